This is an optimization exercise on Yosys and OpenROAD, whose aim is small area, a short achievable clock period and few clock cycles, not a production implementation. Function was checked by simulation only, so behaviour that the tests miss may differ from the original. Order is by start time. A run may have started before the one above it ended, and the first run may already hold edits. Not every run is shown, and edits may drop behaviour that the tests do not exercise. Power and IR drop assume default switching activity.

`flow/config.mk`:
```
export PLATFORM = sky130hd
export DESIGN_NAME = ex_stage
export DESIGN_NICKNAME = ex_stage
export VERILOG_FILES = /design/flow/design.v
export SDC_FILE = /design/flow/constraint.sdc
export NUM_CORES = 4
export LEC_CHECK = 0
export CAP_MARGIN = 20
export CORE_MARGIN = 2
export CORE_UTILIZATION = 40
export SLEW_MARGIN = 20
```
`flow/constraint.sdc`:
```
create_clock -name core_clock -period 7.0 [get_ports {clock}]
set_input_delay 1.4000 -clock core_clock [delete_from_list [all_inputs] [get_ports {clock}]]
set_output_delay 1.4000 -clock core_clock [all_outputs]
set_load 0.01 [all_outputs]
```
`flow/design.v`:
```
package ex_pkg;
    localparam int unsigned XLEN = 32;
    localparam int unsigned CTRL_ALU_OP_LSB   = 0;
    localparam int unsigned CTRL_FUNCT3_LSB   = 4;
    localparam int unsigned CTRL_USE_IMM_BIT  = 7;
    localparam int unsigned CTRL_BR_BIT       = 8;
    localparam int unsigned CTRL_JAL_BIT      = 9;
    localparam int unsigned CTRL_JALR_BIT     = 10;
    localparam int unsigned CTRL_LUI_BIT      = 11;
    localparam int unsigned CTRL_AUIPC_BIT    = 12;
    localparam int unsigned CTRL_MEM_READ_BIT = 13;
    localparam int unsigned CTRL_MEM_WRITE_BIT= 14;
    localparam int unsigned CTRL_REG_WRITE_BIT= 15;
    localparam int unsigned CTRL_MULDIV_BIT   = 16;
    localparam int unsigned CTRL_VALID_BIT    = 31;
    typedef enum logic [3:0] {
        ALU_ADD  = 4'd0,
        ALU_SUB  = 4'd1,
        ALU_SLL  = 4'd2,
        ALU_SLT  = 4'd3,
        ALU_SLTU = 4'd4,
        ALU_XOR  = 4'd5,
        ALU_SRL  = 4'd6,
        ALU_SRA  = 4'd7,
        ALU_OR   = 4'd8,
        ALU_AND  = 4'd9
    } alu_op_e;
    typedef struct packed {
        logic        valid;
        logic [13:0] rsvd;
        logic        muldiv;
        logic        reg_write;
        logic        mem_write;
        logic        mem_read;
        logic        auipc;
        logic        lui;
        logic        jalr;
        logic        jal;
        logic        br;
        logic        use_imm;
        logic [2:0]  funct3;
        alu_op_e     alu_op;
    } ctrl_t;
    localparam logic [2:0] F3_BEQ  = 3'd0;
    localparam logic [2:0] F3_BNE  = 3'd1;
    localparam logic [2:0] F3_BLT  = 3'd4;
    localparam logic [2:0] F3_BGE  = 3'd5;
    localparam logic [2:0] F3_BLTU = 3'd6;
    localparam logic [2:0] F3_BGEU = 3'd7;
    localparam logic [2:0] MD_MUL    = 3'd0;
    localparam logic [2:0] MD_MULH   = 3'd1;
    localparam logic [2:0] MD_MULHSU = 3'd2;
    localparam logic [2:0] MD_MULHU  = 3'd3;
    localparam logic [2:0] MD_DIV    = 3'd4;
    localparam logic [2:0] MD_DIVU   = 3'd5;
    localparam logic [2:0] MD_REM    = 3'd6;
    localparam logic [2:0] MD_REMU   = 3'd7;
    typedef enum logic [1:0] {
        MD_IDLE = 2'd0,
        MD_BUSY = 2'd1,
        MD_DONE = 2'd2
    } md_state_e;
    localparam logic [5:0]  MD_ITERS         = 6'd32;
    localparam logic [31:0] DIV_ZERO_QUO     = 32'hFFFF_FFFF;
    localparam logic [31:0] DIV_OVF_DIVIDEND = 32'h8000_0000;
    localparam logic [31:0] DIV_OVF_DIVISOR  = 32'hFFFF_FFFF;
    localparam logic [31:0] DIV_OVF_QUO      = 32'h8000_0000;
    localparam logic [31:0] DIV_OVF_REM      = 32'h0000_0000;
endpackage
module muldiv_iter
(
    input  logic        clock,
    input  logic        reset,
    input  logic        start,
    input  logic [2:0]  op,
    input  logic [31:0] a,
    input  logic [31:0] b,
    output logic        busy_c,
    output logic        done_c,
    output logic [31:0] result_c
);
    ex_pkg::md_state_e   state_q, state_d;
    logic [5:0]  count_q, count_d;
    logic [63:0] acc_q, acc_d;           
    logic [31:0] opnd_q, opnd_d;         
    logic [2:0]  op_q, op_d;
    logic        neg_q, neg_d;           
    logic        rneg_q, rneg_d;         
    logic [31:0] dividend_q, dividend_d;
    logic        div_zero_q, div_zero_d;
    logic        ovf_q, ovf_d;
    logic        ld_is_div, ld_a_signed, ld_b_signed, ld_a_neg, ld_b_neg;
    logic [31:0] ld_mag_a, ld_mag_b;
    always_comb begin
        ld_is_div   = op[2];
        ld_a_signed = ld_is_div ? ~op[0] : (op != ex_pkg::MD_MULHU);
        ld_b_signed = ld_is_div ? ~op[0] : ((op == ex_pkg::MD_MUL) || (op == ex_pkg::MD_MULH));
        ld_a_neg    = ld_a_signed & a[31];
        ld_b_neg    = ld_b_signed & b[31];
        ld_mag_a    = ld_a_neg ? (32'd0 - a) : a;
        ld_mag_b    = ld_b_neg ? (32'd0 - b) : b;
    end
    logic [32:0] mul_sum;
    logic [63:0] mul_step;
    logic [32:0] div_shift;
    logic        div_ge;
    logic [31:0] div_sub;
    logic [63:0] div_step;
    always_comb begin
        mul_sum   = {1'b0, acc_q[63:32]} + (acc_q[0] ? {1'b0, opnd_q} : 33'd0);
        mul_step  = {mul_sum, acc_q[31:1]};
        div_shift = {acc_q[63:32], acc_q[31]};
        div_ge    = (div_shift >= {1'b0, opnd_q});
        div_sub   = div_shift[31:0] - opnd_q;
        div_step  = {(div_ge ? div_sub : div_shift[31:0]), acc_q[30:0], div_ge};
    end
    always_comb begin
        state_d    = state_q;
        count_d    = count_q;
        acc_d      = acc_q;
        opnd_d     = opnd_q;
        op_d       = op_q;
        neg_d      = neg_q;
        rneg_d     = rneg_q;
        dividend_d = dividend_q;
        div_zero_d = div_zero_q;
        ovf_d      = ovf_q;
        case (state_q)
            ex_pkg::MD_IDLE: begin
                if (start) begin
                    state_d    = ex_pkg::MD_BUSY;
                    count_d    = ex_pkg::MD_ITERS;
                    acc_d      = {32'd0, (ld_is_div ? ld_mag_a : ld_mag_b)};
                    opnd_d     = ld_is_div ? ld_mag_b : ld_mag_a;
                    op_d       = op;
                    neg_d      = ld_a_neg ^ ld_b_neg;
                    rneg_d     = ld_a_neg;
                    dividend_d = a;
                    div_zero_d = (b == 32'd0);
                    ovf_d      = ld_is_div & ld_a_signed & (a == ex_pkg::DIV_OVF_DIVIDEND)
                                 & (b == ex_pkg::DIV_OVF_DIVISOR);
                end
            end
            ex_pkg::MD_BUSY: begin
                count_d = count_q - 6'd1;
                acc_d   = op_q[2] ? div_step : mul_step;
                if (count_q == 6'd1) begin
                    state_d = ex_pkg::MD_DONE;
                end
            end
            ex_pkg::MD_DONE: begin
                state_d = ex_pkg::MD_IDLE;
            end
            default: begin
                state_d = ex_pkg::MD_IDLE;
            end
        endcase
    end
    always_ff @(posedge clock) begin
        if (reset) begin
            state_q    <= ex_pkg::MD_IDLE;
            count_q    <= 6'd0;
            acc_q      <= 64'd0;
            opnd_q     <= 32'd0;
            op_q       <= 3'd0;
            neg_q      <= 1'b0;
            rneg_q     <= 1'b0;
            dividend_q <= 32'd0;
            div_zero_q <= 1'b0;
            ovf_q      <= 1'b0;
        end else begin
            state_q    <= state_d;
            count_q    <= count_d;
            acc_q      <= acc_d;
            opnd_q     <= opnd_d;
            op_q       <= op_d;
            neg_q      <= neg_d;
            rneg_q     <= rneg_d;
            dividend_q <= dividend_d;
            div_zero_q <= div_zero_d;
            ovf_q      <= ovf_d;
        end
    end
    logic [63:0] prod_c;
    logic [31:0] quo_c, rem_c;
    always_comb begin
        prod_c = neg_q ? (64'd0 - acc_q) : acc_q;
        quo_c  = neg_q ? (32'd0 - acc_q[31:0]) : acc_q[31:0];
        rem_c  = rneg_q ? (32'd0 - acc_q[63:32]) : acc_q[63:32];
        if (div_zero_q) begin
            quo_c = ex_pkg::DIV_ZERO_QUO;
            rem_c = dividend_q;
        end else if (ovf_q) begin
            quo_c = ex_pkg::DIV_OVF_QUO;
            rem_c = ex_pkg::DIV_OVF_REM;
        end
        result_c = 32'd0;
        if (state_q == ex_pkg::MD_DONE) begin
            if (!op_q[2]) begin
                result_c = (op_q == ex_pkg::MD_MUL) ? prod_c[31:0] : prod_c[63:32];
            end else begin
                result_c = op_q[1] ? rem_c : quo_c;
            end
        end
    end
    assign busy_c = (state_q == ex_pkg::MD_BUSY);
    assign done_c = (state_q == ex_pkg::MD_DONE);
endmodule
module ex_stage
#(
    parameter bit ENABLE_MULDIV = 1'b1
) (
    input  logic        clock,
    input  logic        reset,
    input  logic [31:0] d1_in,
    input  logic [31:0] d2_in,
    input  logic [4:0]  rd_in,
    input  logic [31:0] imm_in,
    input  logic [31:0] ctrl_in,
    input  logic [31:0] pc_in,
    output logic        branch,
    output logic [31:0] branch_target,
    output logic        stall,
    output logic [31:0] result_out,
    output logic [31:0] store_data_out,
    output logic [4:0]  rd_out,
    output logic        mem_read_out,
    output logic        mem_write_out,
    output logic        reg_write_out,
    output logic [2:0]  mem_size_out
);
    ex_pkg::ctrl_t       ctrl;
    logic        unused_rsvd;
    logic [31:0] op_b_c;
    logic [4:0]  shamt_c;
    logic [31:0] alu_c;
    logic        cond_c;
    logic        stall_c;
    logic        branch_c;
    logic [31:0] target_c;
    logic [31:0] result_c;
    logic        md_done_c;
    logic [31:0] md_result_c;
    assign ctrl        = ex_pkg::ctrl_t'(ctrl_in);
    assign unused_rsvd = ^ctrl.rsvd;
    assign op_b_c      = ctrl.use_imm ? imm_in : d2_in;
    assign shamt_c     = op_b_c[4:0];
    always_comb begin
        alu_c = 32'd0;
        case (ctrl.alu_op)
            ex_pkg::ALU_ADD:  alu_c = d1_in + op_b_c;
            ex_pkg::ALU_SUB:  alu_c = d1_in - op_b_c;
            ex_pkg::ALU_SLL:  alu_c = d1_in << shamt_c;
            ex_pkg::ALU_SLT:  alu_c = {31'd0, ($signed(d1_in) < $signed(op_b_c))};
            ex_pkg::ALU_SLTU: alu_c = {31'd0, (d1_in < op_b_c)};
            ex_pkg::ALU_XOR:  alu_c = d1_in ^ op_b_c;
            ex_pkg::ALU_SRL:  alu_c = d1_in >> shamt_c;
            ex_pkg::ALU_SRA:  alu_c = 32'($signed(d1_in) >>> shamt_c);
            ex_pkg::ALU_OR:   alu_c = d1_in | op_b_c;
            ex_pkg::ALU_AND:  alu_c = d1_in & op_b_c;
            default:  alu_c = 32'd0;
        endcase
    end
    always_comb begin
        cond_c = 1'b0;
        case (ctrl.funct3)
            ex_pkg::F3_BEQ:  cond_c = (d1_in == d2_in);
            ex_pkg::F3_BNE:  cond_c = (d1_in != d2_in);
            ex_pkg::F3_BLT:  cond_c = ($signed(d1_in) < $signed(d2_in));
            ex_pkg::F3_BGE:  cond_c = ($signed(d1_in) >= $signed(d2_in));
            ex_pkg::F3_BLTU: cond_c = (d1_in < d2_in);
            ex_pkg::F3_BGEU: cond_c = (d1_in >= d2_in);
            default: cond_c = 1'b0;
        endcase
    end
    assign branch_c = ctrl.valid & ~ctrl.muldiv
                      & (ctrl.jal | ctrl.jalr | (ctrl.br & cond_c));
    assign target_c = ctrl.jalr ? ((d1_in + imm_in) & ~32'd1)
                                : (pc_in + imm_in);
    assign stall_c  = ctrl.valid & ctrl.muldiv & ~md_done_c;
    if (ENABLE_MULDIV) begin : g_md
        logic md_start_c;
        logic md_busy_unused;
        assign md_start_c = ctrl.valid & ctrl.muldiv;
        muldiv_iter u_muldiv (
            .clock    (clock),
            .reset    (reset),
            .start    (md_start_c),
            .op       (ctrl.funct3),
            .a        (d1_in),
            .b        (d2_in),
            .busy_c   (md_busy_unused),
            .done_c   (md_done_c),
            .result_c (md_result_c)
        );
    end else begin : g_no_md
        assign md_done_c   = 1'b1;
        assign md_result_c = 32'd0;
    end
    always_comb begin
        if (ctrl.jal || ctrl.jalr) begin
            result_c = pc_in + 32'd4;
        end else if (ctrl.lui) begin
            result_c = imm_in;
        end else if (ctrl.auipc) begin
            result_c = pc_in + imm_in;
        end else if (ctrl.muldiv) begin
            result_c = md_result_c;
        end else begin
            result_c = alu_c;
        end
    end
    logic [31:0] result_q, result_d;
    logic [31:0] store_data_q, store_data_d;
    logic [4:0]  rd_q, rd_d;
    logic        mem_read_q, mem_read_d;
    logic        mem_write_q, mem_write_d;
    logic        reg_write_q, reg_write_d;
    logic [2:0]  mem_size_q, mem_size_d;
    always_comb begin
        result_d     = 32'd0;
        store_data_d = 32'd0;
        rd_d         = 5'd0;
        mem_read_d   = 1'b0;
        mem_write_d  = 1'b0;
        reg_write_d  = 1'b0;
        mem_size_d   = 3'd0;
        if (!stall_c) begin
            result_d     = result_c;
            store_data_d = d2_in;
            rd_d         = rd_in;
            mem_read_d   = ctrl.valid & ctrl.mem_read;
            mem_write_d  = ctrl.valid & ctrl.mem_write;
            reg_write_d  = ctrl.valid & ctrl.reg_write;
            mem_size_d   = ctrl.funct3;
        end
    end
    always_ff @(posedge clock) begin
        if (reset) begin
            result_q     <= 32'd0;
            store_data_q <= 32'd0;
            rd_q         <= 5'd0;
            mem_read_q   <= 1'b0;
            mem_write_q  <= 1'b0;
            reg_write_q  <= 1'b0;
            mem_size_q   <= 3'd0;
        end else begin
            result_q     <= result_d;
            store_data_q <= store_data_d;
            rd_q         <= rd_d;
            mem_read_q   <= mem_read_d;
            mem_write_q  <= mem_write_d;
            reg_write_q  <= reg_write_d;
            mem_size_q   <= mem_size_d;
        end
    end
    assign branch         = branch_c;
    assign branch_target  = target_c;
    assign stall          = stall_c;
    assign result_out     = result_q;
    assign store_data_out = store_data_q;
    assign rd_out         = rd_q;
    assign mem_read_out   = mem_read_q;
    assign mem_write_out  = mem_write_q;
    assign reg_write_out  = reg_write_q;
    assign mem_size_out   = mem_size_q;
endmodule
```
`flow/run.sh`:
```
#!/bin/bash
# synth_recipe.tcl (not shown) runs the flow's synth.tcl, then flattens the netlist and writes it again
# the make line also repeats each setting of config.mk as NAME=value (left out here)
make -C /OpenROAD-flow-scripts/flow DESIGN_CONFIG=/design/flow/config.mk WORK_HOME=/design/flow/orfs CLKGATE_MAP_FILE= SYNTH_SCRIPT=/design/flow/synth_recipe.tcl finish
```
==> results of run 1 <==
[sequential cells by signal, indices dropped and copies added, names as in the netlist]
register,flops
g_md.u_muldiv.acc_q,64
result_q,32
store_data_q,32
mem_read_q,1
g_md.u_muldiv.ovf_q,1
g_md.u_muldiv.dividend_q,32
g_md.u_muldiv.op_q,3
reg_write_q,1
g_md.u_muldiv.div_zero_q,1
rd_q,5
mem_write_q,1
g_md.u_muldiv.opnd_q,32
g_md.u_muldiv.rneg_q,1
mem_size_q,3
g_md.u_muldiv.state_q,2
g_md.u_muldiv.neg_q,1
g_md.u_muldiv.count_q,6
[worst paths after layout]
check	from	end	slack, ps	depth (start not counted)
worst max register to register	g_md.u_muldiv.acc_q[21]	result_q[26]	1770	12
worst max-delay path	d2_in[2]	branch	130	14
worst min register to register	g_md.u_muldiv.opnd_q[14]	g_md.u_muldiv.opnd_q[14]	450	2
worst min-delay path	g_md.u_muldiv.opnd_q[14]	g_md.u_muldiv.opnd_q[14]	450	2
[worst register-to-register path, stage by stage (launching register included)]
cell      delay [ps]
dfxtp_1          440
or4_1            640
nor4_1           610
nand3_1          590
or2_1            460
or3_1            380
o41ai_1          310
xor2_1           140
a21oi_1          500
a211oi_1         210
buf_4            200
a221oi_1         480
buf_4            200
[routing by layer]
metal | share of wire [%] | routed length [um]
met5 | 0.057 | 105
met4 | 7.7 | 14100
met3 | 9.7 | 17800
met2 | 44 | 80100
met1 | 39 | 71700
[layout make-up]
type | count | area (sq um)
Fill cell | 8154 | 40300
Clock buffer | 37 | 837
Tap cell | 1040 | 1300
Timing Repair Buffer | 523 | 4600
Inverter | 215 | 807
Antenna cell | 2 | 5.00
Clock inverter | 17 | 241
Sequential cell | 218 | 4370
Multi-Input combinational cell | 3744 | 25100
[what timing repair did]
item	in CTS	in global routing
hold buffers	0	0
pin swaps	1	5
gates resized for setup	1	7
hold endpoints to repair	0	0
setup buffers	1	0
endpoints found under the setup margin	1	4
[cells by family after synthesis]
| logic type | Yosys count |
|---|---|
| AOI/OAI and AO/OA | 1544 |
| muxes | 209 |
| adders and majority gates | 271 |
| buffers and inverters | 541 |
| DFF | 218 |
| xor gates and xnor gates | 291 |
| and+or+nand+nor | 1429 |
[cell usage after synthesis, types with 41 or more instances]
| master | n | area (sq um) |
|---|---|---|
| nand2_1 | 482 | 1810 |
| nor2_1 | 436 | 1640 |
| a21oi_1 | 429 | 2150 |
| o21ai_0 | 335 | 1680 |
| clkbuf_1 | 269 | 1010 |
| ha_1 | 265 | 3320 |
| dfxtp_1 | 218 | 4360 |
| inv_1 | 209 | 785 |
| xnor2_1 | 171 | 1500 |
| mux2i_1 | 159 | 1590 |
| xor2_1 | 120 | 1050 |
| nor3_1 | 106 | 531 |
| nand3_1 | 89 | 445 |
| a211oi_1 | 81 | 608 |
| a21o_1 | 67 | 503 |
| o211ai_1 | 61 | 458 |
| a31oi_1 | 60 | 375 |
| o31ai_1 | 52 | 390 |
| nand4_1 | 51 | 319 |
| o21a_1 | 50 | 375 |
| a22oi_1 | 43 | 323 |
| nor2b_1 | 41 | 257 |
[metrics by stage]
step / std cells / setup TNS (ps) / setup slack, ps / util [%] / total power (uW)
3_5_place_dp: 5738 / -21.5 / -21.5 / 46.6 / 4360
5_1_grt: 5794 / -47.6 / -47.6 / 48.0 / 6410
4_1_cts: 5793 / 0 / 58.8 / 48.0 / 6100
6_report: 5796 / 0 / 131 / 48.1 / 6190
3_3_place_gp: 5738 / -76.7 / -76.7 / 46.6 / 4380
2_1_floorplan: 4503 / 0 / 1080 / - / 3130
[power by group through the flow]
| stage | clock network (uW) | logic, uW | registers, uW |
|---|---|---|---|
| 2_1_floorplan | 0 | 1740 | 1390 |
| 3_3_place_gp | 0 | 2950 | 1430 |
| 5_1_grt | 1790 | 3210 | 1410 |
| 3_5_place_dp | 0 | 2940 | 1430 |
| 6_report | 1730 | 3050 | 1400 |
| 4_1_cts | 1740 | 2950 | 1400 |
==> results.py, run 1 <==
metrics = {
    "run_status": {
        "run_status": "no timing/DRC/antenna violations",
    },
    "drt": {
        "drc": 0,
        "wl_per_cell_um": 31.7,
        "wirelength_um": 184000,
        "vias": 37800,
        "firstDrtPassIters": 7,
        "drtAntennaViolNets": 0,
        "vias_per_cell": 6.52,
        "drtIter0Drc": 4152,
    },
    "global_route": {
        "grt_use_met2_pct": 68.9,
        "grt_pass1_wl_um": 259000,
        "grt_pass1_vias": 35400,
        "grt_most_used_layer": "met2",
        "grtUsageMet3_pct": 9.66,
        "grtUsageMet1_pct": 53.3,
        "overflow": 0,
        "grt_max_degree": 74,
        "antenna_found_initial": 14,
        "grt.total_usage_pct": 43.5,
    },
    "synth": {
        "synth_fa_ha_area_share_pct": 10.9,
        "synth-compound-area-share_pct": 31.7,
        "syn-num-nets": 4941,
        "synthMuxAreaShare_pct": 8.06,
        "synth.distinct_cells": 90,
        "synth_comb_area_leader": "compound AO/OA/AOI/OAI gates",
        "synth_area_sq_um": 31400,
        "yosys.area_share.xor_xnor_pct": 8.11,
        "syn-instance-count": 4503,
        "synth_warnings": 2,
        "synthFlopType": "dfxtp_1",
        "synth_seq_cells": 218,
        "avgSynthCellArea_sq_um": 6.98,
        "synth_edf_count": 0,
        "yosysSeqAreaShare_pct": 13.9,
        "yosys.area_share.simple_pct": 20.7,
        "synthArstFlopShare_pct": 0,
    },
    "worst_setup_path": {
        "crit_slowest_cell": "clkdlybuf4s50_1",
        "path_cells": "clkdlybuf4s50_1 > inv_1 > ha_1 > o21ai_0 > a21o_1 > a21oi_1 > o21ai_0 > a21oi_1 > buf_4 > a211oi_1 > xnor2_1 > or4_1 > a32o_1 > clkdlybuf4s50_1",
        "critical_path_peak_fanout": 5,
        "end_kind": "output pin",
        "cpPeakStageDelay_ps": 810,
        "crit_buf_inv": 4,
        "worstPathRequired_ps": 5600,
        "path_delay_family": "buffers and inverters",
        "startpoint_type": "primary input",
        "crit_arrival_ps": 5470,
        "path_class": "in2out",
    },
    "power": {
        "combPwrFrac_pct": 49.3,
        "swShare_pct": 44.1,
        "p_sw_uw": 2730,
        "p_per_area_nw_per_um2": 166,
        "ir_worst_vdd_v": 0.000211,
        "clkPwrFrac_pct": 28.0,
        "sequentialPowerShare_pct": 22.7,
        "intPower_uw": 3460,
        "p_leak_uw": 0.0151,
    },
    "cts": {
        "cts.clk_slew.worst_paths_ps": 50,
        "cts_max_level": 1,
        "cts_tree": "built",
        "clock-sinks": 218,
        "clock_path_buffers": 3,
        "cts_root_buf": "clkbuf_16",
        "cts_buffers": 30,
        "insertion_delay_ps": 640,
    },
    "floorplanning": {
        "ios": 276,
        "die-area_sq_um": 80800,
        "die_y_um": 284,
        "initial_core_util_pct": 40.5,
        "core_sq_um": 77600,
        "die_width_um": 284,
        "rows": 102,
    },
    "placement": {
        "place_hpwl_um": 148000,
        "place.gp.congestion": 1.05,
        "placed_cell_area_sq_um": 36100,
        "io_buffers": 261,
    },
    "sta": {
        "tightest_slew_ps": 1360,
        "max_freq_mhz": 146,
        "fin_skew_ps": 27.8,
        "maxSlewViolCount": 0,
        "post-route-period-util_pct": 98.1,
        "hold_violations": 0,
        "max_slew_margin_pct": 9.25,
        "finalSetupViolCount": 0,
        "whs_ps": 451,
        "period_needed_ps": 6870,
    },
    "min_path": {
        "hp-class": "reg2reg",
    },
    "flow_run": {
        "drv_cap": 0,
    },
    "finish": {
        "fin_nets": 5170,
        "syn_to_final_growth_pct": 18.7,
        "drive_above_1_share_pct": 9.15,
        "mostFrequentLayoutCell": "nand2_1",
        "stdcell_area_sq_um": 37300,
        "layout_common_cells": "482 x nand2_1, 430 x nor2_1, 427 x a21oi_1",
    },
}
Testbench counts, summed over its fixed seeds: cycles 91,009.
==> run 2, diff against run 1 <==
==> flow/design.v (replaced) <==
package ex_pkg;
    localparam int CTRL_USE_IMM_BIT   = 7;
    localparam int CTRL_BR_BIT        = 8;
    localparam int CTRL_JAL_BIT       = 9;
    localparam int CTRL_JALR_BIT      = 10;
    localparam int CTRL_LUI_BIT       = 11;
    localparam int CTRL_AUIPC_BIT     = 12;
    localparam int CTRL_MEM_READ_BIT  = 13;
    localparam int CTRL_MEM_WRITE_BIT = 14;
    localparam int CTRL_REG_WRITE_BIT = 15;
    localparam int CTRL_MULDIV_BIT    = 16;
    localparam int CTRL_VALID_BIT     = 31;
    localparam logic [3:0] ALU_ADD  = 4'd0;
    localparam logic [3:0] ALU_SUB  = 4'd1;
    localparam logic [3:0] ALU_SLL  = 4'd2;
    localparam logic [3:0] ALU_SLT  = 4'd3;
    localparam logic [3:0] ALU_SLTU = 4'd4;
    localparam logic [3:0] ALU_XOR  = 4'd5;
    localparam logic [3:0] ALU_SRL  = 4'd6;
    localparam logic [3:0] ALU_SRA  = 4'd7;
    localparam logic [3:0] ALU_OR   = 4'd8;
    localparam logic [3:0] ALU_AND  = 4'd9;
endpackage
module muldiv_iter
(
    input  logic        clock,
    input  logic        reset,
    input  logic        start,       
    input  logic [2:0]  op,
    input  logic [31:0] a,
    input  logic [31:0] b,
    input  logic [31:0] lq,          
    output logic [4:0]  sh_amt,      
    input  logic [31:0] sh_res,
    output logic        last_c,      
    output logic [31:0] next_c       
);
    localparam int W = 42;
    logic        busy_q;             
    logic        negph_q;            
    logic [4:0]  cnt_q;
    logic [33:0] h_q;                
    logic [32:0] d_q;                
    logic        sub_q;              
    logic        rneg_q;             
    logic        qneg_q;             
    logic         div_c, div_q;        
    assign div_c = op[2];
    logic         a_sgn_m, b_sgn_m, bext, mul_ext;
    logic [2:0]   mi;
    logic [8:0]   bw, bw_nx, bw_q;     
    logic [32:0]  ax;
    logic [3:0]   one, two, neg;
    logic [33:0]  sel [4];
    logic [W-1:0] hsrc, hin, r0, r1, r2m, r3;
    logic         cin;
    logic [W-1:0] s1, c1, s2, c2, s3, c3, m1, m2, m3, tm;
    function automatic logic [W-1:0] maj(input logic [W-1:0] x, input logic [W-1:0] y,
                                         input logic [W-1:0] z);
        maj = (x & y) | (x & z) | (y & z);
    endfunction
    always_comb begin
        a_sgn_m = ~(op[1] & op[0]);           
        b_sgn_m = ~op[1];                     
        bext    = b_sgn_m & b[31];
        mul_ext = ~b_sgn_m & b[31];           
        mi      = cnt_q[2:0];
        bw      = bw_q;
        if (!busy_q)           bw_nx = {b[7:0], 1'b0};
        else if (mi == 3'd0)   bw_nx = b[15:7];
        else if (mi == 3'd1)   bw_nx = b[23:15];
        else if (mi == 3'd2)   bw_nx = b[31:23];
        else                   bw_nx = {{8{bext}}, b[31]};
        ax = d_q;
        for (int j = 0; j < 4; j++) begin
            one[j] = bw[2*j+1] ^ bw[2*j];
            two[j] = (bw[2*j+2] & ~bw[2*j+1] & ~bw[2*j]) | (~bw[2*j+2] & bw[2*j+1] & bw[2*j]);
            neg[j] = bw[2*j+2];
        end
        if (div_q) begin
            one = {3'b000, ~negph_q};
            two = 4'b0000;
            neg = {3'b000, sub_q & ~negph_q};
        end
        for (int j = 0; j < 4; j++) begin
            sel[j] = (one[j] ? {ax[32], ax} : 34'd0) | (two[j] ? {ax, 1'b0} : 34'd0);
            sel[j] = sel[j] ^ {34{neg[j]}};
        end
        hsrc = negph_q ? ~{{(W-32){1'b0}}, lq} : {{(W-34){h_q[33]}}, h_q};
        hin  = (div_q | (mi != 3'd0)) ? hsrc : '0;
        cin  = neg[0] | (div_q & negph_q);
        r0  = {{(W-34){sel[0][33]}}, sel[0]};
        r1  = {{(W-36){sel[1][33]}}, sel[1], {2{neg[1]}}};
        r2m = {{(W-38){sel[2][33]}}, sel[2], {4{neg[2]}}};
        r3  = {{(W-40){sel[3][33]}}, sel[3], {6{neg[3]}}};
        s1 = r1 ^ r2m ^ r3;   m1 = maj(r1, r2m, r3);  c1 = {m1[W-2:0], neg[1]};
        s2 = s1 ^ c1 ^ hin;   m2 = maj(s1, c1, hin);  c2 = {m2[W-2:0], neg[2]};
        s3 = s2 ^ c2 ^ r0;    m3 = maj(s2, c2, r0);   c3 = {m3[W-2:0], neg[3]};
    end
    sk_add #(.N(W)) u_mul_add (.a (s3), .b (c3), .cin (cin), .s (tm), .cout (), .p (), .g ());
    function automatic logic [5:0] clz32(input logic [31:0] x);
        logic [15:0] v1; logic [15:0] c1;
        logic [7:0]  v2; logic [1:0] c2 [8];
        logic [3:0]  v3; logic [2:0] c3 [4];
        logic [1:0]  v4; logic [3:0] c4 [2];
        logic [4:0]  c5;
        for (int i = 0; i < 16; i++) begin
            v1[i] = x[2*i+1] | x[2*i];
            c1[i] = ~x[2*i+1];
        end
        for (int i = 0; i < 8; i++) begin
            v2[i] = v1[2*i+1] | v1[2*i];
            c2[i] = v1[2*i+1] ? {1'b0, c1[2*i+1]} : {1'b1, c1[2*i]};
        end
        for (int i = 0; i < 4; i++) begin
            v3[i] = v2[2*i+1] | v2[2*i];
            c3[i] = v2[2*i+1] ? {1'b0, c2[2*i+1]} : {1'b1, c2[2*i]};
        end
        for (int i = 0; i < 2; i++) begin
            v4[i] = v3[2*i+1] | v3[2*i];
            c4[i] = v3[2*i+1] ? {1'b0, c3[2*i+1]} : {1'b1, c3[2*i]};
        end
        c5 = v4[1] ? {1'b0, c4[1]} : {1'b1, c4[0]};
        clz32 = (v4[1] | v4[0]) ? {1'b0, c5} : 6'd32;
    endfunction
    logic        a_neg, b_neg, bz;
    logic [5:0]  clz_a, clz_b;
    logic [6:0]  dest;
    logic [4:0]  sft;
    logic        ok1, t1z, quick;
    logic [34:0] t1, q1;
    logic [31:0] qn;
    always_comb begin
        a_neg = ~op[0] & a[31];
        b_neg = ~op[0] & b[31];
        bz    = (b == 32'd0);
        clz_a = clz32(a ^ {32{a_neg}});
        clz_b = clz32(b ^ {32{b_neg}});
        dest  = {1'b0, clz_b} - {1'b0, clz_a} + {6'd0, a_neg};
        if (bz || dest[6])        sft = 5'd0;
        else if (dest[5])         sft = 5'd31;
        else                      sft = dest[4:0];
        sh_amt = sft;
        quick  = dest[6] & ~bz;            
        t1  = tm[34:0];
        t1z = &(~((s3[34:0] ^ c3[34:0]) ^ {s3[33:0] | c3[33:0], cin}));
        ok1 = rneg_q ? (t1[34] | t1z) : ~t1[34];
        q1  = ok1 ? t1 : {h_q[33], h_q};
        qn  = {lq[30:0], ok1};
    end
    logic mul_last, div_end;
    always_comb begin
        mul_last = busy_q & ~div_c & (((mi == 3'd3) & ~mul_ext) | mi[2]);
        div_end  = busy_q & div_c & ~negph_q & (cnt_q == 5'd0);
        last_c   = mul_last | (div_end & ~qneg_q) | (busy_q & negph_q) | (~busy_q & div_c & quick);
        if (!div_c) begin
            if (op[1:0] == 2'd0)  next_c = {tm[7:0], lq[31:8]};
            else if (cnt_q[2])    next_c = tm[31:0];
            else                  next_c = tm[39:8];
        end else if (!busy_q)     next_c = quick ? (a & {32{op[1]}}) : {32{bz}};
        else if (negph_q)         next_c = t1[31:0];
        else if (op[1])           next_c = q1[31:0];
        else                      next_c = qn;
    end
    always_ff @(posedge clock) begin
        if (reset) begin
            busy_q  <= 1'b0;
            negph_q <= 1'b0;
        end else begin
            busy_q  <= start & ~last_c;
            negph_q <= start & div_end & qneg_q;
        end
    end
    always_ff @(posedge clock) begin
        bw_q  <= bw_nx;
        div_q <= div_c;
        if (!busy_q)    d_q <= div_c ? {b_neg, sh_res} : {a_sgn_m & a[31], a};
        else if (div_c) d_q <= {d_q[32], d_q[32:1]};
        if (!div_c) begin
            cnt_q <= busy_q ? {2'b0, mi + 3'd1} : 5'd0;
            h_q   <= tm[W-1:8];
        end else if (!busy_q) begin
            cnt_q  <= sft;
            h_q    <= {{2{a_neg}}, a};
            sub_q  <= ~(a_neg ^ b_neg);
            rneg_q <= a_neg;
            qneg_q <= ~bz & ~op[1] & (a_neg ^ b_neg);
        end else begin
            cnt_q <= cnt_q - 5'd1;
            h_q   <= q1[33:0];
        end
    end
endmodule
module ex_stage
(
    input  logic        clock,
    input  logic        reset,
    input  logic [31:0] d1_in,
    input  logic [31:0] d2_in,
    input  logic [4:0]  rd_in,
    input  logic [31:0] imm_in,
    input  logic [31:0] ctrl_in,
    input  logic [31:0] pc_in,
    output logic        branch,
    output logic [31:0] branch_target,
    output logic        stall,
    output logic [31:0] result_out,
    output logic [31:0] store_data_out,
    output logic [4:0]  rd_out,
    output logic        mem_read_out,
    output logic        mem_write_out,
    output logic        reg_write_out,
    output logic [2:0]  mem_size_out
);
    logic [3:0]  alu_op;
    logic [2:0]  funct3;
    logic        use_imm, br, jal, jalr, lui, auipc, mem_rd, mem_wr, reg_wr, muldiv, valid;
    assign alu_op  = ctrl_in[3:0];
    assign funct3  = ctrl_in[6:4];
    assign use_imm = ctrl_in[ex_pkg::CTRL_USE_IMM_BIT];
    assign br      = ctrl_in[ex_pkg::CTRL_BR_BIT];
    assign jal     = ctrl_in[ex_pkg::CTRL_JAL_BIT];
    assign jalr    = ctrl_in[ex_pkg::CTRL_JALR_BIT];
    assign lui     = ctrl_in[ex_pkg::CTRL_LUI_BIT];
    assign auipc   = ctrl_in[ex_pkg::CTRL_AUIPC_BIT];
    assign mem_rd  = ctrl_in[ex_pkg::CTRL_MEM_READ_BIT];
    assign mem_wr  = ctrl_in[ex_pkg::CTRL_MEM_WRITE_BIT];
    assign reg_wr  = ctrl_in[ex_pkg::CTRL_REG_WRITE_BIT];
    assign muldiv  = ctrl_in[ex_pkg::CTRL_MULDIV_BIT];
    assign valid   = ctrl_in[ex_pkg::CTRL_VALID_BIT];
    logic [31:0] op_b;
    assign op_b = use_imm ? imm_in : d2_in;
    logic        do_sub;
    logic [32:0] sum;
    logic        lt_s, lt_u;
    logic [31:0] xor_v;
    logic        eq;
    assign do_sub = br | (alu_op[0] & ~alu_op[2] & ~alu_op[3]) | (alu_op[2] & ~alu_op[0]);
    logic [31:0] add_p, add_g;
    sk_add #(.N(32)) u_alu_add (
        .a (d1_in), .b (op_b ^ {32{do_sub}}), .cin (do_sub), .s (sum[31:0]), .cout (sum[32]),
        .p (add_p), .g (add_g)
    );
    assign lt_u   = ~sum[32];
    assign lt_s   = (d1_in[31] ^ op_b[31]) ? d1_in[31] : sum[31];
    assign xor_v  = add_p;                   
    assign eq     = &add_p;                  
    logic [4:0]  md_sh;
    logic [31:0] sh_x, sh_xr, sh_y;
    logic [4:0]  sh_n;
    logic        sh_left, sh_arith;
    logic [32:0] sh_t;
    function automatic logic [31:0] rev32(input logic [31:0] x);
        logic [31:0] r;
        for (int i = 0; i < 32; i++) r[i] = x[31 - i];
        rev32 = r;
    endfunction
    assign sh_x     = muldiv ? d2_in : d1_in;
    assign sh_n     = muldiv ? md_sh : op_b[4:0];
    assign sh_left  = muldiv | (alu_op == ex_pkg::ALU_SLL);
    assign sh_arith = (alu_op == ex_pkg::ALU_SRA);
    assign sh_xr    = sh_left ? rev32(sh_x) : sh_x;
    assign sh_t     = $signed({sh_arith & sh_xr[31], sh_xr}) >>> sh_n;
    assign sh_y     = sh_left ? rev32(sh_t[31:0]) : sh_t[31:0];
    logic [31:0] alu_c;
    always_comb begin
        case (alu_op)
            ex_pkg::ALU_ADD, ex_pkg::ALU_SUB:                 alu_c = sum[31:0];
            ex_pkg::ALU_SLL, ex_pkg::ALU_SRL, ex_pkg::ALU_SRA: alu_c = sh_y;
            ex_pkg::ALU_SLT:  alu_c = {31'd0, lt_s};
            ex_pkg::ALU_SLTU: alu_c = {31'd0, lt_u};
            ex_pkg::ALU_XOR:  alu_c = xor_v;
            ex_pkg::ALU_OR:   alu_c = add_p | add_g;
            default:          alu_c = add_g;
        endcase
    end
    logic cond_c;
    assign cond_c = funct3[2] ? ((funct3[1] ? lt_u : lt_s) ^ funct3[0])
                             : (~funct3[1] & (eq ^ funct3[0]));
    logic [31:0] pc_imm;
    sk_add #(.N(32)) u_pc_add (
        .a (pc_in), .b (imm_in), .cin (1'b0), .s (pc_imm), .cout (), .p (), .g ()
    );
    assign branch        = valid & (jal | jalr | (br & cond_c));
    assign branch_target = jalr ? {sum[31:1], 1'b0} : pc_imm;
    logic md_last, md_start;
    logic [31:0] md_result;
    assign md_start = valid & muldiv;
    muldiv_iter u_muldiv (
        .clock    (clock),
        .reset    (reset),
        .start    (md_start),
        .op       (funct3),
        .a        (d1_in),
        .b        (d2_in),
        .lq       (result_q),
        .sh_amt   (md_sh),
        .sh_res   (sh_y),
        .last_c   (md_last),
        .next_c   (md_result)
    );
    logic stall_c;
    assign stall_c = md_start & ~md_last;
    assign stall   = stall_c;
    logic [31:0] result_c;
    logic [31:0] result_q, store_data_q;
    always_comb begin
        if (muldiv)      result_c = md_result;
        else if (jal | jalr) result_c = pc_in + 32'd4;
        else if (lui)    result_c = imm_in;
        else if (auipc)  result_c = pc_imm;
        else             result_c = alu_c;
    end
    logic [4:0]  rd_q;
    logic [2:0]  mem_size_q;
    logic        mem_read_q, mem_write_q, reg_write_q;
    always_ff @(posedge clock) begin
        if (reset) begin
            mem_read_q  <= 1'b0;
            mem_write_q <= 1'b0;
            reg_write_q <= 1'b0;
        end else begin
            mem_read_q  <= valid & mem_rd & ~stall_c;
            mem_write_q <= valid & mem_wr & ~stall_c;
            reg_write_q <= valid & reg_wr & ~stall_c;
        end
    end
    always_ff @(posedge clock) begin
        result_q     <= result_c;
        store_data_q <= d2_in;
        rd_q         <= rd_in;
        mem_size_q   <= funct3;
    end
    assign result_out     = result_q;
    assign store_data_out = store_data_q;
    assign rd_out         = rd_q;
    assign mem_read_out   = mem_read_q;
    assign mem_write_out  = mem_write_q;
    assign reg_write_out  = reg_write_q;
    assign mem_size_out   = mem_size_q;
endmodule
module sk_add #(
    parameter int N = 32
) (
    input  logic [N-1:0] a,
    input  logic [N-1:0] b,
    input  logic         cin,
    output logic [N-1:0] s,
    output logic         cout,
    output logic [N-1:0] p,      
    output logic [N-1:0] g       
);
    logic [N-1:0] g0, p0, gg, pp;
    always_comb begin
        g0 = a & b;
        p0 = a ^ b;
        gg = g0;
        pp = p0;
        gg[0] = g0[0] | (p0[0] & cin);
        for (int d = 1; d < N; d = d * 2) begin
            for (int i = 0; i < N; i++) begin
                if (((i / d) % 2) == 1) begin
                    gg[i] = gg[i] | (pp[i] & gg[(i / d) * d - 1]);
                    pp[i] = pp[i] & pp[(i / d) * d - 1];
                end
            end
        end
        s    = p0 ^ {gg[N-2:0], cin};
        cout = gg[N-1];
        p    = p0;
        g    = g0;
    end
endmodule
==> flow/flow/run.sh (new file) <==
#!/bin/bash
# The standard ORFS layout (standard.sh), with two changes to how it is made:
# port buffers use buf_4 instead of the default delay buffer, and the
# resizer may change a cell's footprint when it repairs timing.
set -euo pipefail
export BUFFER_PORTS_ARGS="-buffer_cell sky130_fd_sc_hd__buf_4"
bash standard.sh MATCH_CELL_FOOTPRINT=0 finish > standard.log 2>&1
==> flow/standard.sh (new file) <==
#!/bin/bash
# synth_recipe.tcl (not shown) runs the flow's synth.tcl, then flattens the netlist and writes it again
# the make line also repeats each setting of config.mk as NAME=value (left out here)
make -C /OpenROAD-flow-scripts/flow DESIGN_CONFIG=/design/flow/config.mk WORK_HOME=/design/flow/orfs CLKGATE_MAP_FILE= SYNTH_SCRIPT=/design/flow/synth_recipe.tcl "${@:-finish}"
--- a/flow/config.mk
+++ b/flow/config.mk
@@ -6,6 +6,8 @@
 export NUM_CORES = 4
 export LEC_CHECK = 0
+export ABC_AREA = 1
 export CAP_MARGIN = 20
 export CORE_MARGIN = 2
 export CORE_UTILIZATION = 40
+export SETUP_SLACK_MARGIN = 0.5
 export SLEW_MARGIN = 20
removed: flow/run.sh
==> run 2 against run 1 <==
- still clean on timing, DRC and antenna
- synthesized cell count rose by 1.2%
- via count is 6.2% lower
- worst hold slack gained 65 ps
- register-to-register slack got worse by 1100 ps
- core utilization increased by 3.0 points
- sequential cell count down 57
- synthesized area fell by 8.0%
- clock-buffer cell count shrank 20
- setup slack better by 430 ps
- maximum frequency increased by 6.7%
==> results.py, run 2 <==
metrics = {
    "cts": {
        "cts_buffers": 17,
        "cts.clk_slew.worst_paths_ps": 70,
        "insertion_delay_ps": 500,
        "clock-sinks": 161,
        "clock_path_buffers": 2,
        "cts_max_level": 4,
        "cts_root_buf": "clkbuf_16",
        "cts_tree": "built",
        "ctsHoldBuffers": 0,
    },
    "min_path": {
        "hp-class": "reg2reg",
        "hold_path_startpoint": "u_muldiv.cnt_q[0]",
    },
    "synth": {
        "yosysMostFrequentCell": "nand2_1",
        "syn-instance-count": 4557,
        "yosysTopAreaCell": "nand2_1",
        "synthArstFlopShare_pct": 0,
        "synth.area.top_cells": "nand2_1 12%, fa_1 9.6%, inv_1 8.6%, dfxtp_1 8.5%, ha_1 8.1%",
        "synth_edf_count": 38,
        "synth_common_cells": "937 x nand2_1, 661 x inv_1, 441 x nand3_1",
        "synthFlopType": "dfxtp_1",
        "synth_top_cell_area_share_pct": 12.2,
        "synth_seq_cells": 161,
        "avgSynthCellArea_sq_um": 6.34,
        "syn-num-nets": 5050,
        "synth.distinct_cells": 67,
        "synth_area_sq_um": 28900,
        "synth_warnings": 11,
        "yosysSeqAreaShare_pct": 12.5,
    },
    "sta": {
        "fin_skew_ps": 24.7,
        "post-route-period-util_pct": 92.0,
        "hold_violations": 0,
        "max_freq_mhz": 155,
        "tns_ps": 0,
        "whs_ps": 515,
        "max_slew_margin_pct": 19.1,
        "maxSlewViolCount": 0,
        "period_needed_ps": 6440,
        "tightest_slew_ps": 1200,
        "finalSetupViolCount": 0,
        "rsz0062_at_grt": "true",
    },
    "placement": {
        "place.gp.congestion": 1.08,
        "place_hpwl_um": 121000,
        "io_buffers": 261,
        "dp.cells": 5876,
    },
    "finish": {
        "drive_above_1_share_pct": 21.1,
        "mostFrequentLayoutCell": "nand2_1",
        "reg_top3": "u_muldiv.h_q (34), u_muldiv.d_q (33)",
        "syn_to_final_growth_pct": 26.4,
        "top_register": "u_muldiv.h_q",
        "layout_common_cells": "899 x nand2_1, 644 x inv_1, 619 x buf_4",
        "fin_nets": 5495,
        "fin_cells": 5969,
        "fillerInstances": 7375,
        "largest_reg_flops": 34,
    },
    "worst_setup_path": {
        "r2r_slack_ps": 700,
        "startpoint_type": "primary input",
        "path_class": "in2out",
        "end_kind": "output pin",
        "crit_slowest_cell": "fa_2",
        "crit_arrival_ps": 5040,
        "critical_path_peak_fanout": 4,
        "cpPeakStageDelay_ps": 420,
        "startpoint": "d1_in[31]",
        "reg2reg_from": "u_muldiv.bw_q[6]",
        "worstPathRequired_ps": 5600,
    },
    "floorplanning": {
        "die-area_sq_um": 74400,
        "ios": 276,
        "rows": 98,
        "die_width_um": 273,
        "die_y_um": 273,
        "initial_core_util_pct": 40.4,
        "core_sq_um": 71500,
    },
    "drt": {
        "vias": 35500,
        "drtIter0Drc": 5153,
        "drtAntennaViolNets": 0,
        "firstDrtPassIters": 6,
        "vias_per_cell": 5.94,
        "drc": 0,
        "wl_per_cell_um": 25.8,
        "wirelength_um": 154000,
    },
    "global_route": {
        "grt_pass1_wl_um": 215000,
        "grt_max_degree": 89,
        "grt_pass1_vias": 32000,
        "antenna_found_initial": 10,
        "grt.total_usage_pct": 39.6,
        "overflow": 0,
    },
    "flow_run": {
        "drv_cap": 0,
    },
    "run_status": {
        "run_status": "no timing/DRC/antenna violations",
    },
}
## run 2: what timing repair did
action	CTS	global route
gates resized for setup	31	293
pin swaps	6	69
gates cloned	1	9
endpoints found under the setup margin	44	92
setup buffers	12	35
## run 2: cells by family after synthesis
family | count (synthesis) | share of synthesized area (%)
and+or+nand+nor | 1736 | 25.9
buffers and inverters | 957 | 13.0
xor gates and xnor gates | 282 | 8.55
muxes | 3 | 0.104
DFF | 161 | 12.5
AOI/OAI and AO/OA | 1092 | 22.2
adders and majority gates | 326 | 17.7
## run 2: worst paths after layout
| path | to | cells after the start |
|---|---|---|
| worst max-delay path | stall | 27 |
| worst min-delay path | u_muldiv.cnt_q[0] | 1 |
| worst max register to register | result_q[25] | 31 |
| worst min register to register | u_muldiv.cnt_q[0] | 1 |
## run 2: stage by stage
step / utilization, % / area (sq um) / setup slack (ps)
floorplan: - / 28900 / 620
global placement: 47.4 / 33900 / -419
detailed placement: 47.4 / 33900 / -381
CTS: 48.6 / 34700 / 499
global route: 51.1 / 36500 / 316
finish: 51.1 / 36500 / 562
## run 2: layer usage
| layer | GRT usage (%) | vias to the layer above | part of all wire, % |
|---|---|---|---|
| li1 | - | 15900 | - |
| met1 | 51.5 | 16600 | 38 |
| met2 | 57.2 | 2444 | 41 |
| met3 | 11.1 | 474 | 13 |
| met4 | 25.9 | 2 | 7.8 |
| met5 | 0 | - | 0.036 |
## run 2: critical path, delay by kind of cell
| family | cells | cell delay [ps] |
|---|---|---|
| buf+inv | 9 | 1060 |
| fa+ha+maj | 2 | 790 |
| compound gates | 4 | 730 |
| simple gates | 11 | 880 |
| xor+xnor | 1 | 160 |
## run 2: cell type report
| cell class | count | area [sq um] | area share (%) |
|---|---|---|---|
| multi-input combinational | 3439 | 22800 | 62.5 |
| timing repair buffer | 676 | 5580 | 15.3 |
| sequential | 161 | 3610 | 9.89 |
| inverter | 707 | 2670 | 7.31 |
| tap | 950 | 1190 | 3.25 |
| clock buffer | 17 | 425 | 1.16 |
| clock inverter | 15 | 201 | 0.552 |
| antenna | 4 | 10.0 | 0.0274 |
Testbench counts for the RTL of run 2, summed over its fixed seeds: cycles 28,102.
Power of run 2 is not shown: default switching activity piles up to over one toggle a cycle in this logic, so the estimate is an artifact.
==> run 3, diff against run 2 <==
==> flow/flow/run.sh (replaced) <==
#!/bin/bash
# The standard ORFS layout (standard.sh), with two changes to how it is made:
# port buffers use buf_2 instead of the default delay buffer, and the
# resizer may change a cell's footprint when it repairs timing.
set -euo pipefail
export BUFFER_PORTS_ARGS="-buffer_cell sky130_fd_sc_hd__buf_2"
bash standard.sh MATCH_CELL_FOOTPRINT=0 finish > standard.log 2>&1
--- a/flow/config.mk
+++ b/flow/config.mk
@@ -9,5 +9,5 @@
 export CAP_MARGIN = 20
 export CORE_MARGIN = 2
-export CORE_UTILIZATION = 40
+export CORE_UTILIZATION = 48
 export SETUP_SLACK_MARGIN = 0.5
 export SLEW_MARGIN = 20
==> run 3 against run 2 <==
- still clean on timing, DRC and antenna
- routed wire length increased by 1.1%
- sequential share of layout area about the same
- clock skew about the same
- critical endpoint unchanged
- critical path depth increased by 3
- clock-buffer cell count unchanged
- first-iteration DRC count decreased by 3.8%
- global-route usage increased by 8.4 points
- register-to-register slack about the same
- sequential cell count unchanged
- synthesized cell count unchanged
==> results.py, run 3 <==
metrics = {
    "sta": {
        "tightest_slew_ps": 1230,
        "maxSlewViolCount": 0,
        "period_needed_ps": 6440,
        "max_freq_mhz": 155,
        "rsz0062_at_grt": "true",
        "fin_ws_ps": 557,
        "fin_skew_ps": 24.9,
        "finalSetupViolCount": 0,
        "max_slew_margin_pct": 17.0,
        "post-route-period-util_pct": 92.0,
        "tns_ps": 0,
        "hold_violations": 0,
    },
    "cts": {
        "cts_buffers": 17,
        "cts_max_level": 4,
        "cts_root_buf": "clkbuf_16",
        "cts_tree": "built",
        "insertion_delay_ps": 500,
        "clock_path_buffers": 2,
        "clock-sinks": 161,
        "cts.clk_slew.worst_paths_ps": 70,
    },
    "worst_setup_path": {
        "end_kind": "output pin",
        "cpPeakStageDelay_ps": 400,
        "critical_path_peak_fanout": 6,
        "crit_arrival_ps": 5040,
        "worstPathRequired_ps": 5600,
        "startpoint_type": "primary input",
        "path_class": "in2out",
        "crit_slowest_cell": "fa_2",
        "r2r_slack_ps": 710,
    },
    "global_route": {
        "antenna_found_initial": 12,
        "grt_pass1_wl_um": 219000,
        "grt_most_used_layer": "met2",
        "grtUsageMet3_pct": 18.2,
        "grt_use_met2_pct": 68.1,
        "overflow": 0,
        "grt_pass1_vias": 32500,
        "grtUsageMet1_pct": 60.5,
        "grt.total_usage_pct": 48.0,
        "grt_max_degree": 71,
    },
    "synth": {
        "syn-instance-count": 4557,
        "yosysTopAreaCell": "nand2_1",
        "synth_warnings": 11,
        "yosysSeqAreaShare_pct": 12.5,
        "synthFlopType": "dfxtp_1",
        "synth_seq_cells": 161,
        "synth.area.top_cells": "nand2_1 12%, fa_1 9.6%, inv_1 8.6%, dfxtp_1 8.5%, ha_1 8.1%",
        "synth.distinct_cells": 67,
        "synth_area_sq_um": 28900,
        "synthArstFlopShare_pct": 0,
        "yosysMostFrequentCell": "nand2_1",
        "synth_top_cell_area_share_pct": 12.2,
        "avgSynthCellArea_sq_um": 6.34,
        "syn-num-nets": 5050,
        "synth_common_cells": "937 x nand2_1, 661 x inv_1, 441 x nand3_1",
        "synth_edf_count": 38,
    },
    "finish": {
        "top_register": "u_muldiv.h_q",
        "fin_cells": 5850,
        "fin_nets": 5551,
        "stdcell_area_sq_um": 36600,
        "syn_to_final_growth_pct": 26.7,
        "register_area_sq_um": 3610,
        "multi_input_area_sq_um": 23300,
        "drive_above_1_share_pct": 23.7,
        "largest_reg_flops": 34,
        "reg_top3": "u_muldiv.h_q (34), u_muldiv.d_q (33)",
        "mostFrequentLayoutCell": "nand2_1",
        "fillerInstances": 5827,
        "layout_common_cells": "865 x nand2_1, 644 x inv_1, 402 x buf_4",
    },
    "drt": {
        "wl_per_cell_um": 26.6,
        "drtAntennaViolNets": 0,
        "drc": 0,
        "wirelength_um": 156000,
        "vias": 36000,
        "drtIter0Drc": 4959,
        "vias_per_cell": 6.15,
        "firstDrtPassIters": 7,
    },
    "min_path": {
        "hp-class": "reg2reg",
    },
    "floorplanning": {
        "die_y_um": 249,
        "rows": 89,
        "initial_core_util_pct": 48.8,
        "die_width_um": 249,
        "die-area_sq_um": 62200,
        "ios": 276,
        "core_sq_um": 59200,
    },
    "placement": {
        "io_buffers": 261,
        "place.gp.congestion": 1.10,
        "place_hpwl_um": 121000,
        "dp.cells": 5748,
        "placed_cell_area_sq_um": 33400,
        "pre_cts_slack_ps": -249,
    },
    "run_status": {
        "run_status": "no timing/DRC/antenna violations",
    },
    "flow_run": {
        "drv_cap": 0,
    },
}
==> run 3: worst paths after layout <==
check	start	endpoint	depth (start not counted)
hold / removal	u_muldiv.cnt_q[0]	u_muldiv.cnt_q[0]	1
hold reg to reg	u_muldiv.cnt_q[0]	u_muldiv.cnt_q[0]	1
setup / recovery	d1_in[31]	stall	30
setup reg to reg	u_muldiv.div_q	result_q[25]	31
==> run 3: metal layers <==
metal	vias to the layer above	wire length [um]
li1	16100	-
met1	16800	57900
met2	2543	62000
met3	544	22800
met4	4	12700
met5	-	72
==> run 3: layout make-up <==
cell class,count,area share [%]
timing repair buffer,732,14.9
antenna,6,0.0410
multi-input combinational,3439,63.5
sequential,161,9.87
clock inverter,15,0.557
tap,773,2.64
inverter,707,7.29
clock buffer,17,1.16
==> run 3: logic make-up after synthesis <==
| logic type | count (synthesis) | synth area share [%] |
|---|---|---|
| buf+inv | 957 | 13.0 |
| fa+ha+maj | 326 | 17.7 |
| xor+xnor | 282 | 8.55 |
| flops | 161 | 12.5 |
| mux | 3 | 0.104 |
| compound gates | 1092 | 22.2 |
| simple gates | 1736 | 25.9 |
==> run 3: per-stage QoR <==
step | hold slack, ps | utilization, %
finish | 528 | 61.8
global route | 550 | 61.8
CTS | 520 | 58.0
detailed placement | 488 | 56.4
global placement | 499 | 56.4
floorplan | 460 | -
==> run 3: repair_timing <==
action | in CTS | in global routing
gates cloned | 1 | 5
hold buffers | 0 | 0
pin swaps | 11 | 101
gates resized for setup | 52 | 384
setup buffers | 13 | 42
setup endpoints to repair | 38 | 104
==> run 3: worst max-delay path, delay by kind of cell <==
kind	cells	cell delay, ps
compound gates	6	820
xor+xnor	1	220
fa+ha+maj	3	720
buf+inv	10	1070
simple gates	10	800
Power of run 3 is not shown: the default activity estimate is doubtful for this run.
==> run 4, diff against run 3 <==
--- a/flow/design.v
+++ b/flow/design.v
@@ -49,5 +49,6 @@
     logic         a_sgn_m, b_sgn_m, bext, mul_ext;
     logic [2:0]   mi;
-    logic [8:0]   bw, bw_nx, bw_q;     
+    logic [8:0]   bw_nx;               
+    logic [3:0]   one_nx, two_nx, neg_nx, one_q, two_q, neg_q;
     logic [32:0]  ax;
     logic [3:0]   one, two, neg;
@@ -66,5 +67,4 @@
         mul_ext = ~b_sgn_m & b[31];           
         mi      = cnt_q[2:0];
-        bw      = bw_q;
         if (!busy_q)           bw_nx = {b[7:0], 1'b0};
         else if (mi == 3'd0)   bw_nx = b[15:7];
@@ -74,8 +74,12 @@
         ax = d_q;
         for (int j = 0; j < 4; j++) begin
-            one[j] = bw[2*j+1] ^ bw[2*j];
-            two[j] = (bw[2*j+2] & ~bw[2*j+1] & ~bw[2*j]) | (~bw[2*j+2] & bw[2*j+1] & bw[2*j]);
-            neg[j] = bw[2*j+2];
-        end
+            one_nx[j] = bw_nx[2*j+1] ^ bw_nx[2*j];
+            two_nx[j] = (bw_nx[2*j+2] & ~bw_nx[2*j+1] & ~bw_nx[2*j])
+                      | (~bw_nx[2*j+2] & bw_nx[2*j+1] & bw_nx[2*j]);
+            neg_nx[j] = bw_nx[2*j+2];
+        end
+        one = one_q;
+        two = two_q;
+        neg = neg_q;
         if (div_q) begin
             one = {3'b000, ~negph_q};
@@ -129,4 +133,6 @@
     logic [4:0]  sft;
     logic        ok1, t1z, quick;
+    logic [31:0] a_m, b_m, a2;
+    logic [7:0]  na, nb, sna;
     logic [34:0] t1, q1;
     logic [31:0] qn;
@@ -135,6 +141,8 @@
         b_neg = ~op[0] & b[31];
         bz    = (b == 32'd0);
-        clz_a = clz32(a ^ {32{a_neg}});
-        clz_b = clz32(b ^ {32{b_neg}});
+        a_m   = a ^ {32{a_neg}};
+        b_m   = b ^ {32{b_neg}};
+        clz_a = clz32(a_m);
+        clz_b = clz32(b_m);
         dest  = {1'b0, clz_b} - {1'b0, clz_a} + {6'd0, a_neg};
         if (bz || dest[6])        sft = 5'd0;
@@ -142,5 +150,11 @@
         else                      sft = dest[4:0];
         sh_amt = sft;
-        quick  = dest[6] & ~bz;            
+        a2 = a_neg ? {a_m[30:0], 1'b1} : a_m;
+        for (int i = 0; i < 8; i++) begin
+            na[i] = |a2[4*i +: 4];
+            nb[i] = |b_m[4*i +: 4];
+        end
+        for (int i = 0; i < 8; i++) sna[i] = |(na >> i);
+        quick = |(nb & ~sna);
         t1  = tm[34:0];
         t1z = &(~((s3[34:0] ^ c3[34:0]) ^ {s3[33:0] | c3[33:0], cin}));
@@ -173,5 +187,7 @@
     end
     always_ff @(posedge clock) begin
-        bw_q  <= bw_nx;
+        one_q <= one_nx;
+        two_q <= two_nx;
+        neg_q <= neg_nx;
         div_q <= div_c;
         if (!busy_q)    d_q <= div_c ? {b_neg, sh_res} : {a_sgn_m & a[31], a};
@@ -236,5 +252,5 @@
     logic [31:0] xor_v;
     logic        eq;
-    assign do_sub = br | (alu_op[0] & ~alu_op[2] & ~alu_op[3]) | (alu_op[2] & ~alu_op[0]);
+    assign do_sub = br | (~alu_op[3] & (alu_op[0] ^ alu_op[2]));
     logic [31:0] add_p, add_g;
     sk_add #(.N(32)) u_alu_add (
==> flow/flow/run.sh (replaced) <==
#!/bin/bash
# The standard ORFS layout (standard.sh), with two changes to how it is made:
# port buffers use buf_4 instead of the default delay buffer, and the
# resizer may change a cell's footprint when it repairs timing.
set -euo pipefail
export BUFFER_PORTS_ARGS="-buffer_cell sky130_fd_sc_hd__buf_4"
bash standard.sh MATCH_CELL_FOOTPRINT=0 finish > standard.log 2>&1
--- a/flow/config.mk
+++ b/flow/config.mk
@@ -9,5 +9,5 @@
 export CAP_MARGIN = 20
 export CORE_MARGIN = 2
-export CORE_UTILIZATION = 48
+export CORE_UTILIZATION = 40
 export SETUP_SLACK_MARGIN = 0.5
 export SLEW_MARGIN = 20
==> run 4 against run 3 <==
- still clean on timing, DRC and antenna
- synthesized area rose by 0.90%
- global-route usage decreased by 9.0 points
- final cell count rose by 1.8%
- setup slack gained 96 ps
- register-to-register slack improved by 140 ps
- synthesized cell count increased by 0.70%
- highest routed layer unchanged
==> results.py, run 4 <==
metrics = {
    "run_status": {
        "run_status": "no timing/DRC/antenna violations",
    },
    "sta": {
        "rsz0062_at_grt": "true",
        "maxSlewViolCount": 0,
        "finalSetupViolCount": 0,
        "whs_ps": 517,
        "tightest_slew_ps": 1030,
        "hold_violations": 0,
        "period_needed_ps": 6350,
        "max_slew_margin_pct": 30.5,
        "post-route-period-util_pct": 90.7,
        "tns_ps": 0,
        "max_freq_mhz": 158,
        "fin_skew_ps": 29.7,
    },
    "drt": {
        "vias": 35200,
        "drtAntennaViolNets": 0,
        "wirelength_um": 152000,
        "firstDrtPassIters": 9,
        "vias_per_cell": 5.91,
        "wl_per_cell_um": 25.5,
        "drc": 0,
        "drtIter0Drc": 4529,
    },
    "global_route": {
        "overflow": 0,
        "grt_pass1_wl_um": 214000,
        "grt_use_met2_pct": 58.3,
        "grt.total_usage_pct": 39.1,
        "grtUsageMet3_pct": 10.1,
        "grtUsageMet1_pct": 50.1,
        "grt_pass1_vias": 31900,
        "grt_most_used_layer": "met2",
        "antenna_found_initial": 13,
        "grt_max_degree": 72,
    },
    "worst_setup_path": {
        "crit_arrival_ps": 6790,
        "critical_path_peak_fanout": 8,
        "worstPathRequired_ps": 7450,
        "crit_slowest_cell": "fa_2",
        "worst-r2r-cell-count": 32,
        "cpPeakStageDelay_ps": 340,
        "path_class": "in2reg",
        "startpoint_type": "primary input",
        "startpoint": "d1_in[31]",
        "reg2reg_from": "u_muldiv.div_q",
        "cpMostUsedCell": "nand2_1",
        "end_kind": "flop",
    },
    "cts": {
        "cts_tree": "built",
        "cts.clk_slew.worst_paths_ps": 90,
        "cts_buffers": 17,
        "insertion_delay_ps": 510,
        "clock_path_buffers": 2,
        "cts_max_level": 4,
        "clock-sinks": 164,
        "cts_root_buf": "clkbuf_16",
        "ctsHoldBuffers": 0,
    },
    "floorplanning": {
        "initial_core_util_pct": 40.6,
        "die_y_um": 274,
        "rows": 98,
        "die_width_um": 274,
        "core_sq_um": 71900,
        "die-area_sq_um": 75000,
        "ios": 276,
    },
    "finish": {
        "stdcell_area_sq_um": 36500,
        "fin_nets": 5477,
        "layout_common_cells": "865 x nand2_1, 672 x inv_1, 575 x buf_4",
        "mostFrequentLayoutCell": "nand2_1",
        "final_core_util_pct": 50.9,
        "drive_above_1_share_pct": 20.9,
        "syn_to_final_growth_pct": 25.4,
        "fillerInstances": 7541,
        "reg_top3": "u_muldiv.h_q (34), u_muldiv.d_q (33)",
        "register_area_sq_um": 3670,
        "largest_reg_flops": 34,
        "multi_input_area_sq_um": 23300,
        "top_register": "u_muldiv.h_q",
    },
    "placement": {
        "place.gp.congestion": 1.03,
        "io_buffers": 261,
        "placed_cell_area_sq_um": 33800,
        "place_hpwl_um": 118000,
    },
    "synth": {
        "avgSynthCellArea_sq_um": 6.35,
        "yosysTopAreaCell": "nand2_1",
        "synthArstFlopShare_pct": 0,
        "synth_warnings": 11,
        "synthFlopType": "dfxtp_1",
        "synth_area_sq_um": 29100,
        "yosysSeqAreaShare_pct": 12.6,
        "synth_comb_area_leader": "simple AND/OR/NAND/NOR gates",
        "synth_common_cells": "906 x nand2_1, 683 x inv_1, 533 x nand3_1",
        "yosys.area_share.simple_pct": 27.2,
        "synth-compound-area-share_pct": 20.4,
        "synth_top_cell_area_share_pct": 11.7,
        "yosysMostFrequentCell": "nand2_1",
        "synth.distinct_cells": 73,
        "synth_fa_ha_area_share_pct": 17.6,
        "synth_seq_cells": 164,
        "syn-instance-count": 4589,
        "synthMuxAreaShare_pct": 0.288,
        "synth_edf_count": 38,
        "yosys.area_share.xor_xnor_pct": 8.65,
        "synth.area.top_cells": "nand2_1 12%, fa_1 9.5%, nand3_1 9.2%, inv_1 8.8%, dfxtp_1 8.7%",
        "syn-num-nets": 5083,
    },
    "flow_run": {
        "drv_cap": 0,
    },
    "min_path": {
        "holdPathStages": 1,
        "hold_path_startpoint": "u_muldiv.cnt_q[0]",
        "hp-class": "reg2reg",
    },
}
run 4: cell types whose count changed in the layout (fill, tap and decap cells not counted), sizes merged, moves of 12 or more:
cell,before,now
nand2,959,928
o21ai,398,354
buf,723,607
inv,678,705
nand3,447,538
o211ai,78,62
o22ai,187,175
o21bai,26,13
run 4: kinds of logic (layout without fill, tap and decap cells):
| group | count (synthesis) | count (layout) |
|---|---|---|
| AND/OR/NAND/NOR | 1806 | 1807 |
| AO/OA/AOI/OAI | 1017 | 1017 |
| buffers and inverters | 980 | 1386 |
| adder cells (fa/ha/maj) | 327 | 327 |
| XOR/XNOR | 287 | 287 |
| flip-flops | 164 | 164 |
| multiplexers | 8 | 8 |
| other | 0 | 8 |
run 4: area by class of cell:
type	count	share of cell area [%]
antenna	8	0.0548
clock buffer	20	1.31
clock inverter	12	0.291
inverter	740	7.66
multi-input combinational	3446	63.7
sequential	164	10.0
tap	950	3.25
timing repair buffer	614	13.7
run 4: worst max-delay path, delay by kind of cell:
family                     cells  cell delay [ps]
adders and majority gates      3              780
and+or+nand+nor               28             3340
buffers and inverters          8              830
AOI/OAI and AO/OA              3              410
run 4: metal layers:
| metal | vias to the layer above | wire length (um) | part of all wire (%) |
|---|---|---|---|
| met5 | - | 25 | 0.016 |
| met4 | 4 | 11800 | 7.7 |
| met3 | 476 | 18700 | 12 |
| met2 | 2319 | 63000 | 41 |
| met1 | 16400 | 58400 | 38 |
| li1 | 16000 | - | - |
run 4: timing repair:
action	4_1_cts	5_1_grt
setup buffers	2	30
resized for setup	16	353
setup endpoints to repair	7	68
cloned	0	9
pin swaps	2	91
run 4: path summary, 6_finish.rpt:
kind	end	slack [ps]
worst max-delay path	result_q[28]	650
worst min-delay path	u_muldiv.cnt_q[0]	520
worst min register to register	u_muldiv.cnt_q[0]	520
worst max register to register	result_q[27]	850
run 4: through the flow:
step	worst slack [ps]	cells
after global placement	-6.81	5873
after CTS	474	5907
after global routing	340	5946
after floorplan	581	4589
after detailed placement	-35.5	5873
final	654	5954
Testbench counts for the RTL of run 4, summed over its fixed seeds: cycles 28,210.
Power of run 4 is not shown: default switching activity piles up to over one toggle a cycle in this logic, so the estimate is an artifact.
==> run 5, diff against run 4 <==
==> flow/flow/run.sh (replaced) <==
#!/bin/bash
# The standard ORFS layout (standard.sh), with two changes to how it is made:
# port buffers use buf_1 instead of the default delay buffer, and the
# resizer may change a cell's footprint when it repairs timing.
set -euo pipefail
export BUFFER_PORTS_ARGS="-buffer_cell sky130_fd_sc_hd__buf_1"
bash standard.sh MATCH_CELL_FOOTPRINT=0 finish > standard.log 2>&1
==> run 5 against run 4 <==
- global-route usage grew 0.41 points
- final area shrank 0.18%
- synthesized cell count unchanged
- clock skew decreased by 9.4 ps
- sequential share of layout area is essentially flat
- die area unchanged
- synthesized area unchanged
- final cell count grew 1.9%
- register-to-register slack worse by 150 ps
- worst hold slack got worse by 1.4 ps
- critical path depth down 17
- critical path type is now in2out
- critical endpoint is now branch
==> results.py, run 5 <==
metrics = {
    "finish": {
        "mostFrequentLayoutCell": "nand2_1",
        "layout_common_cells": "863 x nand2_1, 673 x inv_1, 416 x buf_4",
        "drive_above_1_share_pct": 17.4,
        "top_register": "u_muldiv.h_q",
        "fin_cells": 6070,
        "final_core_util_pct": 50.8,
        "reg_top3": "u_muldiv.h_q (34), u_muldiv.d_q (33)",
        "fin_nets": 5593,
        "largest_reg_flops": 34,
        "syn_to_final_growth_pct": 25.1,
    },
    "floorplanning": {
        "ios": 276,
        "die_y_um": 274,
        "rows": 98,
        "initial_core_util_pct": 40.6,
        "die_width_um": 274,
        "die-area_sq_um": 75000,
        "core_sq_um": 71900,
    },
    "synth": {
        "synth_seq_cells": 164,
        "synth_warnings": 11,
        "synth_common_cells": "906 x nand2_1, 683 x inv_1, 533 x nand3_1",
        "synth_edf_count": 38,
        "yosysMostFrequentCell": "nand2_1",
        "synth_area_sq_um": 29100,
        "synth.area.top_cells": "nand2_1 12%, fa_1 9.5%, nand3_1 9.2%, inv_1 8.8%, dfxtp_1 8.7%",
        "yosysTopAreaCell": "nand2_1",
        "synthArstFlopShare_pct": 0,
        "synthFlopType": "dfxtp_1",
        "synth.distinct_cells": 73,
        "syn-instance-count": 4589,
        "avgSynthCellArea_sq_um": 6.35,
        "synth_top_cell_area_share_pct": 11.7,
        "syn-num-nets": 5083,
        "yosysSeqAreaShare_pct": 12.6,
    },
    "flow_run": {
        "drv_cap": 0,
    },
    "worst_setup_path": {
        "path_class": "in2out",
        "startpoint_type": "primary input",
        "crit_slowest_cell": "buf_1",
        "critical_path_peak_fanout": 7,
        "crit_buf_inv": 6,
        "end_kind": "output pin",
        "worstPathRequired_ps": 5600,
        "crit_arrival_ps": 5020,
        "cpPeakStageDelay_ps": 370,
        "path_delay_family": "compound AO/OA/AOI/OAI gates",
    },
    "sta": {
        "maxSlewViolCount": 0,
        "period_needed_ps": 6420,
        "finalSetupViolCount": 0,
        "max_slew_margin_pct": 32.7,
        "tightest_slew_ps": 1010,
        "max_freq_mhz": 156,
        "fin_skew_ps": 20.3,
        "post-route-period-util_pct": 91.7,
        "hold_violations": 0,
        "rsz0062_at_grt": "true",
    },
    "placement": {
        "io_buffers": 261,
        "place.gp.congestion": 1.04,
        "place_hpwl_um": 120000,
        "dp.cells": 5982,
    },
    "drt": {
        "drtAntennaViolNets": 0,
        "wirelength_um": 154000,
        "drtIter0Drc": 4695,
        "drc": 0,
        "firstDrtPassIters": 8,
        "vias": 35500,
        "wl_per_cell_um": 25.3,
        "vias_per_cell": 5.85,
    },
    "cts": {
        "cts_buffers": 17,
        "cts_tree": "built",
        "clock-sinks": 164,
        "cts_max_level": 4,
        "cts.clk_slew.worst_paths_ps": 80,
        "insertion_delay_ps": 530,
        "cts_root_buf": "clkbuf_16",
        "clock_path_buffers": 2,
    },
    "global_route": {
        "grt_pass1_wl_um": 216000,
        "grt.total_usage_pct": 39.5,
        "grt_max_degree": 71,
        "grt_pass1_vias": 32200,
        "antenna_found_initial": 12,
        "overflow": 0,
    },
    "run_status": {
        "run_status": "no timing/DRC/antenna violations",
    },
    "min_path": {
        "hp-class": "reg2reg",
    },
}
run 5: cell counts after synthesis:
Identical to the previous run, type by type.
run 5: what timing repair did:
item,in CTS,in global routing
gates cloned,0,10
hold buffers,0,0
setup buffers,2,36
gates resized for setup,20,369
setup endpoints to repair,41,76
pin swaps,1,104
run 5: per-layer routing:
layer / vias up / part of all wire (%) / track usage, %
met5: - / 0.067 / 0
met4: 16 / 7.5 / 24.2
met3: 464 / 12 / 10.3
met2: 2174 / 42 / 58.7
met1: 16700 / 39 / 50.9
li1: 16200 / - / -
run 5: worst register-to-register path, delay by kind of cell (launching register included):
| kind | cells | cell delay, ps |
|---|---|---|
| AOI/OAI and AO/OA | 2 | 690 |
| adders and majority gates | 5 | 2180 |
| buffers and inverters | 2 | 290 |
| DFF | 1 | 400 |
| and+or+nand+nor | 22 | 2630 |
run 5: final timing paths:
kind	endpoint	depth (start not counted)	slack, ps	from
hold / removal	u_muldiv.cnt_q[0]	1	520	u_muldiv.cnt_q[0]
setup reg to reg	result_q[16]	31	700	u_muldiv.cnt_q[0]
hold reg to reg	u_muldiv.cnt_q[0]	1	520	u_muldiv.cnt_q[0]
setup / recovery	branch	25	580	ctrl_in[0]
run 5: kinds of logic (layout without fill, tap and decap cells):
logic type | count (synthesis) | after routing | synth area share (%)
and+or+nand+nor | 1806 | 1808 | 27.2
AOI/OAI and AO/OA | 1017 | 1017 | 20.4
buffers and inverters | 980 | 1501 | 13.3
adders and majority gates | 327 | 327 | 17.6
xor gates and xnor gates | 287 | 287 | 8.65
DFF | 164 | 164 | 12.6
muxes | 8 | 8 | 0.288
other | 0 | 8 | 0
run 5: area by class of cell:
| class | instances | area, sq um |
|---|---|---|
| clock inverters | 12 | 136 |
| multi-input cells | 3447 | 23200 |
| diodes | 8 | 20.0 |
| inverters | 740 | 2800 |
| clock buffers | 20 | 468 |
| fillers | 7664 | 35400 |
| well taps | 950 | 1190 |
| flip-flops and latches | 164 | 3670 |
| repair buffers | 729 | 4980 |
run 5: stage by stage:
step	setup TNS [ps]	worst slack, ps	area [sq um]	hold WS, ps
after floorplan	0	581	29100	460
after global placement	-4070	-258	33600	488
after detailed placement	-5900	-312	33600	496
after CTS	0	396	34300	511
after global routing	0	400	36500	530
final	0	582	36500	516
Power of run 5 is left out for the same reason.
==> run 6, diff against run 5 <==
==> flow/design.v: back to that of run 2 <==
==> flow/flow/run.sh (replaced) <==
#!/bin/bash
# The standard ORFS layout (standard.sh), with two changes to how it is made:
# port buffers use buf_4 instead of the default delay buffer, and the
# resizer may change a cell's footprint when it repairs timing.
set -euo pipefail
export BUFFER_PORTS_ARGS="-buffer_cell sky130_fd_sc_hd__buf_4"
bash standard.sh MATCH_CELL_FOOTPRINT=0 finish > standard.log 2>&1
--- a/flow/config.mk
+++ b/flow/config.mk
@@ -10,4 +10,5 @@
 export CORE_MARGIN = 2
 export CORE_UTILIZATION = 40
-export SETUP_SLACK_MARGIN = 0.5
+export SETUP_SLACK_MARGIN = 0.6
 export SLEW_MARGIN = 20
+export TNS_END_PERCENT = 10
==> run 6 against run 5 <==
- first-iteration DRC count up 7.2%
- setup slack worse by 30 ps
- clock-buffer cell count is 3 lower
- highest routed layer unchanged
- maximum frequency decreased by 0.46%
- critical path depth increased by 1
- final area is 0.69% higher
- non-clock buffer count down 49
- clock skew grew 7.7 ps
- final cell count shrank 1.6%
- critical path type unchanged
- via count decreased by 0.20%
==> results.py, run 6 <==
metrics = {
    "run_status": {
        "run_status": "no timing/DRC/antenna violations",
    },
    "floorplanning": {
        "die-area_sq_um": 74400,
        "core_sq_um": 71500,
        "ios": 276,
        "initial_core_util_pct": 40.4,
        "die_width_um": 273,
        "rows": 98,
        "die_y_um": 273,
    },
    "min_path": {
        "hp-class": "reg2reg",
    },
    "synth": {
        "avgSynthCellArea_sq_um": 6.34,
        "synth.area.top_cells": "nand2_1 12%, fa_1 9.6%, inv_1 8.6%, dfxtp_1 8.5%, ha_1 8.1%",
        "syn-num-nets": 5050,
        "synthFlopType": "dfxtp_1",
        "synth_seq_cells": 161,
        "synth_common_cells": "937 x nand2_1, 661 x inv_1, 441 x nand3_1",
        "syn-instance-count": 4557,
        "synth_warnings": 11,
        "yosysSeqAreaShare_pct": 12.5,
        "synth_area_sq_um": 28900,
        "synth_edf_count": 38,
        "synth_top_cell_area_share_pct": 12.2,
        "synthArstFlopShare_pct": 0,
        "yosysMostFrequentCell": "nand2_1",
        "synth.distinct_cells": 67,
        "yosysTopAreaCell": "nand2_1",
    },
    "sta": {
        "max_freq_mhz": 155,
        "fin_skew_ps": 28.1,
        "tightest_slew_ps": 1170,
        "hold_violations": 0,
        "maxSlewViolCount": 0,
        "max_slew_margin_pct": 20.9,
        "finalSetupViolCount": 0,
        "fin_ws_ps": 552,
        "period_needed_ps": 6450,
        "rsz0062_at_grt": "true",
        "post-route-period-util_pct": 92.1,
    },
    "drt": {
        "vias_per_cell": 5.93,
        "wirelength_um": 154000,
        "drc": 0,
        "firstDrtPassIters": 8,
        "vias": 35400,
        "drtAntennaViolNets": 0,
        "drtIter0Drc": 5035,
        "wl_per_cell_um": 25.8,
    },
    "flow_run": {
        "drv_cap": 0,
    },
    "worst_setup_path": {
        "worstPathRequired_ps": 5600,
        "r2r_slack_ps": 650,
        "crit_arrival_ps": 5050,
        "cpPeakStageDelay_ps": 420,
        "end_kind": "output pin",
        "path_class": "in2out",
        "startpoint_type": "primary input",
        "critical_path_peak_fanout": 4,
        "crit_slowest_cell": "fa_2",
    },
    "placement": {
        "pre_cts_slack_ps": -381,
        "place.gp.congestion": 1.08,
        "place_hpwl_um": 121000,
        "io_buffers": 261,
    },
    "global_route": {
        "grt.total_usage_pct": 39.7,
        "grt_use_met2_pct": 57.3,
        "grt_most_used_layer": "met2",
        "grtUsageMet3_pct": 10.6,
        "grtUsageMet1_pct": 51.8,
        "antenna_found_initial": 12,
        "grt_pass1_wl_um": 216000,
        "grt_pass1_vias": 32100,
        "grt_max_degree": 89,
        "overflow": 0,
    },
    "cts": {
        "cts_root_buf": "clkbuf_16",
        "cts.clk_slew.worst_paths_ps": 70,
        "insertion_delay_ps": 500,
        "clock-sinks": 161,
        "ctsHoldBuffers": 0,
        "cts_buffers": 17,
        "cts_tree": "built",
        "cts_max_level": 4,
        "clock_path_buffers": 2,
    },
    "finish": {
        "syn_to_final_growth_pct": 27.1,
        "fillerInstances": 7360,
        "layout_common_cells": "895 x nand2_1, 645 x inv_1, 621 x buf_4",
        "top_register": "u_muldiv.h_q",
        "fin_nets": 5499,
        "largest_reg_flops": 34,
        "mostFrequentLayoutCell": "nand2_1",
        "reg_top3": "u_muldiv.h_q (34), u_muldiv.d_q (33)",
        "drive_above_1_share_pct": 21.5,
    },
}
run 6: metrics by stage:
step                      hold WS [ps]  cells  cell area (sq um)  TNS (ps)  util (%)
final                              522   5971              36700         0      51.4
after global routing               568   5969              36700         0      51.4
after CTS                          513   5925              34900         0      48.8
after detailed placement           509   5876              33900     -8140      47.4
after global placement             493   5876              33900     -9110      47.4
after floorplan                    460   4557              28900         0         -
run 6: metal layers:
metal | share of wire, % | routed length [um]
met5 | 0.0084 | 13
met1 | 38 | 57900
met2 | 40 | 62400
met4 | 8.1 | 12500
met3 | 14 | 21300
run 6: cells by family after synthesis:
group / share of synthesized area [%]
adder cells (fa/ha/maj): 17.7
AO/OA/AOI/OAI: 22.2
XOR/XNOR: 8.55
AND/OR/NAND/NOR: 25.9
buffers and inverters: 13.0
multiplexers: 0.104
flip-flops: 12.5
run 6: final timing paths:
path / cells past startpoint / startpoint / endpoint
max: 26 / ctrl_in[4] / stall
min: 1 / u_muldiv.cnt_q[0] / u_muldiv.cnt_q[0]
max reg2reg: 29 / u_muldiv.div_q / result_q[28]
min reg2reg: 1 / u_muldiv.cnt_q[0] / u_muldiv.cnt_q[0]
run 6: layout make-up:
cell class / instances / area, sq um / area share [%]
clock inverters: 15 / 201 / 0.548
flip-flops and latches: 161 / 3610 / 9.83
multi-input cells: 3439 / 23000 / 62.6
diodes: 2 / 5.00 / 0.0136
well taps: 950 / 1190 / 3.24
inverters: 707 / 2680 / 7.31
repair buffers: 680 / 5640 / 15.3
clock buffers: 17 / 425 / 1.16
run 6: worst max-delay path, delay by kind of cell:
family | cells | cell delay (ps)
AOI/OAI and AO/OA | 4 | 750
adders and majority gates | 2 | 780
xor gates and xnor gates | 1 | 160
and+or+nand+nor | 11 | 930
buffers and inverters | 8 | 1030
run 6: repair_timing:
| action | in CTS | in global routing |
|---|---|---|
| resized for setup | 54 | 309 |
| cloned | 1 | 9 |
| hold endpoints to repair | 0 | 0 |
| pin swaps | 7 | 83 |
| setup endpoints to repair | 63 | 105 |
| setup buffers | 16 | 35 |
Testbench counts for the RTL of run 6, summed over its fixed seeds: cycles 28,102.
Power of run 6 is left out for the same reason.
==> run 7, diff against run 6 <==
--- a/flow/config.mk
+++ b/flow/config.mk
@@ -10,5 +10,5 @@
 export CORE_MARGIN = 2
 export CORE_UTILIZATION = 40
-export SETUP_SLACK_MARGIN = 0.6
+export SETUP_SLACK_MARGIN = 0.5
 export SLEW_MARGIN = 20
-export TNS_END_PERCENT = 10
+export TNS_END_PERCENT = 0
==> run 7 against run 6 <==
- die area unchanged
- synthesized area unchanged
- global-route usage down 0.081 points
- sequential cell count unchanged
- via count down 1.9%
- synthesized cell count unchanged
- clock skew down 4.4 ps
- critical path type unchanged
- final cell count down 0.75%
- critical path depth unchanged
- register-to-register slack worse by 220 ps
==> results.py, run 7 <==
metrics = {
    "floorplanning": {
        "die_y_um": 273,
        "ios": 276,
        "die-area_sq_um": 74400,
        "core_sq_um": 71500,
        "die_width_um": 273,
        "initial_core_util_pct": 40.4,
        "rows": 98,
    },
    "synth": {
        "synth.area.top_cells": "nand2_1 12%, fa_1 9.6%, inv_1 8.6%, dfxtp_1 8.5%, ha_1 8.1%",
        "synth_warnings": 11,
        "synth_area_sq_um": 28900,
        "avgSynthCellArea_sq_um": 6.34,
        "synth_common_cells": "937 x nand2_1, 661 x inv_1, 441 x nand3_1",
        "synthArstFlopShare_pct": 0,
        "synthFlopType": "dfxtp_1",
        "syn-instance-count": 4557,
        "yosysTopAreaCell": "nand2_1",
        "synth_top_cell_area_share_pct": 12.2,
        "synth_edf_count": 38,
        "syn-num-nets": 5050,
        "synth.distinct_cells": 67,
        "yosysMostFrequentCell": "nand2_1",
        "synth_seq_cells": 161,
        "yosysSeqAreaShare_pct": 12.5,
    },
    "cts": {
        "cts_root_buf": "clkbuf_16",
        "clock-sinks": 161,
        "clock_path_buffers": 2,
        "cts.clk_slew.worst_paths_ps": 70,
        "cts_tree": "built",
        "insertion_delay_ps": 500,
        "cts_max_level": 4,
        "cts_buffers": 17,
    },
    "finish": {
        "multi_input_area_sq_um": 21800,
        "fillerInstances": 7531,
        "largest_reg_flops": 34,
        "stdcell_area_sq_um": 34900,
        "drive_above_1_share_pct": 16.8,
        "syn_to_final_growth_pct": 21.0,
        "fin_nets": 5455,
        "register_area_sq_um": 3610,
        "reg_top3": "u_muldiv.h_q (34), u_muldiv.d_q (33)",
        "mostFrequentLayoutCell": "nand2_1",
        "final_core_util_pct": 48.9,
        "layout_common_cells": "930 x nand2_1, 651 x inv_1, 610 x buf_4",
        "fin_cells": 5926,
        "top_register": "u_muldiv.h_q",
    },
    "worst_setup_path": {
        "cp.depth": 26,
        "crit_buf_inv": 8,
        "worstPathRequired_ps": 5600,
        "cpPeakStageDelay_ps": 450,
        "cpMostUsedCell": "nand2_1",
        "path_class": "in2out",
        "critical_path_peak_fanout": 5,
        "worst-r2r-cell-count": 33,
        "r2r_slack_ps": 430,
        "crit_slowest_cell": "fa_1",
        "end_kind": "output pin",
        "path_delay_family": "compound AO/OA/AOI/OAI gates",
        "crit_arrival_ps": 5220,
        "startpoint_type": "primary input",
    },
    "drt": {
        "vias_per_cell": 5.87,
        "wirelength_um": 151000,
        "drc": 0,
        "drtAntennaViolNets": 0,
        "vias": 34800,
        "firstDrtPassIters": 7,
        "drtIter0Drc": 5084,
        "wl_per_cell_um": 25.5,
    },
    "run_status": {
        "run_status": "no timing/DRC/antenna violations",
    },
    "placement": {
        "place.gp.congestion": 1.08,
        "placed_cell_area_sq_um": 33900,
        "io_buffers": 261,
        "dp.cells": 5876,
        "place_hpwl_um": 121000,
    },
    "global_route": {
        "overflow": 0,
        "grt_pass1_vias": 32000,
        "grt.total_usage_pct": 39.6,
        "grt_max_degree": 89,
        "grt_pass1_wl_um": 216000,
        "antenna_found_initial": 8,
    },
    "sta": {
        "post-route-period-util_pct": 94.5,
        "tightest_slew_ps": 1140,
        "maxSlewViolCount": 0,
        "period_needed_ps": 6620,
        "tns_ps": 0,
        "finalSetupViolCount": 0,
        "hold_violations": 0,
        "max_freq_mhz": 151,
        "fin_skew_ps": 23.6,
        "rsz0062_at_grt": "true",
        "max_slew_margin_pct": 22.9,
    },
    "flow_run": {
        "drv_cap": 0,
    },
    "min_path": {
        "hp-class": "reg2reg",
        "holdPathStages": 1,
    },
}
run 7: cell counts after synthesis:
No cell type changed its count.
run 7: cell type report:
cell class                      instances  area share, %
Multi-Input combinational cell       3439           62.4
Sequential cell                       161           10.3
Timing Repair Buffer                  636           14.5
Clock buffer                           17           1.22
Inverter                              707           7.60
Clock inverter                         15          0.576
Antenna cell                            1        0.00716
Tap cell                              950           3.40
run 7: logic make-up after synthesis:
family                     after synthesis  synth area share (%)
and+or+nand+nor                       1736                  25.9
AOI/OAI and AO/OA                     1092                  22.2
buffers and inverters                  957                  13.0
adders and majority gates              326                  17.7
xor gates and xnor gates               282                  8.55
DFF                                    161                  12.5
muxes                                    3                 0.104
run 7: metrics by stage:
| step | hold WS, ps | setup WS, ps |
|---|---|---|
| 2_1_floorplan | 460 | 620 |
| 3_3_place_gp | 493 | -419 |
| 3_5_place_dp | 509 | -381 |
| 4_1_cts | 513 | 498 |
| 5_1_grt | 568 | 135 |
| 6_report | 516 | 383 |
run 7: path summary, 6_finish.rpt:
| path | endpoint | from |
|---|---|---|
| worst max-delay path | branch | imm_in[0] |
| worst min-delay path | u_muldiv.cnt_q[0] | u_muldiv.cnt_q[0] |
| worst max register to register | result_q[28] | u_muldiv.div_q |
| worst min register to register | u_muldiv.cnt_q[0] | u_muldiv.cnt_q[0] |
run 7: routing by layer:
layer | track usage, % | part of all wire (%)
met4 | 25.8 | 7.8
met2 | 57.3 | 40
met5 | 0 | 0
met3 | 10.7 | 13
met1 | 51.7 | 39
run 7: what timing repair did:
action	in CTS	in global routing
resized for setup	30	41
hold endpoints to repair	0	0
pin swaps	6	5
hold buffers	0	0
setup endpoints to repair	44	96
setup buffers	12	3
gates cloned	1	1
Power of run 7 is left out for the same reason.
==> run 8, diff against run 7 <==
--- a/flow/config.mk
+++ b/flow/config.mk
@@ -10,5 +10,5 @@
 export CORE_MARGIN = 2
 export CORE_UTILIZATION = 40
-export SETUP_SLACK_MARGIN = 0.5
+export SETUP_SLACK_MARGIN = 0.8
 export SLEW_MARGIN = 20
 export TNS_END_PERCENT = 0
==> run 8 against run 7 <==
- setup slack better by 190 ps
- final area up 3.2%
- final cell count up 0.91%
- synthesized cell count unchanged
- worst hold slack better by 23 ps
- critical path depth up 15
- sequential cell count unchanged
- non-clock buffer count up 45
- sequential share of layout area down 0.32 points
==> results.py, run 8 <==
metrics = {
    "run_status": {
        "run_status": "no timing/DRC/antenna violations",
    },
    "synth": {
        "avgSynthCellArea_sq_um": 6.34,
        "synth_edf_count": 38,
        "yosysSeqAreaShare_pct": 12.5,
        "synth_warnings": 11,
        "yosys.area_share.xor_xnor_pct": 8.55,
        "synth_fa_ha_area_share_pct": 17.7,
        "syn-num-nets": 5050,
        "synth_common_cells": "937 x nand2_1, 661 x inv_1, 441 x nand3_1",
        "synthArstFlopShare_pct": 0,
        "synth_top_cell_area_share_pct": 12.2,
        "yosysTopAreaCell": "nand2_1",
        "yosysMostFrequentCell": "nand2_1",
        "synth-compound-area-share_pct": 22.2,
        "yosys.area_share.simple_pct": 25.9,
        "synth_seq_cells": 161,
        "synth_comb_area_leader": "simple AND/OR/NAND/NOR gates",
        "synthFlopType": "dfxtp_1",
        "syn-instance-count": 4557,
        "synth.area.top_cells": "nand2_1 12%, fa_1 9.6%, inv_1 8.6%, dfxtp_1 8.5%, ha_1 8.1%",
        "synthMuxAreaShare_pct": 0.104,
        "synth_area_sq_um": 28900,
        "synth.distinct_cells": 67,
    },
    "worst_setup_path": {
        "cpMostUsedCell": "nand3_1",
        "crit_arrival_ps": 6850,
        "cp.depth": 41,
        "crit_buf_inv": 9,
        "end_kind": "flop",
        "path_delay_family": "simple AND/OR/NAND/NOR gates",
        "reg2reg_to": "result_q[20]",
        "reg2reg_from": "u_muldiv.div_q",
        "worstPathRequired_ps": 7430,
        "startpoint_type": "primary input",
        "crit_end": "result_q[16]",
        "crit_slowest_cell": "fa_2",
        "worst-r2r-cell-count": 29,
        "cpPeakStageDelay_ps": 370,
        "path_class": "in2reg",
        "critical_path_peak_fanout": 14,
        "startpoint": "d1_in[31]",
        "r2r_slack_ps": 670,
    },
    "finish": {
        "layout_common_cells": "911 x nand2_1, 651 x inv_1, 640 x buf_4",
        "largest_reg_flops": 34,
        "drive_above_1_share_pct": 19.7,
        "fin_nets": 5503,
        "fin_cells": 5980,
        "top_register": "u_muldiv.h_q",
        "syn_to_final_growth_pct": 24.8,
        "reg_top3": "u_muldiv.h_q (34), u_muldiv.d_q (33)",
        "mostFrequentLayoutCell": "nand2_1",
        "fillerInstances": 7414,
    },
    "drt": {
        "vias": 35200,
        "drc": 0,
        "vias_per_cell": 5.89,
        "drtAntennaViolNets": 0,
        "wl_per_cell_um": 26.1,
        "firstDrtPassIters": 9,
        "drtIter0Drc": 4755,
        "wirelength_um": 156000,
    },
    "min_path": {
        "hp-class": "reg2reg",
        "holdPathStages": 1,
    },
    "cts": {
        "ctsHoldBuffers": 0,
        "clock_path_buffers": 2,
        "cts_root_buf": "clkbuf_16",
        "insertion_delay_ps": 500,
        "cts_tree": "built",
        "cts_max_level": 4,
        "cts.clk_slew.worst_paths_ps": 80,
        "cts_buffers": 17,
        "clock-sinks": 161,
    },
    "global_route": {
        "grt_pass1_vias": 32400,
        "overflow": 0,
        "grt_pass1_wl_um": 221000,
        "antenna_found_initial": 12,
        "grt_max_degree": 83,
        "grt.total_usage_pct": 40.9,
    },
    "sta": {
        "max_freq_mhz": 156,
        "tightest_slew_ps": 1130,
        "whs_ps": 539,
        "period_needed_ps": 6430,
        "finalSetupViolCount": 0,
        "tns_ps": 0,
        "hold_violations": 0,
        "rsz0062_at_grt": "true",
        "max_slew_margin_pct": 24.1,
        "post-route-period-util_pct": 91.8,
        "fin_skew_ps": 21.9,
        "maxSlewViolCount": 0,
    },
    "placement": {
        "dp.cells": 5911,
        "io_buffers": 261,
        "place.gp.congestion": 1.06,
        "place_hpwl_um": 123000,
    },
    "floorplanning": {
        "core_sq_um": 71500,
        "die_width_um": 273,
        "rows": 98,
        "ios": 276,
        "die_y_um": 273,
        "initial_core_util_pct": 40.4,
        "die-area_sq_um": 74400,
    },
    "flow_run": {
        "drv_cap": 0,
    },
}
[run 8: how the worst min path moves through the flow]
stage                            startpoint           endpoint  slack, ps
after detailed placement  u_muldiv.cnt_q[0]  u_muldiv.cnt_q[0]        490
after CTS                 u_muldiv.cnt_q[0]  u_muldiv.cnt_q[0]        520
after floorplan           u_muldiv.cnt_q[0]  u_muldiv.cnt_q[0]        460
final                     u_muldiv.cnt_q[0]  u_muldiv.cnt_q[0]        540
after global placement    u_muldiv.cnt_q[0]  u_muldiv.cnt_q[0]        490
after global routing      u_muldiv.cnt_q[0]  u_muldiv.cnt_q[0]        570
[run 8: kinds of logic (layout without fill, tap and decap cells)]
| kind of cell | count (synthesis) | count (layout) |
|---|---|---|
| and+or+nand+nor | 1736 | 1739 |
| AOI/OAI and AO/OA | 1092 | 1092 |
| muxes | 3 | 3 |
| DFF | 161 | 161 |
| adders and majority gates | 326 | 326 |
| xor gates and xnor gates | 282 | 282 |
| buffers and inverters | 957 | 1420 |
| other | 0 | 7 |
[run 8: layer usage]
metal,global-route usage (%),part of all wire [%],up-vias
li1,-,-,16000
met1,53.0,39,16400
met2,58.7,40,2369
met3,11.9,13,489
met4,26.8,7.9,4
met5,0,0.018,-
[run 8: layout make-up]
class,count,area [sq um],share of cell area (%)
diodes,7,17.5,0.0486
clock buffers,17,425,1.18
clock inverters,15,203,0.562
inverters,707,2660,7.38
multi-input cells,3442,22500,62.4
flip-flops and latches,161,3610,10.0
well taps,950,1190,3.30
repair buffers,681,5450,15.1
[run 8: per-stage QoR]
stage / setup slack [ps] / cell area (sq um) / util, %
after floorplan: 794 / 28900 / -
after global placement: -279 / 34100 / 47.7
after detailed placement: -302 / 34100 / 47.7
after CTS: 733 / 35600 / 49.8
after global routing: 356 / 36000 / 50.4
final: 575 / 36000 / 50.4
[run 8: what timing repair did]
| action | in CTS | in global routing |
|---|---|---|
| resized for setup | 160 | 75 |
| cloned | 5 | 2 |
| pin swaps | 42 | 18 |
| setup buffers | 18 | 5 |
| endpoints found under the setup margin | 112 | 116 |
Power of run 8 is left out for the same reason.
==> run 9, diff against run 8 <==
==> flow/design.v: back to that of run 4 <==
--- a/flow/config.mk
+++ b/flow/config.mk
@@ -10,5 +10,5 @@
 export CORE_MARGIN = 2
 export CORE_UTILIZATION = 40
-export SETUP_SLACK_MARGIN = 0.8
+export SETUP_SLACK_MARGIN = 0.6
 export SLEW_MARGIN = 20
 export TNS_END_PERCENT = 0
==> run 9 against run 8 <==
- still clean
- worst hold slack worse by 12 ps
- register-to-register slack got worse by 110 ps
- via count decreased by 1.7%
- sequential cell count is 3 higher
- synthesized area up 0.90%
- final area down 3.1%
- clock skew down 2.4 ps
- non-clock buffer count down 105
- setup slack got worse by 120 ps
- synthesized cell count grew 0.70%
==> results.py, run 9 <==
metrics = {
    "cts": {
        "cts_buffers": 17,
        "cts.clk_slew.worst_paths_ps": 80,
        "cts_root_buf": "clkbuf_16",
        "insertion_delay_ps": 520,
        "clock_path_buffers": 2,
        "cts_tree": "built",
        "clock-sinks": 164,
        "cts_max_level": 4,
    },
    "finish": {
        "layout_common_cells": "896 x nand2_1, 680 x inv_1, 553 x buf_4",
        "drive_above_1_share_pct": 16.1,
        "mostFrequentLayoutCell": "nand2_1",
        "top_register": "u_muldiv.h_q",
        "fillerInstances": 7664,
        "syn_to_final_growth_pct": 19.9,
        "largest_reg_flops": 34,
        "fin_nets": 5438,
        "reg_top3": "u_muldiv.h_q (34), u_muldiv.d_q (33)",
    },
    "drt": {
        "wirelength_um": 151000,
        "vias_per_cell": 5.85,
        "drtIter0Drc": 4548,
        "drc": 0,
        "wl_per_cell_um": 25.4,
        "drtAntennaViolNets": 0,
        "vias": 34600,
        "firstDrtPassIters": 9,
    },
    "worst_setup_path": {
        "path_delay_family": "simple AND/OR/NAND/NOR gates",
        "worstPathRequired_ps": 7400,
        "end_kind": "flop",
        "critical_path_peak_fanout": 21,
        "path_class": "in2reg",
        "crit_buf_inv": 11,
        "crit_arrival_ps": 6950,
        "crit_slowest_cell": "fa_2",
        "reg2reg_from": "u_muldiv.div_q",
        "cpPeakStageDelay_ps": 390,
        "r2r_slack_ps": 560,
        "startpoint_type": "primary input",
        "startpoint": "d1_in[31]",
    },
    "placement": {
        "place_hpwl_um": 118000,
        "io_buffers": 261,
        "place.gp.congestion": 1.04,
    },
    "global_route": {
        "grt_pass1_wl_um": 212000,
        "grt.total_usage_pct": 38.9,
        "grt_pass1_vias": 31700,
        "antenna_found_initial": 10,
        "overflow": 0,
        "grt_max_degree": 104,
    },
    "floorplanning": {
        "ios": 276,
        "die_y_um": 274,
        "rows": 98,
        "initial_core_util_pct": 40.6,
        "core_sq_um": 71900,
        "die-area_sq_um": 75000,
        "die_width_um": 274,
    },
    "synth": {
        "yosysSeqAreaShare_pct": 12.6,
        "yosys.area_share.xor_xnor_pct": 8.65,
        "synth-compound-area-share_pct": 20.4,
        "yosys.area_share.simple_pct": 27.2,
        "synth_area_sq_um": 29100,
        "synth_seq_cells": 164,
        "syn-instance-count": 4589,
        "synth_fa_ha_area_share_pct": 17.6,
        "synth_edf_count": 38,
        "synthMuxAreaShare_pct": 0.288,
        "synth_warnings": 11,
        "synth_common_cells": "906 x nand2_1, 683 x inv_1, 533 x nand3_1",
        "synth_top_cell_area_share_pct": 11.7,
        "yosysMostFrequentCell": "nand2_1",
        "synth_comb_area_leader": "simple AND/OR/NAND/NOR gates",
        "synth.area.top_cells": "nand2_1 12%, fa_1 9.5%, nand3_1 9.2%, inv_1 8.8%, dfxtp_1 8.7%",
        "synth.distinct_cells": 73,
        "syn-num-nets": 5083,
        "avgSynthCellArea_sq_um": 6.35,
        "yosysTopAreaCell": "nand2_1",
        "synthFlopType": "dfxtp_1",
        "synthArstFlopShare_pct": 0,
    },
    "sta": {
        "period_needed_ps": 6550,
        "post-route-period-util_pct": 93.6,
        "finalSetupViolCount": 0,
        "maxSlewViolCount": 0,
        "tns_ps": 0,
        "max_freq_mhz": 153,
        "fin_skew_ps": 19.5,
        "max_slew_margin_pct": 35.2,
        "rsz0062_at_grt": "true",
        "hold_violations": 0,
        "tightest_slew_ps": 962,
    },
    "flow_run": {
        "drv_cap": 0,
    },
    "min_path": {
        "hold_path_startpoint": "u_muldiv.cnt_q[0]",
        "hp-class": "reg2reg",
    },
    "run_status": {
        "run_status": "no timing/DRC/antenna violations",
    },
}
## run 9: logic make-up after synthesis
| family | count (synthesis) |
|---|---|
| xor+xnor | 287 |
| flops | 164 |
| buf+inv | 980 |
| simple gates | 1806 |
| compound gates | 1017 |
| fa+ha+maj | 327 |
| mux | 8 |
## run 9: metal layers
metal / vias to the layer above / track usage, % / routed length (um)
li1: 15900 / - / -
met1: 16200 / 50.1 / 58600
met2: 2119 / 58.4 / 63400
met3: 448 / 9.95 / 17900
met4: 14 / 23.4 / 10600
met5: - / 0 / 78
## run 9: worst reg2reg max path: stages, from the launching register on
cell,delay [ps]
dfxtp_1,320
inv_2,130
nand2_1,200
inv_2,240
buf_4,410
xor2_1,150
fa_1,490
inv_1,50
fa_1,480
inv_1,60
fa_1,460
ha_1,390
nand2_1,120
nor3_1,140
inv_1,80
nor4_1,500
nand3_2,190
nand4_4,130
nand2_4,60
nand3_1,310
nand3_2,120
nand2_2,400
buf_4,300
nand2_1,90
nand3_1,80
a21oi_1,80
nor2_1,330
a21oi_2,40
## run 9: per-stage QoR
step / std cells / instance area, sq um / hold WS (ps) / setup slack, ps / util [%]
CTS: 5902 / 34600 / 521 / 488 / 48.1
global placement: 5866 / 33700 / 490 / -110 / 47.0
floorplan: 4589 / 29200 / 460 / 618 / -
finish: 5917 / 34900 / 527 / 451 / 48.6
global route: 5908 / 34900 / 551 / 199 / 48.6
detailed placement: 5866 / 33700 / 508 / -113 / 47.0
## run 9: repair_timing
action	CTS	global route
endpoints found under the setup margin	35	100
gates resized for setup	27	73
hold buffers	0	0
setup buffers	4	3
gates cloned	0	1
pin swaps	3	17
hold endpoints to repair	0	0
## run 9: layout make-up
cell class | count | area [sq um] | area share, %
antenna | 10 | 25.0 | 0.0716
multi-input combinational | 3445 | 22100 | 63.1
clock buffer | 19 | 454 | 1.30
tap | 950 | 1190 | 3.40
clock inverter | 13 | 171 | 0.490
timing repair buffer | 576 | 4590 | 13.1
sequential | 164 | 3670 | 10.5
inverter | 740 | 2790 | 7.97
## run 9: final timing paths
kind,endpoint,cells past startpoint
min,u_muldiv.cnt_q[0],1
min reg2reg,u_muldiv.cnt_q[0],1
max reg2reg,result_q[15],27
max,result_q[1],44
Testbench counts for the RTL of run 9, summed over its fixed seeds: cycles 28,210.
Power of run 9 is left out for the same reason.

==> what the ideal ports hide <==
Ports are ideal in the flow. The routed layouts listed here were re-timed in OpenROAD. Step 1: set_driving_cell puts a clkbuf_16 on clock and a buf_2 on each other input, an assumption about the parent block. Step 2, shift: input delay + t, output delay - t, t = (earliest + latest rising clock arrival at the registers) / 2. This alone moves slack from input paths to output paths. Three values: ideal ports, drivers, drivers and shift; two values: the first two.
run | t (ns) | setup slack, ns | cell pins on the clock port's net
run 1 | 0.703 | 0.131 / 0.044 / 0.044 | 1
run 2 | 0.557 | 0.562 / 0.519 / 0.084 | 1
run 3 | 0.558 | 0.557 / 0.512 / 0.049 | 1
run 4 | 0.558 | 0.654 / 0.632 / 0.100 | 1
run 5 | 0.580 | 0.582 / 0.532 / 0.074 | 1
run 6 | 0.558 | 0.552 / 0.501 / 0.025 | 1
run 7 | 0.549 | 0.383 / 0.337 / -0.027 | 1
run 8 | 0.553 | 0.575 / 0.605 / 0.052 | 1
run 9 | 0.568 | 0.451 / 0.472 / -0.095 | 1
Met with ideal ports but missed after step 2: setup timing in run 7 and run 9. For run 4, which loses most, drivers alone change the setup slack by -0.022 ns; drivers and shift together by -0.554 ns.
